Source: an optimization exercise on an open RTL-to-GDS flow (aim: small area). Production flows keep margins and buffers that such runs may drop.
Where RTL was checked, it was by simulation tests only, not by an equivalence proof against the original.
Order is by start time. A run may have started before the one above it ended, and the first run may already hold edits.
Some runs may be left out. An edit can pass the tests and still lose a function that they never use.
The RTL of runs 4 to 7 and 11 was laid out without a check of its function.
No activity file was given, so power comes from the tool's default toggle rates.

File: design.v
module operand_fetch_stage #(
    parameter int DATA_W    = 32,
    parameter int REG_SEL_W = 5
) (
    input  logic                 clk,
    input  logic                 rst,
    input  logic                 flush,
    input  logic                 in_valid,
    output logic                 in_ready,
    input  logic [REG_SEL_W-1:0] in_rs1_addr,
    input  logic                 in_rs1_en,
    input  logic [REG_SEL_W-1:0] in_rs2_addr,
    input  logic                 in_rs2_en,
    input  logic [REG_SEL_W-1:0] in_rd_addr,
    input  logic                 in_rd_en,
    input  logic [3:0]           in_funct3,
    input  logic [7:0]           in_funct7,
    input  logic [DATA_W:0]      in_imm,
    input  logic [6:0]           in_opcode,
    input  logic                 wb_en,
    input  logic [REG_SEL_W-1:0] wb_addr,
    input  logic [DATA_W-1:0]    wb_data,
    output logic                 out_valid,
    input  logic                 out_ready,
    output logic [DATA_W:0]      out_rs1,
    output logic [DATA_W:0]      out_rs2,
    output logic [REG_SEL_W:0]   out_rd,
    output logic [3:0]           out_funct3,
    output logic [7:0]           out_funct7,
    output logic [DATA_W:0]      out_imm,
    output logic [6:0]           out_opcode
);
    localparam int NREG = 1 << REG_SEL_W;
    logic [DATA_W-1:0] rf_q [NREG];
    logic              wb_wr;
    assign wb_wr = wb_en && (wb_addr != '0);
    always_ff @(posedge clk) begin
        if (rst) begin
            for (int i = 0; i < NREG; i++) begin
                rf_q[i] <= '0;
            end
        end else if (wb_wr) begin
            rf_q[wb_addr] <= wb_data;
        end
    end
    logic out_valid_q, out_valid_d;
    logic accept;
    logic stall;
    assign in_ready = !out_valid_q || out_ready;
    assign accept       = in_valid && in_ready && !flush;
    assign stall        = out_valid_q && !out_ready;
    logic [DATA_W-1:0] rs1_data;
    logic [DATA_W-1:0] rs2_data;
    always_comb begin
        rs1_data = '0;
        if (in_rs1_en && (in_rs1_addr != '0)) begin
            rs1_data = rf_q[in_rs1_addr];
            if (wb_wr && (wb_addr == in_rs1_addr)) begin
                rs1_data = wb_data;
            end
        end
    end
    always_comb begin
        rs2_data = '0;
        if (in_rs2_en && (in_rs2_addr != '0)) begin
            rs2_data = rf_q[in_rs2_addr];
            if (wb_wr && (wb_addr == in_rs2_addr)) begin
                rs2_data = wb_data;
            end
        end
    end
    logic [DATA_W:0]    out_rs1_q,    out_rs1_d;
    logic [DATA_W:0]    out_rs2_q,    out_rs2_d;
    logic [REG_SEL_W:0] out_rd_q,     out_rd_d;
    logic [3:0]         out_funct3_q, out_funct3_d;
    logic [7:0]         out_funct7_q, out_funct7_d;
    logic [DATA_W:0]    out_imm_q,    out_imm_d;
    logic [6:0]         out_opcode_q, out_opcode_d;
    logic [REG_SEL_W-1:0] rs1_addr_q, rs1_addr_d;
    logic [REG_SEL_W-1:0] rs2_addr_q, rs2_addr_d;
    always_comb begin
        out_rs1_d    = out_rs1_q;
        out_rs2_d    = out_rs2_q;
        out_rd_d     = out_rd_q;
        out_funct3_d = out_funct3_q;
        out_funct7_d = out_funct7_q;
        out_imm_d    = out_imm_q;
        out_opcode_d = out_opcode_q;
        rs1_addr_d   = rs1_addr_q;
        rs2_addr_d   = rs2_addr_q;
        if (accept) begin
            out_rs1_d    = {rs1_data, in_rs1_en};
            out_rs2_d    = {rs2_data, in_rs2_en};
            out_rd_d     = {in_rd_addr, in_rd_en};
            out_funct3_d = in_funct3;
            out_funct7_d = in_funct7;
            out_imm_d    = in_imm;
            out_opcode_d = in_opcode;
            rs1_addr_d   = in_rs1_addr;
            rs2_addr_d   = in_rs2_addr;
        end
        else if (stall && wb_wr) begin
            if (out_rs1_q[0] && (rs1_addr_q == wb_addr)) begin
                out_rs1_d = {wb_data, 1'b1};
            end
            if (out_rs2_q[0] && (rs2_addr_q == wb_addr)) begin
                out_rs2_d = {wb_data, 1'b1};
            end
        end
    end
    always_comb begin
        out_valid_d = out_valid_q;
        if (flush) begin
            out_valid_d = 1'b0;
        end else if (accept) begin
            out_valid_d = 1'b1;
        end else if (out_ready) begin
            out_valid_d = 1'b0;
        end
    end
    always_ff @(posedge clk) begin
        if (rst) begin
            out_valid_q  <= 1'b0;
            out_rs1_q    <= '0;
            out_rs2_q    <= '0;
            out_rd_q     <= '0;
            out_funct3_q <= '0;
            out_funct7_q <= '0;
            out_imm_q    <= '0;
            out_opcode_q <= '0;
            rs1_addr_q   <= '0;
            rs2_addr_q   <= '0;
        end else begin
            out_valid_q  <= out_valid_d;
            out_rs1_q    <= out_rs1_d;
            out_rs2_q    <= out_rs2_d;
            out_rd_q     <= out_rd_d;
            out_funct3_q <= out_funct3_d;
            out_funct7_q <= out_funct7_d;
            out_imm_q    <= out_imm_d;
            out_opcode_q <= out_opcode_d;
            rs1_addr_q   <= rs1_addr_d;
            rs2_addr_q   <= rs2_addr_d;
        end
    end
    assign out_valid  = out_valid_q;
    assign out_rs1    = out_rs1_q;
    assign out_rs2    = out_rs2_q;
    assign out_rd     = out_rd_q;
    assign out_funct3 = out_funct3_q;
    assign out_funct7 = out_funct7_q;
    assign out_imm    = out_imm_q;
    assign out_opcode = out_opcode_q;
endmodule
File: run.sh
#!/bin/bash
# synth_recipe.tcl (not shown) runs the flow's synth.tcl, then flattens the netlist and writes it again
# the make line also repeats each setting of config.mk as NAME=value (left out here)
make -C /OpenROAD-flow-scripts/flow DESIGN_CONFIG=/design/flow/config.mk WORK_HOME=/design/flow/orfs CLKGATE_MAP_FILE= SYNTH_SCRIPT=/design/flow/synth_recipe.tcl finish
File: config.mk
export PLATFORM = sky130hd
export DESIGN_NAME = operand_fetch_stage
export DESIGN_NICKNAME = operand_fetch_stage
export VERILOG_FILES = /design/flow/design.v
export SDC_FILE = /design/flow/constraint.sdc
export NUM_CORES = 4
export LEC_CHECK = 0
export CAP_MARGIN = 20
export CORE_MARGIN = 2
export CORE_UTILIZATION = 40
export SLEW_MARGIN = 20
File: constraint.sdc
create_clock -name core_clock -period 4.0 [get_ports {clk}]
set_input_delay 0.8000 -clock core_clock [delete_from_list [all_inputs] [get_ports {clk}]]
set_output_delay 0.8000 -clock core_clock [all_outputs]
set_load 0.01 [all_outputs]
==> results of run 1 <==
==> Yosys cell counts (6+ instances only) <==
library cell / n
nor2b_1: 6
buf_2: 74
nand4_1: 36
nor2_1: 65
or2_2: 31
a32oi_1: 32
a22o_1: 64
and2_1: 995
dfxtp_1: 135
o31ai_1: 32
a22oi_1: 192
clkbuf_1: 318
o221ai_1: 32
mux2i_1: 32
xnor2_1: 14
nand2_1: 176
a2111o_1: 32
buf_4: 10
buf_1: 28
mux4_2: 512
a21oi_1: 168
edfxtp_1: 1024
nor2_2: 7
buf_6: 19
==> area by class of cell <==
| type | instances | share of cell area [%] |
|---|---|---|
| flip-flops and latches | 1159 | 48.1 |
| multi-input cells | 2495 | 35.1 |
| repair buffers | 461 | 6.73 |
| clock buffers | 187 | 5.55 |
| well taps | 1930 | 3.47 |
| clock inverters | 63 | 1.08 |
| diodes | 10 | 0.0360 |
| inverters | 3 | 0.0162 |
==> registers in the layout, summed over array words and instances, names as in the netlist <==
register      cells
out_valid_q       1
out_rd_q          6
out_imm_q        33
out_rs1_q        33
rs2_addr_q        5
out_funct7_q      8
out_funct3_q      4
out_rs2_q        33
rf_q           1024
out_opcode_q      7
rs1_addr_q        5
==> power breakdown <==
group          total, W  switching [W]  internal (W)
Sequential       0.0141       0.000340        0.0138
Combinational   0.00334        0.00187       0.00147
Clock            0.0130        0.00523       0.00775
Total            0.0305        0.00745        0.0230
==> stage by stage <==
stage	hold WS, ps	power, W	util [%]	instances
6_report	451	0.0305	47.2	6308
3_5_place_dp	446	0.0177	44.0	6048
2_1_floorplan	449	0.0162	-	4106
4_1_cts	453	0.0306	47.2	6298
3_3_place_gp	441	0.0176	44.0	6048
5_1_grt	468	0.0312	47.2	6300
==> per-layer routing <==
metal / up-vias / track usage, %
li1: 16100 / -
met1: 20600 / 37.5
met2: 2592 / 43.0
met3: 469 / 6.61
met4: 10 / 11.2
met5: - / 0
==> kinds of logic after synthesis <==
logic type | after synthesis
XOR/XNOR | 19
AND/OR/NAND/NOR | 1341
flip-flops | 1159
other | 1
buffers and inverters | 452
AO/OA/AOI/OAI | 559
multiplexers | 544
==> worst register-to-register path, stage by stage (launching register included) <==
cell	delay [ps]
dfxtp_1	320
and2b_1	270
inv_2	140
a211o_2	770
o31ai_1	490
a21oi_1	110
a2111o_1	380
==> worst max-delay path by stage <==
stage,start,endpoint,slack [ps],cells after the start
after floorplan,wb_addr[0],rf_q[12][0]$_SDFFCE_PN0P_,1150,7
after global routing,out_ready,in_ready,880,4
after CTS,out_ready,in_ready,900,4
final,out_ready,in_ready,910,4
after detailed placement,wb_addr[0],rf_q[24][25]$_SDFFCE_PN0P_,450,9
after global placement,wb_en,rf_q[24][7]$_SDFFCE_PN0P_,510,8
==> out/qor.txt, run 1 <==
Power density relative to cell area - 438 nW/µm²
Final worst-path cycle share - 77.3%
Area taken by flip-flops and latches - 33500 µm²
Met2 WL - 97800 µm
Register area share after synthesis - 56.4%
Total via count in the routed design - 39700
Smallest setup slack after layout - 909 ps
Multiplexer share of the synthesized area - 20.0%
R2r endpoint - out_rs2_q[19]$_SDFFE_PP0P_
Post-route clock skew - 37.3 ps
Pins over their slew limit - 0
Number of DRC violations after detailed routing - 0
Area added between synthesis and finish - 17.3%
Clk root buf - clkbuf_16
Wire length the detailed router placed on met1 - 81100 µm
Synthesized-area fraction occupied by adder cells - 0%
Vias in the first global route - 39700
Number of buffers created by CTS - 137
Most frequent cells in the layout - edfxtp_1, and2_1, mux4_2
Element type at the critical path end - output pin
Avg Vias per Cell - 6.30
Combined area of all synthesized cells - 59300 µm²
Worst Path Buf+Inv - 3
Depth of the worst hold-timing path - 2
Worst Max-Slew Pin Slew - 1220 ps
Top routing layer in use - met5
Layout cell share with drive strength beyond 1 - 23.6%
X dimension of the die - 389 µm
Average detailed-routed wire length per instance - 33.5 µm
Maximum level of the CTS H-tree - 4
Full die area - 151000 µm²
CP cell instances - clkdlybuf4s50_1 > and2b_1 > inv_2 > clkdlybuf4s50_1
Highest attainable clock frequency - 324 MHz
Summed area of non-filler cells in the final layout - 69600 µm²
Boundary Pins - 239
DP Area - 65000 µm²
Status - finished clean
Largest delay share family, worst path - buffers and inverters
Parity-gate share of the synthesized area counting xor and xnor cells - 0.280%
Sum of routed wire length over all layers - 211000 µm
Initial core utilization - 40.2%
Remaining global-route overflow - 0
Worst hold path startpoint - out_imm_q[22]$_SDFFE_PP0N_
Count of different cell masters after synthesis - 46
Largest net degree at the start of global routing - 71
# Max-Cap Violations - 0
Filler Cells Inserted - 12800
RSZ-0062 raised after global routing - no
Worst Hold Class - reg -> reg
Final Net Count - 4370
Post-cts gate resize count - 0
LEAKAGE - 23.9 nW
Final weighted congestion in routability-driven placement - 0.824
Mapped Avg Cell Area - 14.6 µm²
Most common cell after layout, fill and taps aside - edfxtp_1
Cell with the biggest individual delay on the critical path - clkdlybuf4s50_1
Simple-gate share of the synthesized area - 13.2%
All-layer global routing usage - 27.7%
EDFF count, synth - 1024
Height of the die - 389 µm
Critical path arrival - 2290 ps
Number of buffers inserted by hold repair at cts - 0
Multi-input gate area in the final layout - 24400 µm²
Setup tns final - 0 ps
Violation count after the first detailed-route iteration - 5917
Clock-pin slew reported for the worst setup and hold paths after clock tree synthesis - 50 ps
Sink Count - 1159
Synthesis Warnings - 1
Maximum buffer depth of the clock tree - 3
Crit path largest cell delay - 600 ps
Worst hold path endpoint - out_imm_q[22]$_SDFFE_PP0N_
WS Path Type - in -> out
VDD IR-drop max - 0.309 mV
Cells after Synth - 4075
Post-place setup slack - 454 ps
Number of detailed-routing iterations run before antenna repair - 8
Startpoint of the lowest-slack register-to-register path - out_valid_q$_SDFFE_PP0P_
Post-synth top flop - edfxtp_1
Startpoint type of the worst setup path - primary input
Required time of the worst setup path - 3200 ps
Post-synthesis compound-gate area fraction - 6.87%
Remaining antenna violation count - 0
Post-CTS Repair Setup Buffers - 0
Final HPWL from detailed placement - 126000 µm
Biggest fanout along the worst timing path - 5
Port bufs - 238
Register-to-Register Path Depth - 6
Period minus WS final - 3090 ps
WL met3 - 23700 µm
# setup viols final - 0
Proportion of netlist area held by the largest area contributor - 51.8%
TritonCTS clock tree - done
Register-to-register setup slack - 1410 ps
Number of failing hold endpoints at the final stage - 0
First-pass GRT wire length - 296000 µm
Yosys reg bits - 1159
Largest cells by area after synthesis - edfxtp_1, mux4_2, and2_1
Dominant combinational cell family by area after synthesis - multiplexers
Clock latency of the later-clocked register in the worst-skew pair - 790 ps
Relative slew margins - 18.9%
Most used cell along the critical path - clkdlybuf4s50_1
Cell row count - 141
Initial antenna violation count - 26
Fraction of registers with async set or reset after synthesis - 0%
Biggest area consumer among synthesized cells - edfxtp_1
Core box area - 147000 µm²
==> inputs of run 2 (changes only) <==
==> design.v (replaced) <==
module operand_fetch_stage #(
    parameter int DATA_W    = 32,
    parameter int REG_SEL_W = 5
) (
    input  logic                 clk,
    input  logic                 rst,
    input  logic                 flush,
    input  logic                 in_valid,
    output logic                 in_ready,
    input  logic [REG_SEL_W-1:0] in_rs1_addr,
    input  logic                 in_rs1_en,
    input  logic [REG_SEL_W-1:0] in_rs2_addr,
    input  logic                 in_rs2_en,
    input  logic [REG_SEL_W-1:0] in_rd_addr,
    input  logic                 in_rd_en,
    input  logic [3:0]           in_funct3,
    input  logic [7:0]           in_funct7,
    input  logic [DATA_W:0]      in_imm,
    input  logic [6:0]           in_opcode,
    input  logic                 wb_en,
    input  logic [REG_SEL_W-1:0] wb_addr,
    input  logic [DATA_W-1:0]    wb_data,
    output logic                 out_valid,
    input  logic                 out_ready,
    output logic [DATA_W:0]      out_rs1,
    output logic [DATA_W:0]      out_rs2,
    output logic [REG_SEL_W:0]   out_rd,
    output logic [3:0]           out_funct3,
    output logic [7:0]           out_funct7,
    output logic [DATA_W:0]      out_imm,
    output logic [6:0]           out_opcode
);
    localparam int NREG = 1 << REG_SEL_W;
    logic [DATA_W-1:0] rf_q [1:NREG-1];
    logic [DATA_W-1:0] wr_data;
    logic [NREG-1:1]   row_en;
    assign wr_data = wb_data & {DATA_W{~rst}};
    always_comb begin
        for (int i = 1; i < NREG; i++) begin
            row_en[i] = rst | (wb_en & (wb_addr == REG_SEL_W'(i)));
        end
    end
    always_ff @(posedge clk) begin
        for (int i = 1; i < NREG; i++) begin
            if (row_en[i]) rf_q[i] <= wr_data;
        end
    end
    logic out_valid_q;
    logic accept;
    assign in_ready = !out_valid_q || out_ready;
    assign accept   = in_valid && in_ready && !flush;
    always_ff @(posedge clk) begin
        if (rst || flush) begin
            out_valid_q <= 1'b0;
        end else if (in_ready) begin
            out_valid_q <= in_valid;
        end
    end
    logic [REG_SEL_W-1:0] rs1_addr_q, rs2_addr_q;
    logic                 rs1_en_q, rs2_en_q;
    logic [REG_SEL_W:0]   out_rd_q;
    logic [3:0]           out_funct3_q;
    logic [7:0]           out_funct7_q;
    logic [DATA_W:0]      out_imm_q;
    logic [6:0]           out_opcode_q;
    always_ff @(posedge clk) begin
        if (in_ready) begin
            rs1_addr_q   <= in_rs1_addr & {REG_SEL_W{in_rs1_en}};
            rs2_addr_q   <= in_rs2_addr & {REG_SEL_W{in_rs2_en}};
            rs1_en_q     <= in_rs1_en;
            rs2_en_q     <= in_rs2_en;
            out_rd_q     <= {in_rd_addr, in_rd_en};
            out_funct3_q <= in_funct3;
            out_funct7_q <= in_funct7;
            out_imm_q    <= in_imm;
            out_opcode_q <= in_opcode;
        end
    end
    logic [DATA_W-1:0] rs1_data, rs2_data;
    always_comb begin
        rs1_data = '0;
        rs2_data = '0;
        for (int i = 1; i < NREG; i++) begin
            rs1_data = rs1_data | (rf_q[i] & {DATA_W{rs1_addr_q == REG_SEL_W'(i)}});
            rs2_data = rs2_data | (rf_q[i] & {DATA_W{rs2_addr_q == REG_SEL_W'(i)}});
        end
    end
    assign out_valid  = out_valid_q;
    assign out_rs1    = {rs1_data, rs1_en_q};
    assign out_rs2    = {rs2_data, rs2_en_q};
    assign out_rd     = out_rd_q;
    assign out_funct3 = out_funct3_q;
    assign out_funct7 = out_funct7_q;
    assign out_imm    = out_imm_q;
    assign out_opcode = out_opcode_q;
endmodule
==> run 2 against run 1 <==
Setup slack got worse by 1100 ps. Utilization increased by 6.7 points. Die area decreased by 23%. The layout now fails its checks (setup timing). Sequential share of layout area increased by 3.9 points. Fmax decreased by 27%. Via count about the same. Synthesized area decreased by 23%. Sequential cell count decreased by 96.
==> out/qor.txt, run 2 <==
# setup viols final - 62
Status - complete, but fails checks
EDFF count, synth - 1062
Relative slew margins - 25.7%
Startpoint type of the worst setup path - register
Yosys reg bits - 1063
Port bufs - 238
Element type at the critical path end - output pin
Combined area of all synthesized cells - 45800 µm²
Count of different cell masters after synthesis - 53
WS Path Type - reg -> out
LEAKAGE - 21.8 nW
Crit path largest cell delay - 600 ps
Most used cell along the critical path - buf_6
CP Launch Point - rs1_addr_q[1]$_DFFE_PP_
# Max-Cap Violations - 0
Final Core Density - 53.9%
Sink Count - 1063
Initial core utilization - 40.2%
Most used standard cell by instance count after synthesis - edfxtp_1
Mapped Avg Cell Area - 14.0 µm²
Violation count after the first detailed-route iteration - 8863
Clk root buf - clkbuf_16
Most frequent cells in the layout - edfxtp_1, nand3_1, a22oi_1
Area added between synthesis and finish - 34.1%
Maximum level of the CTS H-tree - 3
Power density relative to cell area - 447 nW/µm²
Worst hold path startpoint - in_valid
Average detailed-routed wire length per instance - 41.4 µm
X dimension of the die - 342 µm
Largest cells by area after synthesis - edfxtp_1, a22oi_1, nand3_1
Biggest area consumer among synthesized cells - edfxtp_1
Height of the die - 342 µm
Sum of routed wire length over all layers - 226000 µm
Proportion of netlist area held by the largest area contributor - 69.6%
Startpoint of the lowest-slack register-to-register path - out_valid_q$_SDFFE_PP0P_
Final Total Pwr - 0.0275 W
CP cell instances - buf_6 > buf_6 > and3b_2 > and2_4 > buf_12 > a222oi_1 > nand3_1 > or4_4 > buf_6
Clock latency of the later-clocked register in the worst-skew pair - 740 ps
Highest attainable clock frequency - 238 MHz
Cell row count - 124
Cells after Synth - 3280
Maximum buffer depth of the clock tree - 3
RSZ-0062 raised after global routing - yes
Post-synth top flop - edfxtp_1
Final Net Count - 3956
DP Area - 52800 µm²
Final HPWL from detailed placement - 129000 µm
Ranking of synthesized cells by instance count - edfxtp_1, a22oi_1, nand3_1
Full die area - 117000 µm²
Number of failing hold endpoints at the final stage - 0
Fraction of registers with async set or reset after synthesis - 0%
Register area share after synthesis - 69.6%
Smallest setup slack after layout - -211 ps
Required time of the worst setup path - 3200 ps
Biggest fanout along the worst timing path - 15
TritonCTS clock tree - done
Remaining antenna violation count - 0
Period minus WS final - 4210 ps
Number of detailed-routing iterations run before antenna repair - 10
Summed area of non-filler cells in the final layout - 61500 µm²
All-layer global routing usage - 36.9%
Setup tns final - -5080 ps
Leading registers by flop count - rf_q x992, out_imm_q x33, out_funct7_q x8
Avg Vias per Cell - 7.29
First-pass GRT wire length - 298000 µm
Critical path arrival - 3410 ps
Most common cell after layout, fill and taps aside - edfxtp_1
Worst Max-Slew Pin Slew - 1110 ps
VDD IR-drop max - 0.356 mV
Initial antenna violation count - 7
Synthesis Warnings - 2
Boundary Pins - 239
Final worst-path cycle share - 105%
Cell with the biggest individual delay on the critical path - or4_4
Post-route clock skew - 41.1 ps
Worst Hold Class - in -> reg
Vias in the first global route - 37500
Top reg by flops - rf_q
Final weighted congestion in routability-driven placement - 0.976
Clock-pin slew reported for the worst setup and hold paths after clock tree synthesis - 70 ps
Core box area - 114000 µm²
Violated layout checks - setup timing
Register-to-register setup slack - 2420 ps
Number of buffers created by CTS - 110
Total via count in the routed design - 39700
Max FFs per register - 992
Number of DRC violations after detailed routing - 0
Remaining global-route overflow - 0
Largest net degree at the start of global routing - 72
Number of buffers inserted by hold repair at cts - 0
Layout cell share with drive strength beyond 1 - 29.9%
Pins over their slew limit - 0
-- run 2: changes by cell type after synthesis, moves of 144 or more --
cell / change
a22oi_1: +344
and2_1: -943
nand2_1: -144
and3_1: +218
nand3_1: +501
mux4_2: -512
a21oi_1: -162
-- run 2: worst paths after layout --
check	endpoint	cells past startpoint
max	out_rs1[19]	9
min	out_valid_q$_SDFFE_PP0P_	3
max reg2reg	rs2_en_q$_DFFE_PP_	2
min reg2reg	rs1_addr_q[1]$_DFFE_PP_	2
-- run 2: repair_timing --
item / CTS / global route
setup buffers: 112 / 74
pin swaps: 154 / 216
resized for setup: 665 / 329
gates cloned: 23 / 12
endpoints found under the setup margin: 64 / 64
-- run 2: layout make-up --
cell class,instances,area (µm²)
Tap cell,1512,1890
Clock inverter,65,475
Multi-Input combinational cell,1909,15300
Fill cell,9338,52600
Sequential cell,1063,31900
Clock buffer,138,2890
Antenna cell,7,17.5
Inverter,3,11.3
Timing Repair Buffer,756,8920
-- run 2: logic make-up (layout without fill, tap and decap cells) --
logic type	after synthesis	count (layout)	share of synthesized area (%)
buf+inv	317	962	2.93
mux	12	12	0.278
other cells	0	7	0
simple gates	1155	1164	14.5
flops	1063	1063	69.6
compound gates	733	733	12.7
-- run 2: critical path, delay by kind of cell, from the launching register on --
kind                   cells  cell delay [ps]
AOI/OAI and AO/OA          1              450
DFF                        1              430
buffers and inverters      4              540
and+or+nand+nor            4             1230
-- run 2: metal layers --
layer / wire length, µm / global-route usage, % / part of all wire [%]
met1: 76200 / 47.3 / 34
met2: 94800 / 53.5 / 42
met3: 35700 / 11.4 / 16
met4: 18800 / 25.3 / 8.3
met5: 177 / 0.858 / 0.078
-- run 2: where the power goes --
group	switching, W	internal [W]
logic	0.00216	0.00144
registers	0.000627	0.0133
clock network	0.00453	0.00537
total	0.00732	0.0201
-- run 2: stage by stage --
stage / setup slack (ps) / hold WS, ps / std cells
floorplan: -320 / 878 / 3280
CTS: -192 / 609 / 5373
global route: -193 / 631 / 5446
detailed placement: -164 / 1150 / 5036
global placement: -234 / 1130 / 5035
finish: -211 / 638 / 5453
==> inputs of run 3 (changes only) <==
--- a/config.mk
+++ b/config.mk
@@ -8,4 +8,5 @@
 export CAP_MARGIN = 20
 export CORE_MARGIN = 2
 export CORE_UTILIZATION = 40
+export CTS_BUF_LIST = sky130_fd_sc_hd__clkbuf_4 sky130_fd_sc_hd__clkbuf_8
 export SLEW_MARGIN = 20
==> run 3 against run 2 <==
Still fails the layout checks on setup timing. Hold slack lost 160 ps. Non-clock buffer count increased by 27. Register-to-register slack worse by 30 ps. Setup slack lost 140 ps. Via count is 1.7% higher. Clock-buffer cell count up 109. Synthesized area is the same. Synthesized cell count unchanged. Design area up 0.26%. Critical endpoint is now out_rs2[5].
==> out/qor.txt, run 3 <==
Status - complete, but fails checks
Violated layout checks - setup timing
Number of buffers inserted by hold repair at cts - 0
Largest net degree at the start of global routing - 72
Port bufs - 238
Ranking of synthesized cells by instance count - edfxtp_1, a22oi_1, nand3_1
Initial antenna violation count - 11
Parity-gate share of the synthesized area counting xor and xnor cells - 0%
Post-synthesis compound-gate area fraction - 12.7%
All-layer global routing usage - 37.5%
Final worst-path cycle share - 109%
Proportion of netlist area held by the largest area contributor - 69.6%
Sink Count - 1063
Area taken by flip-flops and latches - 31900 µm²
Number of failing hold endpoints at the final stage - 0
Max FFs per register - 992
Largest cells by area after synthesis - edfxtp_1, a22oi_1, nand3_1
Element type at the critical path end - output pin
Worst Hold Class - in -> reg
Worst Path Buf+Inv - 3
WS Path Type - reg -> out
Avg Vias per Cell - 7.23
Number of DRC violations after detailed routing - 0
Cell with the biggest individual delay on the critical path - or4_4
Clk root buf - clkbuf_8
Boundary Pins - 239
Final Net Count - 4049
# setup viols final - 64
RSZ-0062 raised after global routing - yes
TritonCTS clock tree - done
Crit path largest cell delay - 510 ps
Highest attainable clock frequency - 230 MHz
Biggest area consumer among synthesized cells - edfxtp_1
Synthesis Warnings - 2
Maximum level of the CTS H-tree - 4
Required time of the worst setup path - 3200 ps
First-pass GRT wire length - 302000 µm
Post-place setup slack - -164 ps
Most common cell after layout, fill and taps aside - edfxtp_1
Core box area - 114000 µm²
Cell row count - 124
Full die area - 117000 µm²
Relative slew margins - 26.7%
Number of buffers created by CTS - 177
Leading registers by flop count - rf_q x992, out_imm_q x33, out_funct7_q x8
Count of different cell masters after synthesis - 53
Cells after Synth - 3280
Number of detailed-routing iterations run before antenna repair - 12
Post-synth top flop - edfxtp_1
Count of non-filler cells in the finished layout - 5590
Critical path arrival - 3550 ps
CP cell instances - buf_4 > and3b_4 > and2_2 > buf_4 > a22oi_1 > nand2_1 > or4_4 > buf_2
Tightest hold margin - 479 ps
LEAKAGE - 22.0 nW
Top reg by flops - rf_q
Multi-input gate area in the final layout - 15300 µm²
Simple-gate share of the synthesized area - 14.5%
Mapped Avg Cell Area - 14.0 µm²
VDD IR-drop max - 0.266 mV
Smallest setup slack after layout - -347 ps
EDFF count, synth - 1062
Vias in the first global route - 38300
Remaining global-route overflow - 0
X dimension of the die - 342 µm
Most frequent cells in the layout - edfxtp_1, nand3_1, a22oi_1
Final HPWL from detailed placement - 129000 µm
Register area share after synthesis - 69.6%
Fraction of registers with async set or reset after synthesis - 0%
Yosys reg bits - 1063
Layout cell share with drive strength beyond 1 - 32.5%
Clock latency of the later-clocked register in the worst-skew pair - 860 ps
Final weighted congestion in routability-driven placement - 0.976
Biggest fanout along the worst timing path - 17
Most used cell along the critical path - buf_4
Largest delay share family, worst path - simple AND/OR/NAND/NOR gates
Remaining antenna violation count - 0
Maximum buffer depth of the clock tree - 3
Filler Cells Inserted - 9351
Dominant combinational cell family by area after synthesis - simple AND/OR/NAND/NOR gates
Clock-pin slew reported for the worst setup and hold paths after clock tree synthesis - 60 ps
Initial core utilization - 40.2%
Average detailed-routed wire length per instance - 41.1 µm
Number of placed cells counting well taps - 5036
Power density relative to cell area - 440 nW/µm²
Post-route clock skew - 22.9 ps
Sum of routed wire length over all layers - 230000 µm
Worst Max-Slew Pin Slew - 1090 ps
Multiplexer share of the synthesized area - 0.278%
Combined area of all synthesized cells - 45800 µm²
Area added between synthesis and finish - 34.5%
Startpoint type of the worst setup path - register
# Max-Cap Violations - 0
Violation count after the first detailed-route iteration - 8806
Most used standard cell by instance count after synthesis - edfxtp_1
Synthesized-area fraction occupied by adder cells - 0%
Period minus WS final - 4350 ps
Total via count in the routed design - 40400
Pins over their slew limit - 0
Height of the die - 342 µm
run 3: changes by cell type in the layout (fill, tap and decap cells not counted), sizes merged:
cell and delta:
clkbuf +105, buf +26, clkinv +8, clkdlybuf4s15 +3, bufinv -2, dlygate4sd2 +2, inv -2, and3b -1
clkinvlp -1, diode -1, nor2b +1, nor3b -1
run 3: worst min-delay path: stages:
cell             delay [ps]
clkdlybuf4s50_1         390
inv_1                    50
a211oi_1                 50
run 3: worst paths after layout:
path / startpoint / endpoint / cells past startpoint / slack (ps)
min reg2reg: out_valid_q$_SDFFE_PP0P_ / out_imm_q[1]$_DFFE_PP_ / 2 / 1150
min: in_valid / out_valid_q$_SDFFE_PP0P_ / 3 / 480
max: rs2_addr_q[4]$_DFFE_PP_ / out_rs2[5] / 8 / -350
max reg2reg: out_valid_q$_SDFFE_PP0P_ / out_funct7_q[1]$_DFFE_PP_ / 2 / 2390
run 3: kinds of logic after synthesis:
group / count (synthesis)
buffers and inverters: 317
muxes: 12
and+or+nand+nor: 1155
DFF: 1063
AOI/OAI and AO/OA: 733
run 3: timing repair:
item                       CTS  global route
setup endpoints to repair   64            64
cloned                      23            11
pin swaps                  158           135
resized for setup          741           216
setup buffers              149            59
run 3: through the flow:
stage / instance area, µm² / setup TNS, ps / utilization, % / power (W)
floorplan: 45900 / -69470 / - / 0.0150
global placement: 52800 / -6140 / 46.3 / 0.0169
detailed placement: 52800 / -1210 / 46.3 / 0.0170
CTS: 59900 / -15020 / 52.5 / 0.0267
global route: 61600 / -17720 / 54.0 / 0.0276
finish: 61600 / -15000 / 54.0 / 0.0271
run 3: layout make-up:
cell class | instances | area share (%)
Antenna cell | 6 | 0.0244
Clock buffer | 247 | 4.85
Clock inverter | 68 | 0.627
Inverter | 3 | 0.0183
Multi-Input combinational cell | 1908 | 24.9
Sequential cell | 1063 | 51.8
Tap cell | 1512 | 3.07
Timing Repair Buffer | 783 | 14.8
run 3: where the power goes:
group / total [W] / internal (W) / switching [W]
clock network: 0.00952 / 0.00494 / 0.00458
registers: 0.0140 / 0.0133 / 0.000628
logic: 0.00362 / 0.00143 / 0.00218
total: 0.0271 / 0.0197 / 0.00739
run 3: metal layers:
layer	global-route usage, %	wire length (µm)	vias up
met3	12.4	37800	1248
met4	27.0	21600	6
met2	53.7	94700	4568
met5	0	51	-
met1	47.7	75700	19600
li1	-	-	15000
==> inputs of run 4 (changes only) <==
--- a/design.v
+++ b/design.v
@@ -76,14 +76,21 @@
             out_opcode_q <= in_opcode;
         end
     end
+    logic [NREG-1:1]   rs1_sel, rs2_sel;
     logic [DATA_W-1:0] rs1_data, rs2_data;
     always_comb begin
-        rs1_data = '0;
-        rs2_data = '0;
         for (int i = 1; i < NREG; i++) begin
-            rs1_data = rs1_data | (rf_q[i] & {DATA_W{rs1_addr_q == REG_SEL_W'(i)}});
-            rs2_data = rs2_data | (rf_q[i] & {DATA_W{rs2_addr_q == REG_SEL_W'(i)}});
+            rs1_sel[i] = (rs1_addr_q == REG_SEL_W'(i));
+            rs2_sel[i] = (rs2_addr_q == REG_SEL_W'(i));
         end
+    end
+    for (genvar b = 0; b < DATA_W; b++) begin : g_rd
+        logic [NREG-1:1] col;
+        for (genvar i = 1; i < NREG; i++) begin : g_col
+            assign col[i] = rf_q[i][b];
+        end
+        opf_rdsel #(.N(NREG-1)) u_rs1 (.d(col), .sel(rs1_sel), .y(rs1_data[b]));
+        opf_rdsel #(.N(NREG-1)) u_rs2 (.d(col), .sel(rs2_sel), .y(rs2_data[b]));
     end
     assign out_valid  = out_valid_q;
     assign out_rs1    = {rs1_data, rs1_en_q};
@@ -94,3 +101,56 @@
     assign out_imm    = out_imm_q;
     assign out_opcode = out_opcode_q;
 endmodule
+module opf_rdsel #(
+    parameter int N = 31
+) (
+    input  logic [N-1:0] d,
+    input  logic [N-1:0] sel,
+    output logic         y
+);
+    logic [10:0] n;
+    logic [2:0]  h;
+    for (genvar g = 0; g < 10; g++) begin : g_aoi
+        opf_aoi222 u_aoi (
+            .a1(d[3*g]),   .a2(sel[3*g]),
+            .b1(d[3*g+1]), .b2(sel[3*g+1]),
+            .c1(d[3*g+2]), .c2(sel[3*g+2]),
+            .y(n[g])
+        );
+    end
+    opf_nand2 u_last (.a(d[30]), .b(sel[30]), .y(n[10]));
+    opf_nand4 u_h0 (.a(n[0]), .b(n[1]), .c(n[2]),  .d(n[3]), .y(h[0]));
+    opf_nand4 u_h1 (.a(n[4]), .b(n[5]), .c(n[6]),  .d(n[7]), .y(h[1]));
+    opf_nand3 u_h2 (.a(n[8]), .b(n[9]), .c(n[10]),           .y(h[2]));
+    opf_or3   u_y  (.a(h[0]), .b(h[1]), .c(h[2]),            .y(y));
+endmodule
+module opf_aoi222 (
+    input  logic a1, a2, b1, b2, c1, c2,
+    output logic y
+);
+    assign y = ~((a1 & a2) | (b1 & b2) | (c1 & c2));
+endmodule
+module opf_nand2 (
+    input  logic a, b,
+    output logic y
+);
+    assign y = ~(a & b);
+endmodule
+module opf_nand3 (
+    input  logic a, b, c,
+    output logic y
+);
+    assign y = ~(a & b & c);
+endmodule
+module opf_nand4 (
+    input  logic a, b, c, d,
+    output logic y
+);
+    assign y = ~(a & b & c & d);
+endmodule
+module opf_or3 (
+    input  logic a, b, c,
+    output logic y
+);
+    assign y = a | b | c;
+endmodule
--- a/config.mk
+++ b/config.mk
@@ -7,6 +7,8 @@
 export LEC_CHECK = 0
 export CAP_MARGIN = 20
 export CORE_MARGIN = 2
-export CORE_UTILIZATION = 40
-export CTS_BUF_LIST = sky130_fd_sc_hd__clkbuf_4 sky130_fd_sc_hd__clkbuf_8
+export CORE_UTILIZATION = 60
+export PLACE_DENSITY = 0.7
 export SLEW_MARGIN = 20
+export SYNTH_HIERARCHICAL = 1
+export SYNTH_MINIMUM_KEEP_SIZE = 0
==> run 4 against run 3 <==
Clock-buffer cell count fell by 115. Fmax rose by 2.4%. Wire length fell by 29%. Synthesized area fell by 10%. Via count fell by 19%. Sequential power barely moved. Cell count fell by 31%. The layout still fails its checks (setup timing). Critical endpoint is now out_rs2[32]. Combinational power fell by 25%. Non-clock buffer count fell by 188.
==> out/qor.txt, run 4 <==
Violation count after the first detailed-route iteration - 10300
Clk root buf - clkbuf_16
Combined area of all synthesized cells - 41200 µm²
Biggest fanout along the worst timing path - 7
Core box area - 68300 µm²
Number of DRC violations after detailed routing - 0
Setup tns final - -5690 ps
Startpoint of the lowest-slack register-to-register path - out_valid_q$_SDFFE_PP0P_
Final Net Count - 3017
Top reg by flops - rf_q
Initial antenna violation count - 4
X dimension of the die - 266 µm
Cells after Synth - 2219
Sink Count - 1063
Largest cells by area after synthesis - edfxtp_1, a222oi_1, nand4_1
LEAKAGE - 18.2 nW
Vias in the first global route - 31400
Yosys reg bits - 1063
Layout cell share with drive strength beyond 1 - 25.4%
Final HPWL from detailed placement - 87500 µm
Cell row count - 96
Critical path arrival - 3440 ps
Ranking of synthesized cells by instance count - edfxtp_1, a222oi_1, nand4_1
Worst Max-Slew Pin Slew - 1290 ps
Max FFs per register - 992
Synthesis Warnings - 8
Biggest area consumer among synthesized cells - edfxtp_1
All-layer global routing usage - 44.7%
Remaining global-route overflow - 0
Post-route clock skew - 4.13 ps
Sum of routed wire length over all layers - 162000 µm
Highest attainable clock frequency - 236 MHz
Final worst-path cycle share - 106%
Status - complete, but fails checks
Mapped Avg Cell Area - 18.6 µm²
Tightest hold margin - 684 ps
Most common cell after layout, fill and taps aside - edfxtp_1
Most used standard cell by instance count after synthesis - edfxtp_1
Maximum level of the CTS H-tree - 3
Full die area - 70800 µm²
Port bufs - 238
Worst hold path startpoint - flush
Most frequent cells in the layout - edfxtp_1, a222oi_1, buf_4
Period minus WS final - 4240 ps
Clock latency of the later-clocked register in the worst-skew pair - 660 ps
Startpoint type of the worst setup path - register
Area added between synthesis and finish - 29.0%
Leading registers by flop count - rf_q x992, out_imm_q x33, out_funct7_q x8
Element type at the critical path end - output pin
# Max-Cap Violations - 0
Height of the die - 266 µm
Final Core Density - 77.8%
Boundary Pins - 239
Largest net degree at the start of global routing - 72
Post-synth top flop - edfxtp_1
Remaining antenna violation count - 0
# setup viols final - 58
Fraction of registers with async set or reset after synthesis - 0%
CP Launch Point - rs2_addr_q[2]$_DFFE_PP_
Final weighted congestion in routability-driven placement - 1.07
RSZ-0062 raised after global routing - yes
First-pass GRT wire length - 222000 µm
Pins over their slew limit - 0
Total via count in the routed design - 32600
Average detailed-routed wire length per instance - 41.9 µm
Clock-pin slew reported for the worst setup and hold paths after clock tree synthesis - 60 ps
Smallest setup slack after layout - -244 ps
Number of failing hold endpoints at the final stage - 0
Power density relative to cell area - 496 nW/µm²
Avg Vias per Cell - 8.42
WS Path Type - reg -> out
Initial core utilization - 60.3%
Count of different cell masters after synthesis - 29
TritonCTS clock tree - done
Worst Hold Class - in -> reg
Violated layout checks - setup timing
Proportion of netlist area held by the largest area contributor - 77.3%
Maximum buffer depth of the clock tree - 3
Relative slew margins - 13.7%
Register area share after synthesis - 77.4%
Required time of the worst setup path - 3200 ps
Number of buffers created by CTS - 104
VDD IR-drop max - 0.346 mV
Number of detailed-routing iterations run before antenna repair - 14
Filler Cells Inserted - 3699
EDFF count, synth - 1062
==> run 4: layout make-up <==
type                       instances  area [µm²]  area share, %
sequential                      1063       31900           60.0
multi-input combinational       1139       10300           19.3
timing repair buffer             595        6500           12.2
clock buffer                     132        2840           5.33
tap                              882        1100           2.07
clock inverter                    55         571           1.07
inverter                           1        3.75        0.00706
antenna                            1        2.50        0.00470
==> run 4: path summary, 6_finish.rpt <==
check        cells past startpoint                       end  slack (ps)
max                             12               out_rs2[32]        -240
min                              2  out_valid_q$_SDFFE_PP0P_         680
max reg2reg                      2    out_imm_q[0]$_DFFE_PP_        2430
min reg2reg                      2        rs1_en_q$_DFFE_PP_        1150
==> run 4: metal layers <==
layer  global-route usage (%)  vias up  share of wire, %
met5                        0        -             0.031
met1                     57.3    15700                31
met3                     16.7      736                19
li1                         -    12300                 -
met4                     27.1        8               7.7
met2                     65.3     3884                43
==> run 4: cell families after synthesis <==
logic type / count (synthesis) / synth area share, %
flops: 1063 / 77.4
compound gates: 672 / 16.1
simple gates: 466 / 6.28
buf+inv: 18 / 0.197
==> run 4: per-module statistics from Yosys, one instance, submodules excluded, a selection <==
module / flops+latches / cell area [µm²] / times used
operand_fetch_stage: 1063 / 33100 / 1
opf_nand3: 0 / 5.00 / 64
opf_nand2: 0 / 3.75 / 64
opf_nand4: 0 / 6.26 / 128
opf_aoi222: 0 / 10.0 / 640
opf_or3: 0 / 6.26 / 64
==> run 4: timing repair <==
item                                    CTS  global route
hold buffers                              0             0
pin swaps                               311           108
cloned                                   20             5
gates resized for setup                 400            79
setup buffers                           109            40
endpoints found under the setup margin   64            64
==> run 4: stage by stage <==
stage / cells / power (W) / worst slack [ps] / instance area, µm²
floorplan: 2219 / 0.0147 / 273 / 41200
global placement: 3511 / 0.0162 / -150 / 47100
detailed placement: 3511 / 0.0163 / -121 / 47200
CTS: 3824 / 0.0261 / -103 / 52600
global route: 3867 / 0.0269 / -226 / 53200
finish: 3868 / 0.0264 / -244 / 53200
==> run 4: power by group <==
| group | switching, W | internal, W |
|---|---|---|
| sequential | 0.000504 | 0.0133 |
| clock | 0.00410 | 0.00575 |
| combinational | 0.00168 | 0.00104 |
| total | 0.00628 | 0.0201 |
==> run 4: worst max-delay path, cell delays in order (launching register included) <==
cell,delay [ps]
edfxtp_1,430
buf_6,150
buf_6,120
nand2_4,110
buf_6,130
nor3_4,90
buf_12,170
buf_12,140
buf_4,130
a222oi_1,340
nand4_1,330
or3_4,490
buf_6,130
==> inputs of run 5 (changes only) <==
--- a/design.v
+++ b/design.v
@@ -56,7 +56,14 @@
             out_valid_q <= in_valid;
         end
     end
-    logic [REG_SEL_W-1:0] rs1_addr_q, rs2_addr_q;
+    logic [NREG-1:1] rs1_sel, rs2_sel;
+    always_comb begin
+        for (int i = 1; i < NREG; i++) begin
+            rs1_sel[i] = in_rs1_en && (in_rs1_addr == REG_SEL_W'(i));
+            rs2_sel[i] = in_rs2_en && (in_rs2_addr == REG_SEL_W'(i));
+        end
+    end
+    logic [NREG-1:1]      rs1_sel_q, rs2_sel_q;
     logic                 rs1_en_q, rs2_en_q;
     logic [REG_SEL_W:0]   out_rd_q;
     logic [3:0]           out_funct3_q;
@@ -65,8 +72,8 @@
     logic [6:0]           out_opcode_q;
     always_ff @(posedge clk) begin
         if (in_ready) begin
-            rs1_addr_q   <= in_rs1_addr & {REG_SEL_W{in_rs1_en}};
-            rs2_addr_q   <= in_rs2_addr & {REG_SEL_W{in_rs2_en}};
+            rs1_sel_q    <= rs1_sel;
+            rs2_sel_q    <= rs2_sel;
             rs1_en_q     <= in_rs1_en;
             rs2_en_q     <= in_rs2_en;
             out_rd_q     <= {in_rd_addr, in_rd_en};
@@ -76,21 +83,14 @@
             out_opcode_q <= in_opcode;
         end
     end
-    logic [NREG-1:1]   rs1_sel, rs2_sel;
     logic [DATA_W-1:0] rs1_data, rs2_data;
-    always_comb begin
-        for (int i = 1; i < NREG; i++) begin
-            rs1_sel[i] = (rs1_addr_q == REG_SEL_W'(i));
-            rs2_sel[i] = (rs2_addr_q == REG_SEL_W'(i));
-        end
-    end
     for (genvar b = 0; b < DATA_W; b++) begin : g_rd
         logic [NREG-1:1] col;
         for (genvar i = 1; i < NREG; i++) begin : g_col
             assign col[i] = rf_q[i][b];
         end
-        opf_rdsel #(.N(NREG-1)) u_rs1 (.d(col), .sel(rs1_sel), .y(rs1_data[b]));
-        opf_rdsel #(.N(NREG-1)) u_rs2 (.d(col), .sel(rs2_sel), .y(rs2_data[b]));
+        opf_rdsel #(.N(NREG-1)) u_rs1 (.d(col), .sel(rs1_sel_q), .y(rs1_data[b]));
+        opf_rdsel #(.N(NREG-1)) u_rs2 (.d(col), .sel(rs2_sel_q), .y(rs2_data[b]));
     end
     assign out_valid  = out_valid_q;
     assign out_rs1    = {rs1_data, rs1_en_q};
==> run 5 against run 4 <==
Still fails the layout checks on setup timing. Sequential cell count up 52. Clock power grew 5%. Setup slack better by 220 ps. Design area is 3.7% lower. Utilization down 4.9 points. Clock skew is 8.1 ps higher. Global-route usage decreased by 6.2 points. Synthesized cell count increased by 1.8%. Register-to-register slack lost 30 ps. Clock-buffer cell count fell by 4. Wire length shrank 12%. Sequential power is 4% higher. Critical path type unchanged. Largest cell class unchanged. Largest power group unchanged. Highest routed layer unchanged.
==> out/qor.txt, run 5 <==
Ranking of synthesized cells by instance count - edfxtp_1, a222oi_1, nand4_1
Highest attainable clock frequency - 248 MHz
First-pass GRT wire length - 204000 µm
CP cell instances - buf_4 > a222oi_1 > nand4_1 > or3_4 > clkdlybuf4s50_1
Crit path largest cell delay - 540 ps
Fraction of registers with async set or reset after synthesis - 0%
Count of non-filler cells in the finished layout - 3751
Initial antenna violation count - 3
Smallest setup slack after layout - -24.3 ps
Tightest hold margin - 662 ps
TritonCTS clock tree - done
RSZ-0062 raised after global routing - no
X dimension of the die - 271 µm
Final HPWL from detailed placement - 78600 µm
Most used standard cell by instance count after synthesis - edfxtp_1
Dominant combinational cell family by area after synthesis - compound AO/OA/AOI/OAI gates
Simple-gate share of the synthesized area - 5.90%
Met2 global-route usage - 56.8%
Violation count after the first detailed-route iteration - 9265
GR met3 Demand/Resource - 10.7%
Vias in the first global route - 30600
Required time of the worst setup path - 3200 ps
Area added between synthesis and finish - 19.9%
Post-route clock skew - 12.2 ps
Multi-input gate area in the final layout - 9540 µm²
Port bufs - 238
Proportion of netlist area held by the largest area contributor - 78.3%
Register area share after synthesis - 78.3%
Average detailed-routed wire length per instance - 38.2 µm
WS Path Type - reg -> out
LEAKAGE - 17.0 nW
Number of placed cells counting well taps - 3545
Cell with the biggest individual delay on the critical path - a222oi_1
Most frequent cells in the layout - edfxtp_1, a222oi_1, clkdlybuf4s50_1
Number of buffers created by CTS - 110
Final worst-path cycle share - 101%
Mapped Avg Cell Area - 18.9 µm²
Period minus WS final - 4020 ps
Biggest fanout along the worst timing path - 32
Filler Cells Inserted - 4242
Worst Hold Class - in -> reg
Largest cells by area after synthesis - edfxtp_1, a222oi_1, nand4_1
Final weighted congestion in routability-driven placement - 0.956
Post-synthesis compound-gate area fraction - 15.6%
Power density relative to cell area - 537 nW/µm²
Number of DRC violations after detailed routing - 0
Maximum level of the CTS H-tree - 3
All-layer global routing usage - 38.5%
Top reg by flops - rf_q
Synthesized-area fraction occupied by adder cells - 0%
Count of different cell masters after synthesis - 26
Violated layout checks - setup timing
Clock-pin slew reported for the worst setup and hold paths after clock tree synthesis - 60 ps
Yosys reg bits - 1115
Remaining antenna violation count - 0
Final Net Count - 2833
Multiplexer share of the synthesized area - 0%
Biggest area consumer among synthesized cells - edfxtp_1
Combined area of all synthesized cells - 42700 µm²
Cell row count - 97
Register-to-Register Path Depth - 2
Cells after Synth - 2259
Worst Max-Slew Pin Slew - 956 ps
EDFF count, synth - 1114
Maximum buffer depth of the clock tree - 3
Max FFs per register - 992
Synthesis Warnings - 8
Final Total Pwr - 0.0275 W
Leading registers by flop count - rf_q x992, out_imm_q x33
Full die area - 73400 µm²
Boundary Pins - 239
Sum of routed wire length over all layers - 143000 µm
Clock latency of the later-clocked register in the worst-skew pair - 680 ps
Most common cell after layout, fill and taps aside - edfxtp_1
Post-synth top flop - edfxtp_1
Depth of the worst hold-timing path - 2
Initial core utilization - 60.8%
Layout cell share with drive strength beyond 1 - 12.7%
# setup viols final - 2
Pins over their slew limit - 0
Critical path arrival - 3220 ps
Remaining global-route overflow - 0
VDD IR-drop max - 0.410 mV
Number of detailed-routing iterations run before antenna repair - 15
Parity-gate share of the synthesized area counting xor and xnor cells - 0%
Sink Count - 1115
Avg Vias per Cell - 8.11
Status - complete, but fails checks
Met1 layer usage reported by global route - 51.9%
Height of the die - 271 µm
Largest net degree at the start of global routing - 74
Total via count in the routed design - 30400
Core box area - 70300 µm²
Relative slew margins - 36.3%
# Max-Cap Violations - 0
Global routing's busiest layer - met2
Element type at the critical path end - output pin
Area taken by flip-flops and latches - 33500 µm²
Number of failing hold endpoints at the final stage - 0
Startpoint type of the worst setup path - register
Clk root buf - clkbuf_16
[run 5: power breakdown]
| part | internal (W) | total, W | switching (W) | leakage (nW) |
|---|---|---|---|---|
| logic | 0.000986 | 0.00279 | 0.00181 | 4.25 |
| registers | 0.0139 | 0.0144 | 0.000491 | 11.0 |
| clock network | 0.00595 | 0.0103 | 0.00437 | 1.75 |
| total | 0.0209 | 0.0275 | 0.00667 | 17.0 |
[run 5: stage by stage]
step	TNS, ps	cell area [µm²]	worst slack (ps)	utilization [%]
final	-31.9	51200	-24.3	72.9
after global routing	0	51200	0.564	72.9
after CTS	0	51100	1.19	72.7
after detailed placement	0	47500	735	67.6
after global placement	0	47500	770	67.6
after floorplan	0	42700	776	-
[run 5: final timing paths]
check                         endpoint  slack, ps                startpoint
max reg2reg    out_imm_q[18]$_DFFE_PP_       2400  out_valid_q$_SDFFE_PP0P_
min           out_valid_q$_SDFFE_PP0P_        660                     flush
max                         out_rs2[4]        -20   rs2_sel_q[22]$_DFFE_PP_
min reg2reg  out_opcode_q[4]$_DFFE_PP_       1050  out_valid_q$_SDFFE_PP0P_
[run 5: kinds of logic after synthesis]
family	after synthesis
simple gates	454
flops	1115
compound gates	672
buf+inv	18
[run 5: Yosys stat by module (local to each module, per instance), a selection]
module	copies in the design	cells	cell area (µm²)
opf_aoi222	640	1	10.0
opf_nand4	128	1	6.26
opf_or3	64	1	6.26
opf_nand3	64	1	5.00
operand_fetch_stage	1	1299	34600
opf_nand2	64	1	3.75
[run 5: per-layer routing]
metal | share of wire, % | up-vias
met3 | 17 | 510
met1 | 32 | 14600
li1 | - | 12000
met5 | 0.010 | -
met2 | 44 | 3319
met4 | 6.5 | 2
[run 5: timing repair]
item,CTS,global route
resized for setup,0,23
hold buffers,0,0
endpoints found under the setup margin,0,16
setup buffers,0,3
[run 5: area by class of cell]
type	instances	area share (%)
flip-flops and latches	1115	65.3
diodes	1	0.00488
inverters	1	0.00733
clock inverters	74	1.34
clock buffers	128	5.67
well taps	940	2.30
multi-input cells	1126	18.6
repair buffers	366	6.74
[run 5: worst max-delay path: cells and delay by family (launching register included)]
family | cells | cell delay, ps
flip-flops | 1 | 380
AO/OA/AOI/OAI | 1 | 540
buffers and inverters | 2 | 810
AND/OR/NAND/NOR | 2 | 800
==> inputs of run 6 (changes only) <==
--- a/design.v
+++ b/design.v
@@ -34,6 +34,8 @@
     logic [DATA_W-1:0] rf_q [1:NREG-1];
     logic [DATA_W-1:0] wr_data;
     logic [NREG-1:1]   row_en;
+    logic              wb_wr;
+    assign wb_wr   = wb_en && (wb_addr != '0);
     assign wr_data = wb_data & {DATA_W{~rst}};
     always_comb begin
         for (int i = 1; i < NREG; i++) begin
@@ -56,15 +58,38 @@
             out_valid_q <= in_valid;
         end
     end
-    logic [NREG-1:1] rs1_sel, rs2_sel;
+    logic [REG_SEL_W-1:0] rs1_addr_q, rs2_addr_q;
+    logic                 rs1_en_q, rs2_en_q;
+    logic                 rs1_fwd, rs2_fwd;
+    logic                 rs1_ref, rs2_ref;
+    logic [NREG-1:0]      rs1_sel, rs2_sel;      
+    logic [DATA_W-1:0]    rs1_rd, rs2_rd;
+    logic [DATA_W-1:0]    rs1_data_q, rs2_data_q;
+    assign rs1_fwd = wb_wr && in_rs1_en && (wb_addr == in_rs1_addr);
+    assign rs2_fwd = wb_wr && in_rs2_en && (wb_addr == in_rs2_addr);
+    assign rs1_ref = wb_wr && rs1_en_q && (wb_addr == rs1_addr_q);
+    assign rs2_ref = wb_wr && rs2_en_q && (wb_addr == rs2_addr_q);
     always_comb begin
+        rs1_sel[0] = rs1_fwd || !in_ready;
+        rs2_sel[0] = rs2_fwd || !in_ready;
         for (int i = 1; i < NREG; i++) begin
-            rs1_sel[i] = in_rs1_en && (in_rs1_addr == REG_SEL_W'(i));
-            rs2_sel[i] = in_rs2_en && (in_rs2_addr == REG_SEL_W'(i));
+            rs1_sel[i] = in_ready && !rs1_fwd && in_rs1_en && (in_rs1_addr == REG_SEL_W'(i));
+            rs2_sel[i] = in_ready && !rs2_fwd && in_rs2_en && (in_rs2_addr == REG_SEL_W'(i));
         end
     end
-    logic [NREG-1:1]      rs1_sel_q, rs2_sel_q;
-    logic                 rs1_en_q, rs2_en_q;
+    for (genvar b = 0; b < DATA_W; b++) begin : g_rd
+        logic [NREG-1:0] col;
+        assign col[0] = wb_data[b];
+        for (genvar i = 1; i < NREG; i++) begin : g_col
+            assign col[i] = rf_q[i][b];
+        end
+        opf_rdsel u_rs1 (.d(col), .sel(rs1_sel), .y(rs1_rd[b]));
+        opf_rdsel u_rs2 (.d(col), .sel(rs2_sel), .y(rs2_rd[b]));
+    end
+    always_ff @(posedge clk) begin
+        if (in_ready || rs1_ref) rs1_data_q <= rs1_rd;
+        if (in_ready || rs2_ref) rs2_data_q <= rs2_rd;
+    end
     logic [REG_SEL_W:0]   out_rd_q;
     logic [3:0]           out_funct3_q;
     logic [7:0]           out_funct7_q;
@@ -72,8 +97,8 @@
     logic [6:0]           out_opcode_q;
     always_ff @(posedge clk) begin
         if (in_ready) begin
-            rs1_sel_q    <= rs1_sel;
-            rs2_sel_q    <= rs2_sel;
+            rs1_addr_q   <= in_rs1_addr;
+            rs2_addr_q   <= in_rs2_addr;
             rs1_en_q     <= in_rs1_en;
             rs2_en_q     <= in_rs2_en;
             out_rd_q     <= {in_rd_addr, in_rd_en};
@@ -83,30 +108,19 @@
             out_opcode_q <= in_opcode;
         end
     end
-    logic [DATA_W-1:0] rs1_data, rs2_data;
-    for (genvar b = 0; b < DATA_W; b++) begin : g_rd
-        logic [NREG-1:1] col;
-        for (genvar i = 1; i < NREG; i++) begin : g_col
-            assign col[i] = rf_q[i][b];
-        end
-        opf_rdsel #(.N(NREG-1)) u_rs1 (.d(col), .sel(rs1_sel_q), .y(rs1_data[b]));
-        opf_rdsel #(.N(NREG-1)) u_rs2 (.d(col), .sel(rs2_sel_q), .y(rs2_data[b]));
-    end
     assign out_valid  = out_valid_q;
-    assign out_rs1    = {rs1_data, rs1_en_q};
-    assign out_rs2    = {rs2_data, rs2_en_q};
+    assign out_rs1    = {rs1_data_q, rs1_en_q};
+    assign out_rs2    = {rs2_data_q, rs2_en_q};
     assign out_rd     = out_rd_q;
     assign out_funct3 = out_funct3_q;
     assign out_funct7 = out_funct7_q;
     assign out_imm    = out_imm_q;
     assign out_opcode = out_opcode_q;
 endmodule
-module opf_rdsel #(
-    parameter int N = 31
-) (
-    input  logic [N-1:0] d,
-    input  logic [N-1:0] sel,
-    output logic         y
+module opf_rdsel (
+    input  logic [31:0] d,
+    input  logic [31:0] sel,
+    output logic        y
 );
     logic [10:0] n;
     logic [2:0]  h;
@@ -118,23 +132,23 @@
             .y(n[g])
         );
     end
-    opf_nand2 u_last (.a(d[30]), .b(sel[30]), .y(n[10]));
+    opf_aoi22 u_last (.a1(d[30]), .a2(sel[30]), .b1(d[31]), .b2(sel[31]), .y(n[10]));
     opf_nand4 u_h0 (.a(n[0]), .b(n[1]), .c(n[2]),  .d(n[3]), .y(h[0]));
     opf_nand4 u_h1 (.a(n[4]), .b(n[5]), .c(n[6]),  .d(n[7]), .y(h[1]));
     opf_nand3 u_h2 (.a(n[8]), .b(n[9]), .c(n[10]),           .y(h[2]));
     opf_or3   u_y  (.a(h[0]), .b(h[1]), .c(h[2]),            .y(y));
+endmodule
+module opf_aoi22 (
+    input  logic a1, a2, b1, b2,
+    output logic y
+);
+    assign y = ~((a1 & a2) | (b1 & b2));
 endmodule
 module opf_aoi222 (
     input  logic a1, a2, b1, b2, c1, c2,
     output logic y
 );
     assign y = ~((a1 & a2) | (b1 & b2) | (c1 & c2));
-endmodule
-module opf_nand2 (
-    input  logic a, b,
-    output logic y
-);
-    assign y = ~(a & b);
 endmodule
 module opf_nand3 (
     input  logic a, b, c,
==> flow/run.sh (new file) <==
#!/bin/bash
# Standard layout (standard.sh), with buf_1 port buffers and a clock
# tree of larger sink clusters and no dummy loads. Each step's full log is in
# orfs/logs; make's own output goes to standard.log.
export BUFFER_PORTS_ARGS="-buffer_cell sky130_fd_sc_hd__buf_1"
export CTS_ARGS="-sink_clustering_enable -repair_clock_nets -dont_use_dummy_load -buf_list {sky130_fd_sc_hd__clkbuf_16} -sink_clustering_size 24 -sink_clustering_max_diameter 80"
bash standard.sh > standard.log 2>&1
==> standard.sh (new file) <==
#!/bin/bash
# synth_recipe.tcl (not shown) runs the flow's synth.tcl, then flattens the netlist and writes it again
# the make line also repeats each setting of config.mk as NAME=value (left out here)
make -C /OpenROAD-flow-scripts/flow DESIGN_CONFIG=/design/flow/config.mk WORK_HOME=/design/flow/orfs CLKGATE_MAP_FILE= SYNTH_SCRIPT=/design/flow/synth_recipe.tcl "${@:-finish}"
--- a/config.mk
+++ b/config.mk
@@ -5,10 +5,11 @@
 export SDC_FILE = /design/flow/constraint.sdc
 export NUM_CORES = 4
 export LEC_CHECK = 0
-export CAP_MARGIN = 20
+export CAP_MARGIN = 0
 export CORE_MARGIN = 2
 export CORE_UTILIZATION = 60
 export PLACE_DENSITY = 0.7
-export SLEW_MARGIN = 20
+export SETUP_SLACK_MARGIN = 0.1
+export SLEW_MARGIN = 0
 export SYNTH_HIERARCHICAL = 1
 export SYNTH_MINIMUM_KEEP_SIZE = 0
removed: run.sh
==> run 6 against run 5 <==
Fails layout checks on capacitance limit, slew limit. Clock-buffer cell count shrank 74. Global-route usage grew 2.8 points. Critical path depth grew 5. Sequential share of layout area grew 0.82 points. Clock skew grew 45 ps. Clock power shrank 43%. Power shrank 19%. Wire length grew 11%. Die area grew 3.0%. Via count grew 6.8%. Hold slack lost 350 ps. Design area shrank 0.17%.
==> out/qor.txt, run 6 <==
Most used standard cell by instance count after synthesis - edfxtp_1
Summed area of non-filler cells in the final layout - 51100 µm²
Top reg by flops - rf_q
DP Area - 49800 µm²
R2r endpoint - rs2_data_q[5]$_DFFE_PP_
Boundary Pins - 239
Initial core utilization - 60.4%
Number of failing hold endpoints at the final stage - 0
All-layer global routing usage - 41.3%
Remaining antenna violation count - 0
Number of DRC violations after detailed routing - 0
Vias in the first global route - 31100
Met2 global-route usage - 60.9%
Layout cell share with drive strength beyond 1 - 18.0%
GR met3 Demand/Resource - 10.6%
Worst hold path startpoint - in_imm[7]
RSZ-0062 raised after global routing - no
Number of buffers created by CTS - 54
X dimension of the die - 275 µm
Status - complete, but fails checks
Total via count in the routed design - 32500
Number of placed cells counting well taps - 3757
Power density relative to cell area - 437 nW/µm²
Mapped Avg Cell Area - 18.9 µm²
Largest net degree at the start of global routing - 71
Combined area of all synthesized cells - 44000 µm²
Initial antenna violation count - 4
Worst Max-Slew Pin Slew - 1530 ps
Synthesis Warnings - 8
Leading registers by flop count - rf_q x992, out_imm_q x33
Port bufs - 238
Violation count after the first detailed-route iteration - 8586
Relative slew margins - -2.42%
Final weighted congestion in routability-driven placement - 0.963
Pins over their slew limit - 19
Fraction of registers with async set or reset after synthesis - 0%
Post-synth top flop - edfxtp_1
Ranking of synthesized cells by instance count - edfxtp_1, a222oi_1, nand4_1
Element type at the critical path end - register
Full die area - 75600 µm²
Smallest setup slack after layout - 184 ps
# setup viols final - 0
Core box area - 72800 µm²
WS Path Type - in -> reg
Worst hold path endpoint - out_imm_q[7]$_DFFE_PN_
Most common cell after layout, fill and taps aside - edfxtp_1
Avg Vias per Cell - 8.52
Final Core Density - 70.2%
Startpoint of the lowest-slack register-to-register path - out_valid_q$_SDFFE_PP0N_
Worst Hold Class - in -> reg
Proportion of netlist area held by the largest area contributor - 76.8%
Highest attainable clock frequency - 262 MHz
Most frequent cells in the layout - edfxtp_1, a222oi_1, buf_1
Startpoint type of the worst setup path - primary input
Number of detailed-routing iterations run before antenna repair - 17
CP Launch Point - wb_addr[2]
Number of buffers inserted by hold repair at cts - 0
Final HPWL from detailed placement - 100000 µm
Area added between synthesis and finish - 16.2%
Global routing's busiest layer - met2
TritonCTS clock tree - done
LEAKAGE - 16.6 nW
Register area share after synthesis - 76.8%
Post-cts gate resize count - 0
Biggest area consumer among synthesized cells - edfxtp_1
Required time of the worst setup path - 4480 ps
Height of the die - 275 µm
Final worst-path cycle share - 95.4%
Register-to-register setup slack - 360 ps
Largest cells by area after synthesis - edfxtp_1, a222oi_1, nand4_1
Period minus WS final - 3820 ps
VDD IR-drop max - 0.388 mV
EDFF count, synth - 1126
Filler Cells Inserted - 4701
Count of non-filler cells in the finished layout - 3813
Violated layout checks - capacitance limit, slew limit
First-pass GRT wire length - 220000 µm
Biggest fanout along the worst timing path - 18
Maximum level of the CTS H-tree - 2
Maximum buffer depth of the clock tree - 3
Clk root buf - clkbuf_16
Clock-pin slew reported for the worst setup and hold paths after clock tree synthesis - 90 ps
Cells after Synth - 2324
Count of different cell masters after synthesis - 31
# Max-Cap Violations - 4
Average detailed-routed wire length per instance - 41.6 µm
Cell row count - 99
Sum of routed wire length over all layers - 159000 µm
Sink Count - 1127
Final Net Count - 2967
Post-CTS Repair Setup Buffers - 0
Remaining global-route overflow - 0
Yosys reg bits - 1127
Depth of the worst hold-timing path - 1
Clock latency of the later-clocked register in the worst-skew pair - 680 ps
Post-place setup slack - -260 ps
Register-to-Register Path Depth - 9
Critical path arrival - 4300 ps
Post-route clock skew - 57.2 ps
Max FFs per register - 992
Met1 layer usage reported by global route - 52.9%
run 6: cells by family (layout without fill, tap and decap cells):
group	count (synthesis)	count (layout)	share of synthesized area, %
compound gates	738	738	17.0
xor+xnor	20	20	0.398
flops	1127	1127	76.8
simple gates	405	405	5.42
other cells	0	2	0
buf+inv	34	562	0.330
run 6: power by group:
group / total, W / switching (W) / internal [W]
registers: 0.0148 / 0.000608 / 0.0142
clock network: 0.00589 / 0.00348 / 0.00240
logic: 0.00168 / 0.00123 / 0.000448
run 6: worst max-delay path by stage:
stage / to / depth (start not counted)
6_report: rs2_data_q[2]$_DFFE_PP_ / 10
2_1_floorplan: rs2_data_q[0]$_DFFE_PP_ / 8
3_5_place_dp: rs2_data_q[2]$_DFFE_PP_ / 10
4_1_cts: rs2_data_q[2]$_DFFE_PP_ / 10
5_1_grt: rs2_data_q[2]$_DFFE_PP_ / 10
3_3_place_gp: rs2_data_q[2]$_DFFE_PP_ / 10
run 6: per-stage QoR:
stage,hold slack (ps),total power [W],TNS [ps]
3_5_place_dp,659,0.0166,-2670
6_report,311,0.0224,0
2_1_floorplan,623,0.0155,-6380
5_1_grt,320,0.0228,0
3_3_place_gp,647,0.0165,-1420
4_1_cts,304,0.0223,0
run 6: critical path: stages:
cell and delay [ps]:
buf_1 220, o41ai_4 590, nor4_4 120, buf_12 190, buf_4 210, nor4_4 1130, buf_4 440, a222oi_1 200
nand4_1 160, or3_1 200
run 6: cell type report:
class	count	area (µm²)	share of cell area [%]
inverters	3	15.0	0.0294
diodes	2	5.00	0.00978
well taps	959	1200	2.35
repair buffers	505	3610	7.06
multi-input cells	1163	11100	21.8
clock buffers	54	1350	2.64
flip-flops and latches	1127	33800	66.1
run 6: per-layer routing:
layer  wire (µm)  part of all wire (%)
met1       49700                    31
met2       69400                    44
met3       24600                    15
met4       15100                   9.5
met5          34                 0.021
run 6: Yosys stat by module (local to each module, per instance), excerpt:
module	flip-flops and latches	times used
opf_aoi222	0	640
opf_nand3	0	64
opf_aoi22	0	64
operand_fetch_stage	1127	1
opf_nand4	0	128
opf_or3	0	64
==> inputs of run 7 (changes only) <==
==> design.v: back to that of run 5 <==
==> run 7 against run 6 <==
The layout fails its checks (setup timing). Utilization is 2.8 points lower. Largest cell class unchanged. Fmax decreased by 4.7%. Clock skew is 35 ps lower. Die area down 2.9%. Synthesized area decreased by 3.0%. Highest routed layer unchanged.
==> out/qor.txt, run 7 <==
Filler Cells Inserted - 4671
Biggest area consumer among synthesized cells - edfxtp_1
Number of DRC violations after detailed routing - 0
Synthesis Warnings - 8
Port bufs - 238
X dimension of the die - 271 µm
Required time of the worst setup path - 3200 ps
Maximum buffer depth of the clock tree - 3
Initial core utilization - 60.8%
Boundary Pins - 239
Sink Count - 1115
Fraction of registers with async set or reset after synthesis - 0%
Final worst-path cycle share - 100%
Area added between synthesis and finish - 10.9%
Number of buffers created by CTS - 52
Final weighted congestion in routability-driven placement - 0.911
Critical path arrival - 3210 ps
Final Net Count - 2787
Post-synth top flop - edfxtp_1
Final HPWL from detailed placement - 84600 µm
Clk root buf - clkbuf_16
EDFF count, synth - 1114
Status - complete, but fails checks
Pins over their slew limit - 0
Count of different cell masters after synthesis - 26
All-layer global routing usage - 38.9%
Maximum level of the CTS H-tree - 2
Combined area of all synthesized cells - 42700 µm²
WS Path Type - reg -> out
WL met3 - 26400 µm
Power density relative to cell area - 477 nW/µm²
RSZ-0062 raised after global routing - no
Avg Vias per Cell - 8.45
Post-place setup slack - 707 ps
Cell row count - 97
Cells after Synth - 2259
Period minus WS final - 4010 ps
Remaining global-route overflow - 0
Highest attainable clock frequency - 250 MHz
Post-route clock skew - 21.9 ps
Top reg by flops - rf_q
Worst Hold Class - in -> reg
Post-cts gate resize count - 0
Yosys reg bits - 1115
Largest net degree at the start of global routing - 124
Area taken by flip-flops and latches - 33500 µm²
Core box area - 70300 µm²
Clock-pin slew reported for the worst setup and hold paths after clock tree synthesis - 90 ps
Clock latency of the later-clocked register in the worst-skew pair - 660 ps
Startpoint type of the worst setup path - register
# setup viols final - 1
Most common cell after layout, fill and taps aside - edfxtp_1
First-pass GRT wire length - 204000 µm
Largest cells by area after synthesis - edfxtp_1, a222oi_1, nand4_1
Register area share after synthesis - 78.3%
Register-to-register setup slack - 2600 ps
Full die area - 73400 µm²
VDD IR-drop max - 0.342 mV
Most frequent cells in the layout - edfxtp_1, a222oi_1, buf_1
Top routing layer in use - met5
Layout cell share with drive strength beyond 1 - 9.36%
Most used standard cell by instance count after synthesis - edfxtp_1
Number of buffers inserted by hold repair at cts - 0
DP Area - 46000 µm²
Smallest setup slack after layout - -5.18 ps
Element type at the critical path end - output pin
Max FFs per register - 992
Biggest fanout along the worst timing path - 17
Proportion of netlist area held by the largest area contributor - 78.3%
Leading registers by flop count - rf_q x992, out_imm_q x33
Summed area of non-filler cells in the final layout - 47400 µm²
TritonCTS clock tree - done
Multi-input gate area in the final layout - 9450 µm²
Remaining antenna violation count - 0
Worst Max-Slew Pin Slew - 1290 ps
Number of failing hold endpoints at the final stage - 0
Ranking of synthesized cells by instance count - edfxtp_1, a222oi_1, nand4_1
Height of the die - 271 µm
LEAKAGE - 15.2 nW
Wire length the detailed router placed on met1 - 46900 µm
# Max-Cap Violations - 0
Average detailed-routed wire length per instance - 40.3 µm
Violation count after the first detailed-route iteration - 9013
Violated layout checks - setup timing
Total via count in the routed design - 30600
Sum of routed wire length over all layers - 146000 µm
Initial antenna violation count - 5
Vias in the first global route - 29900
Number of detailed-routing iterations run before antenna repair - 15
Met2 WL - 62900 µm
Relative slew margins - 13.6%
Mapped Avg Cell Area - 18.9 µm²
==> run 7: timing repair <==
action                                  4_1_cts  5_1_grt
setup buffers                                 2        3
endpoints found under the setup margin        2       17
hold endpoints to repair                      0        0
pin swaps                                     1        0
gates cloned                                  0        0
==> run 7: routing by layer <==
layer | vias up | track usage [%]
li1 | 11800 | -
met1 | 14900 | 52.7
met2 | 3389 | 56.5
met3 | 527 | 12.5
met4 | 8 | 20.9
met5 | - | 0.724
==> run 7: worst max-delay path, stage by stage, from the launching register on <==
cell and delay [ps]:
edfxtp_1 810, buf_4 420, a222oi_1 520, nand3_1 210, or3_1 410, buf_1 160
==> run 7: path summary, 6_finish.rpt <==
kind                       startpoint                   endpoint  cells after the start
max           rs1_sel_q[28]$_DFFE_PP_                 out_rs1[9]                      5
min                             flush   out_valid_q$_SDFFE_PP0P_                      2
max reg2reg  out_valid_q$_SDFFE_PP0P_  out_opcode_q[6]$_DFFE_PP_                      2
min reg2reg  out_valid_q$_SDFFE_PP0P_     rs2_sel_q[8]$_DFFE_PP_                      2
==> run 7: cells by family after synthesis <==
| family | Yosys count | share of synthesized area [%] |
|---|---|---|
| AO/OA/AOI/OAI | 672 | 15.6 |
| buffers and inverters | 18 | 0.179 |
| AND/OR/NAND/NOR | 454 | 5.90 |
| flip-flops | 1115 | 78.3 |
==> run 7: layout make-up <==
| cell class | instances | share of cell area [%] |
|---|---|---|
| diodes | 3 | 0.0158 |
| clock buffers | 52 | 2.75 |
| inverters | 1 | 0.00792 |
| multi-input cells | 1126 | 19.9 |
| flip-flops and latches | 1115 | 70.7 |
| well taps | 940 | 2.48 |
| repair buffers | 378 | 4.14 |
==> run 7: through the flow <==
step / utilization [%] / setup TNS, ps / hold WS [ps] / total power (W) / instances
2_1_floorplan: - / 0 / 878 / 0.0156 / 2259
3_3_place_gp: 65.5 / 0 / 964 / 0.0169 / 3555
3_5_place_dp: 65.5 / 0 / 970 / 0.0170 / 3555
4_1_cts: 67.4 / 0 / 285 / 0.0224 / 3609
5_1_grt: 67.4 / 0 / 298 / 0.0231 / 3612
6_report: 67.4 / -5.18 / 291 / 0.0226 / 3615
==> run 7: per-module statistics from Yosys (local to each module, per instance), excerpt <==
module               times used  cells
operand_fetch_stage           1   1299
opf_aoi222                  640      1
opf_nand2                    64      1
opf_nand3                    64      1
opf_nand4                   128      1
opf_or3                      64      1
==> run 7: power breakdown <==
group          switching (W)  internal, W
Sequential          0.000506       0.0139
Clock                0.00338      0.00232
Combinational        0.00184     0.000654
==> inputs of run 8 (changes only) <==
--- a/design.v
+++ b/design.v
@@ -56,14 +56,20 @@
             out_valid_q <= in_valid;
         end
     end
-    logic [NREG-1:1] rs1_sel, rs2_sel;
+    logic [3:0] rs1_lo, rs2_lo;
+    logic [7:0] rs1_hi, rs2_hi;
     always_comb begin
-        for (int i = 1; i < NREG; i++) begin
-            rs1_sel[i] = in_rs1_en && (in_rs1_addr == REG_SEL_W'(i));
-            rs2_sel[i] = in_rs2_en && (in_rs2_addr == REG_SEL_W'(i));
+        for (int i = 0; i < 4; i++) begin
+            rs1_lo[i] = (in_rs1_addr[1:0] == 2'(i));
+            rs2_lo[i] = (in_rs2_addr[1:0] == 2'(i));
+        end
+        for (int i = 0; i < 8; i++) begin
+            rs1_hi[i] = in_rs1_en && (in_rs1_addr[4:2] == 3'(i));
+            rs2_hi[i] = in_rs2_en && (in_rs2_addr[4:2] == 3'(i));
         end
     end
-    logic [NREG-1:1]      rs1_sel_q, rs2_sel_q;
+    logic [3:0]           rs1_lo_q, rs2_lo_q;
+    logic [7:0]           rs1_hi_q, rs2_hi_q;
     logic                 rs1_en_q, rs2_en_q;
     logic [REG_SEL_W:0]   out_rd_q;
     logic [3:0]           out_funct3_q;
@@ -72,8 +78,10 @@
     logic [6:0]           out_opcode_q;
     always_ff @(posedge clk) begin
         if (in_ready) begin
-            rs1_sel_q    <= rs1_sel;
-            rs2_sel_q    <= rs2_sel;
+            rs1_lo_q     <= rs1_lo;
+            rs2_lo_q     <= rs2_lo;
+            rs1_hi_q     <= rs1_hi;
+            rs2_hi_q     <= rs2_hi;
             rs1_en_q     <= in_rs1_en;
             rs2_en_q     <= in_rs2_en;
             out_rd_q     <= {in_rd_addr, in_rd_en};
@@ -84,6 +92,13 @@
         end
     end
     logic [DATA_W-1:0] rs1_data, rs2_data;
+    logic [NREG-1:1]   rs1_sel_q, rs2_sel_q;
+    always_comb begin
+        for (int i = 1; i < NREG; i++) begin
+            rs1_sel_q[i] = rs1_hi_q[i / 4] && rs1_lo_q[i % 4];
+            rs2_sel_q[i] = rs2_hi_q[i / 4] && rs2_lo_q[i % 4];
+        end
+    end
     for (genvar b = 0; b < DATA_W; b++) begin : g_rd
         logic [NREG-1:1] col;
         for (genvar i = 1; i < NREG; i++) begin : g_col
--- a/config.mk
+++ b/config.mk
@@ -5,11 +5,11 @@
 export SDC_FILE = /design/flow/constraint.sdc
 export NUM_CORES = 4
 export LEC_CHECK = 0
-export CAP_MARGIN = 0
+export CAP_MARGIN = 10
 export CORE_MARGIN = 2
 export CORE_UTILIZATION = 60
 export PLACE_DENSITY = 0.7
 export SETUP_SLACK_MARGIN = 0.1
-export SLEW_MARGIN = 0
+export SLEW_MARGIN = 10
 export SYNTH_HIERARCHICAL = 1
 export SYNTH_MINIMUM_KEEP_SIZE = 0
==> run 8 against run 7 <==
Now clean on timing, DRC and antenna. First-iteration DRC count down 3.2%. Critical path depth grew 1. Register-to-register slack got worse by 230 ps. Sequential cell count decreased by 38. Synthesized area shrank 2.4%. Hold slack gained 19 ps. Fmax up 1.6%. Global-route usage fell by 0.97 points. Clock skew up 4.7 ps. Wire length shrank 5.1%. Clock power decreased by 1%. Power fell by 4.2%. Highest routed layer unchanged.
==> out/qor.txt, run 8 <==
All-layer global routing usage - 37.9%
Port bufs - 238
Height of the die - 268 µm
Remaining global-route overflow - 0
Summed area of non-filler cells in the final layout - 46600 µm²
Combinational share of power - 9.6%
Register-to-register setup slack - 2370 ps
Clock-pin slew reported for the worst setup and hold paths after clock tree synthesis - 90 ps
Net switching power - 0.00530 W
TritonCTS clock tree - done
Worst Path Buf+Inv - 2
Largest delay share family, worst path - simple AND/OR/NAND/NOR gates
EDFF count, synth - 1076
Clk root buf - clkbuf_16
Final worst-path cycle share - 98.5%
Layout cell share with drive strength beyond 1 - 11.0%
Most frequent cells in the layout - edfxtp_1, a222oi_1, buf_1
Final Total Pwr - 0.0217 W
Yosys reg bits - 1077
Worst Max-Slew Pin Slew - 1280 ps
Vias in the first global route - 28700
Post-route clock skew - 26.6 ps
Element type at the critical path end - output pin
# setup viols final - 0
Period minus WS final - 3940 ps
DP Area - 44900 µm²
VDD IR-drop max - 0.379 mV
Area added between synthesis and finish - 11.8%
Initial core utilization - 60.7%
Largest net degree at the start of global routing - 86
Cell internal pwr - 0.0163 W
LEAKAGE - 15.1 nW
Worst Hold Class - in -> reg
Proportion of netlist area held by the largest area contributor - 77.5%
Power density relative to cell area - 464 nW/µm²
Pins over their slew limit - 0
Crit path largest cell delay - 560 ps
Count of different cell masters after synthesis - 29
Number of detailed-routing iterations run before antenna repair - 14
Ranking of synthesized cells by instance count - edfxtp_1, a222oi_1, nand4_1
WS Path Type - reg -> out
Number of buffers created by CTS - 52
Largest cells by area after synthesis - edfxtp_1, a222oi_1, nand4_1
Most common cell after layout, fill and taps aside - edfxtp_1
Relative slew margins - 14.6%
X dimension of the die - 268 µm
Full die area - 71600 µm²
Worst hold path startpoint - in_imm[24]
Cell row count - 96
Final weighted congestion in routability-driven placement - 0.971
CP cell instances - and2_1 > buf_6 > a222oi_1 > nand4_1 > or3_1 > buf_1
Cell with the biggest individual delay on the critical path - edfxtp_1
Startpoint of the lowest-slack register-to-register path - out_valid_q$_SDFFE_PP0P_
Maximum level of the CTS H-tree - 2
Violation count after the first detailed-route iteration - 8721
Setup tns final - 0 ps
Leading registers by flop count - rf_q x992, out_imm_q x33
Average detailed-routed wire length per instance - 38.7 µm
Cells after Synth - 2232
Register-to-Register Path Depth - 2
Post-synth top flop - edfxtp_1
Sum of routed wire length over all layers - 138000 µm
Register area share after synthesis - 77.5%
Number of failing hold endpoints at the final stage - 0
Startpoint type of the worst setup path - register
Total via count in the routed design - 29500
Final Core Density - 67.9%
Clock latency of the later-clocked register in the worst-skew pair - 650 ps
Share of power burned in the clock network - 26.0%
Number of DRC violations after detailed routing - 0
Count of inserted antenna diode cells - 0
Final HPWL from detailed placement - 80100 µm
Critical path arrival - 3140 ps
Max FFs per register - 992
Most used standard cell by instance count after synthesis - edfxtp_1
Relative contribution of sequential cells to total power - 64.5%
Remaining antenna violation count - 0
First-pass GRT wire length - 193000 µm
Mapped Avg Cell Area - 18.7 µm²
R2r endpoint - out_imm_q[19]$_DFFE_PP_
Boundary Pins - 239
Share of total power consumed by net switching - 24.5%
Fraction of registers with async set or reset after synthesis - 0%
RSZ-0062 raised after global routing - yes
Final Net Count - 2757
Core box area - 68700 µm²
Highest attainable clock frequency - 254 MHz
Worst hold path endpoint - out_imm_q[24]$_DFFE_PP_
Status - finished clean
Synthesis Warnings - 8
Depth of the worst hold-timing path - 1
Number of buffers inserted by hold repair at cts - 0
Initial antenna violation count - 1
Maximum buffer depth of the clock tree - 3
Sink Count - 1077
Required time of the worst setup path - 3200 ps
Combined area of all synthesized cells - 41700 µm²
# Max-Cap Violations - 0
Top reg by flops - rf_q
Avg Vias per Cell - 8.26
Biggest area consumer among synthesized cells - edfxtp_1
Biggest fanout along the worst timing path - 32
run 8: changes by cell type after synthesis, moves of 5 or more:
cell | previous run | this run
nand4b_1 | 9 | 3
o21bai_1 | 16 | 0
a31o_2 | 0 | 5
edfxtp_1 | 1114 | 1076
a21o_1 | 11 | 6
buf_2 | 1 | 6
and2_1 | 0 | 64
nor2_1 | 63 | 15
clkbuf_1 | 12 | 3
nand4bb_1 | 6 | 0
o21ai_0 | 0 | 15
run 8: what timing repair did:
action                                  CTS  global route
cloned                                    0             1
gates resized for setup                  22            71
setup buffers                             0             4
endpoints found under the setup margin   45            54
pin swaps                                15            42
endpoints found under the hold margin     0             0
run 8: worst max-delay path by stage:
stage,from,end,cells past startpoint
2_1_floorplan,wb_addr[0],rf_q[20][0]$_DFFE_PP_,3
3_3_place_gp,rs1_lo_q[1]$_DFFE_PP_,out_rs1[28],6
3_5_place_dp,rs2_lo_q[1]$_DFFE_PP_,out_rs2[21],6
4_1_cts,rs1_lo_q[3]$_DFFE_PP_,out_rs1[14],6
5_1_grt,rs2_lo_q[3]$_DFFE_PP_,out_rs2[26],7
6_report,rs2_lo_q[0]$_DFFE_PP_,out_rs2[11],6
run 8: metrics by stage:
step | hold slack (ps) | std cells | setup slack (ps)
floorplan | 878 | 2232 | -23.5
global placement | 968 | 3516 | 647
detailed placement | 970 | 3516 | 568
CTS | 280 | 3568 | 102
global route | 296 | 3573 | 85.3
finish | 310 | 3573 | 58.4
run 8: cells by family (layout without fill, tap and decap cells):
kind of cell / Yosys count / in the layout / share of synthesized area [%]
AO/OA/AOI/OAI: 672 / 672 / 15.9
buffers and inverters: 16 / 426 / 0.198
flip-flops: 1077 / 1077 / 77.5
AND/OR/NAND/NOR: 467 / 467 / 6.40
run 8: power groups by stage:
stage / registers (W) / clock network [W] / logic (W)
floorplan: 0.0141 / 0 / 0.000868
global placement: 0.0141 / 0 / 0.00189
detailed placement: 0.0142 / 0 / 0.00192
CTS: 0.0139 / 0.00562 / 0.00194
global route: 0.0141 / 0.00594 / 0.00211
finish: 0.0140 / 0.00562 / 0.00207
run 8: area by class of cell:
class | count | area [µm²]
clock buffers | 52 | 1300
fillers | 4600 | 22100
inverters | 4 | 15.0
multi-input cells | 1139 | 9720
flip-flops and latches | 1077 | 32300
well taps | 931 | 1160
repair buffers | 370 | 2100
run 8: metal layers:
layer	global-route usage [%]	part of all wire, %	up-vias
li1	-	-	11600
met1	50.9	33	14400
met2	56.5	44	3076
met3	10.8	17	412
met4	20.9	6.4	2
met5	0	0.0065	-
run 8: worst reg2reg max path: stages (launching register included):
cell and delay [ps]:
dfxtp_1 340, nand2b_4 90, buf_4 810
run 8: Yosys stat by module, one instance, submodules excluded, excerpt:
| module | cell area, µm² | cells inside | flip-flops and latches |
|---|---|---|---|
| operand_fetch_stage | 33500 | 1272 | 1077 |
| opf_nand2 | 3.75 | 1 | 0 |
| opf_or3 | 6.26 | 1 | 0 |
| opf_nand4 | 6.26 | 1 | 0 |
| opf_aoi222 | 10.0 | 1 | 0 |
| opf_nand3 | 5.00 | 1 | 0 |
==> inputs of run 9 (changes only) <==
--- a/flow/run.sh
+++ b/flow/run.sh
@@ -4,4 +4,5 @@
 # orfs/logs; make's own output goes to standard.log.
 export BUFFER_PORTS_ARGS="-buffer_cell sky130_fd_sc_hd__buf_1"
 export CTS_ARGS="-sink_clustering_enable -repair_clock_nets -dont_use_dummy_load -buf_list {sky130_fd_sc_hd__clkbuf_16} -sink_clustering_size 24 -sink_clustering_max_diameter 80"
+export RECOVER_POWER=100
 bash standard.sh > standard.log 2>&1
==> run 9 against run 8 <==
Now fails the layout checks on capacitance limit, slew limit, setup timing. Clock-buffer cell count did not move. Design area is 0.62% lower. Setup slack got worse by 72 ps. Cell count about the same. Power about the same. Clock power about the same. Clock skew up 1.3 ps. Non-clock buffer count is the same. Sequential power hardly changed. Wire length shrank 0.14%. Critical path type unchanged. Largest cell class unchanged. Highest routed layer unchanged.
==> out/qor.txt, run 9 <==
LEAKAGE - 14.9 nW
Violated layout checks - capacitance limit, slew limit, setup timing
Clock latency of the later-clocked register in the worst-skew pair - 650 ps
Boundary Pins - 239
Area added between synthesis and finish - 11.1%
Ranking of synthesized cells by instance count - edfxtp_1, a222oi_1, nand4_1
Height of the die - 268 µm
Biggest fanout along the worst timing path - 17
RSZ-0062 raised after global routing - yes
X dimension of the die - 268 µm
Remaining antenna violation count - 0
Largest cells by area after synthesis - edfxtp_1, a222oi_1, nand4_1
Period minus WS final - 4010 ps
Register-to-Register Path Depth - 3
EDFF count, synth - 1076
Final worst-path cycle share - 100%
# setup viols final - 1
CP Launch Point - rs1_lo_q[2]$_DFFE_PP_
Final Net Count - 2757
Highest attainable clock frequency - 249 MHz
TritonCTS clock tree - done
Leading registers by flop count - rf_q x992, out_imm_q x33
Power density relative to cell area - 467 nW/µm²
Simple-gate share of the synthesized area - 6.40%
Most used standard cell by instance count after synthesis - edfxtp_1
Layout cell share with drive strength beyond 1 - 8.89%
Parity-gate share of the synthesized area counting xor and xnor cells - 0%
Final Core Density - 67.4%
GR met3 Demand/Resource - 10.8%
Top reg by flops - rf_q
Depth of the worst hold-timing path - 1
Yosys reg bits - 1077
Mapped Avg Cell Area - 18.7 µm²
Status - complete, but fails checks
Total via count in the routed design - 29800
Register-to-register setup slack - 1660 ps
Startpoint type of the worst setup path - register
Element type at the critical path end - output pin
Synthesis Warnings - 8
Maximum level of the CTS H-tree - 2
Proportion of netlist area held by the largest area contributor - 77.5%
Fraction of registers with async set or reset after synthesis - 0%
# Max-Cap Violations - 24
Worst Hold Class - in -> reg
Port bufs - 238
Post-synthesis compound-gate area fraction - 15.9%
Count of different cell masters after synthesis - 29
Synthesized-area fraction occupied by adder cells - 0%
Sink Count - 1077
Final weighted congestion in routability-driven placement - 0.971
Number of buffers created by CTS - 52
Post-route clock skew - 27.9 ps
Number of detailed-routing iterations run before antenna repair - 13
Max FFs per register - 992
Last element of the critical path - out_rs1[28]
Met1 layer usage reported by global route - 50.9%
Clk root buf - clkbuf_16
Pins over their slew limit - 807
First-pass GRT wire length - 193000 µm
Post-synth top flop - edfxtp_1
Vias in the first global route - 28700
Dominant combinational cell family by area after synthesis - compound AO/OA/AOI/OAI gates
Smallest setup slack after layout - -13.9 ps
Biggest area consumer among synthesized cells - edfxtp_1
Critical path arrival - 3210 ps
Initial antenna violation count - 1
Core box area - 68700 µm²
Largest net degree at the start of global routing - 86
Global routing's busiest layer - met2
Full die area - 71600 µm²
Number of DRC violations after detailed routing - 0
Met2 global-route usage - 56.5%
Initial core utilization - 60.7%
Post-place setup slack - 568 ps
Register area share after synthesis - 77.5%
VDD IR-drop max - 0.379 mV
Worst Max-Slew Pin Slew - 2490 ps
Maximum buffer depth of the clock tree - 3
R2r endpoint - out_valid_q$_SDFFE_PP0P_
Final HPWL from detailed placement - 80100 µm
Most common cell after layout, fill and taps aside - edfxtp_1
Combined area of all synthesized cells - 41700 µm²
Cells after Synth - 2232
Relative slew margins - -65.9%
Most frequent cells in the layout - edfxtp_1, a222oi_1, buf_1
Required time of the worst setup path - 3200 ps
Remaining global-route overflow - 0
Filler Cells Inserted - 4686
Avg Vias per Cell - 8.32
Number of failing hold endpoints at the final stage - 0
Sum of routed wire length over all layers - 138000 µm
Cell row count - 96
Violation count after the first detailed-route iteration - 8465
Worst hold path startpoint - in_imm[24]
WS Path Type - reg -> out
Clock-pin slew reported for the worst setup and hold paths after clock tree synthesis - 90 ps
Multiplexer share of the synthesized area - 0%
Startpoint of the lowest-slack register-to-register path - out_valid_q$_SDFFE_PP0P_
Average detailed-routed wire length per instance - 38.7 µm
Setup tns final - -13.9 ps
All-layer global routing usage - 37.9%
run 9: critical path, cell delays in order (launching register included):
cell	delay (ps)
edfxtp_1	530
and2_1	360
buf_4	310
a222oi_1	300
nand4_1	380
or3_4	540
buf_1	150
run 9: final cells by class:
type / count / area (µm²) / share of cell area [%]
repair buffers: 370 / 1870 / 4.04
clock buffers: 52 / 1300 / 2.81
flip-flops and latches: 1077 / 32300 / 69.8
multi-input cells: 1139 / 9650 / 20.8
well taps: 931 / 1160 / 2.51
diodes: 2 / 5.00 / 0.0108
inverters: 4 / 15.0 / 0.0324
run 9: per-layer routing:
metal / part of all wire [%] / routed length, µm / vias to the layer above
met5: 0.0065 / 9 / -
met4: 6.7 / 9310 / 2
met3: 17 / 23700 / 464
met2: 44 / 60600 / 3155
met1: 32 / 44600 / 14500
li1: - / - / 11600
run 9: kinds of logic after synthesis:
group | count (synthesis)
and+or+nand+nor | 467
DFF | 1077
AOI/OAI and AO/OA | 672
buffers and inverters | 16
run 9: metrics by stage:
stage / std cells / instance area (µm²) / power [W] / hold WS (ps)
CTS: 3568 / 46300 / 0.0215 / 280
finish: 3575 / 46300 / 0.0216 / 307
global placement: 3516 / 44900 / 0.0160 / 968
detailed placement: 3516 / 44900 / 0.0161 / 970
global route: 3573 / 46300 / 0.0221 / 296
floorplan: 2232 / 41700 / 0.0149 / 878
run 9: worst min path at each step:
stage                                           to  slack (ps)
after global routing         out_rd_q[3]$_DFFE_PP_         300
after detailed placement   out_imm_q[18]$_DFFE_PP_         970
after floorplan           out_valid_q$_SDFFE_PP0P_         880
final                      out_imm_q[24]$_DFFE_PP_         310
after CTS                   out_imm_q[2]$_DFFE_PP_         280
after global placement     out_imm_q[21]$_DFFE_PP_         970
run 9: what timing repair did:
action / 4_1_cts / 5_1_grt
gates cloned: 0 / 1
hold buffers: 0 / 0
setup buffers: 0 / 4
resized for setup: 22 / 71
endpoints found under the setup margin: 45 / 54
pin swaps: 15 / 42
run 9: per-module statistics from Yosys (local to each module, per instance), excerpt:
module	area (µm²)	times used	flip-flops and latches
operand_fetch_stage	33500	1	1077
opf_aoi222	10.0	640	0
opf_nand2	3.75	64	0
opf_nand3	5.00	64	0
opf_nand4	6.26	128	0
opf_or3	6.26	64	0
run 9: power by group:
| part | internal (W) | leakage [nW] | total, W | switching, W |
|---|---|---|---|---|
| Clock | 0.00232 | 0.641 | 0.00562 | 0.00331 |
| Combinational | 0.000530 | 3.73 | 0.00203 | 0.00150 |
| Sequential | 0.0135 | 10.5 | 0.0140 | 0.000496 |
==> inputs of run 10 (changes only) <==
--- a/flow/run.sh
+++ b/flow/run.sh
@@ -4,5 +4,4 @@
 # orfs/logs; make's own output goes to standard.log.
 export BUFFER_PORTS_ARGS="-buffer_cell sky130_fd_sc_hd__buf_1"
 export CTS_ARGS="-sink_clustering_enable -repair_clock_nets -dont_use_dummy_load -buf_list {sky130_fd_sc_hd__clkbuf_16} -sink_clustering_size 24 -sink_clustering_max_diameter 80"
-export RECOVER_POWER=100
 bash standard.sh > standard.log 2>&1
--- a/config.mk
+++ b/config.mk
@@ -7,8 +7,8 @@
 export LEC_CHECK = 0
 export CAP_MARGIN = 10
 export CORE_MARGIN = 2
-export CORE_UTILIZATION = 60
-export PLACE_DENSITY = 0.7
+export CORE_UTILIZATION = 70
+export PLACE_DENSITY = 0.8
 export SETUP_SLACK_MARGIN = 0.1
 export SLEW_MARGIN = 10
 export SYNTH_HIERARCHICAL = 1
==> run 10 against run 9 <==
The layout fails its checks (setup timing). Hold slack gained 12 ps. Clock-buffer cell count fell by 1. Sequential power barely moved. Synthesized area unchanged. Critical endpoint is now out_rs2[4].
==> out/qor.txt, run 10 <==
Status - complete, but fails checks
Violated layout checks - setup timing
Initial antenna violation count - 2
Final worst-path cycle share - 103%
Most common cell after layout, fill and taps aside - edfxtp_1
Filler Cells Inserted - 3020
Initial core utilization - 70.8%
Combinational share of power - 9.8%
Cells after Synth - 2232
LEAKAGE - 15.4 nW
Critical path arrival - 3320 ps
Sum of routed wire length over all layers - 139000 µm
Layout cell share with drive strength beyond 1 - 13.5%
Worst Hold Class - in -> reg
Number of buffers inserted by hold repair at cts - 0
Final Net Count - 2820
# Max-Cap Violations - 0
Leading registers by flop count - rf_q x992, out_imm_q x33
CP cell instances - buf_4 > and2_4 > buf_4 > a222oi_1 > nand4_1 > or3_4 > buf_1
Number of detailed-routing iterations run before antenna repair - 22
Most frequent cells in the layout - edfxtp_1, a222oi_1, buf_1
Multi-input gate area in the final layout - 9770 µm²
Startpoint type of the worst setup path - register
Area taken by flip-flops and latches - 32300 µm²
Largest net degree at the start of global routing - 71
RSZ-0062 raised after global routing - yes
Period minus WS final - 4120 ps
Number of failing hold endpoints at the final stage - 0
VDD IR-drop max - 0.393 mV
WS Path Type - reg -> out
Biggest area consumer among synthesized cells - edfxtp_1
Fraction of registers with async set or reset after synthesis - 0%
Combined area of all synthesized cells - 41700 µm²
Element type at the critical path end - output pin
Smallest setup slack after layout - -122 ps
Cell internal pwr - 0.0164 W
Maximum level of the CTS H-tree - 2
Pins over their slew limit - 0
Share of total power consumed by net switching - 24.5%
Final HPWL from detailed placement - 80500 µm
Number of buffers created by CTS - 51
Boundary Pins - 239
Relative slew margins - 11.2%
Cell row count - 89
Final weighted congestion in routability-driven placement - 0.998
Core box area - 58900 µm²
Height of the die - 248 µm
Number of DRC violations after detailed routing - 0
Violation count after the first detailed-route iteration - 9894
Highest attainable clock frequency - 243 MHz
Mapped Avg Cell Area - 18.7 µm²
Full die area - 61500 µm²
First-pass GRT wire length - 194000 µm
Proportion of netlist area held by the largest area contributor - 77.5%
Remaining antenna violation count - 0
All-layer global routing usage - 44.2%
Worst Path Buf+Inv - 3
EDFF count, synth - 1076
Top reg by flops - rf_q
Avg Vias per Cell - 8.90
Yosys reg bits - 1077
Share of power burned in the clock network - 25.5%
Cell with the biggest individual delay on the critical path - edfxtp_1
TritonCTS clock tree - done
Sink Count - 1077
Vias in the first global route - 29100
Count of different cell masters after synthesis - 29
Port bufs - 238
Synthesis Warnings - 8
Clock-pin slew reported for the worst setup and hold paths after clock tree synthesis - 100 ps
Largest cells by area after synthesis - edfxtp_1, a222oi_1, nand4_1
Total via count in the routed design - 31000
Most used standard cell by instance count after synthesis - edfxtp_1
Average detailed-routed wire length per instance - 40.1 µm
Ranking of synthesized cells by instance count - edfxtp_1, a222oi_1, nand4_1
Clk root buf - clkbuf_16
Post-route clock skew - 23.3 ps
Register area share after synthesis - 77.5%
# setup viols final - 4
Net switching power - 0.00531 W
Clock latency of the later-clocked register in the worst-skew pair - 640 ps
Remaining global-route overflow - 0
Required time of the worst setup path - 3200 ps
Biggest fanout along the worst timing path - 15
Most used cell along the critical path - buf_4
X dimension of the die - 248 µm
Crit path largest cell delay - 560 ps
Worst Max-Slew Pin Slew - 1330 ps
Maximum buffer depth of the clock tree - 3
Area added between synthesis and finish - 12.6%
Post-synth top flop - edfxtp_1
Max FFs per register - 992
Power density relative to cell area - 462 nW/µm²
Tightest hold margin - 319 ps
Largest delay share family, worst path - simple AND/OR/NAND/NOR gates
Post-place setup slack - 418 ps
Relative contribution of sequential cells to total power - 64.7%
run 10: cell types whose count changed in the layout (fill, tap and decap cells not counted), sizes merged:
cell,change
diode,-1
and2,+2
buf,+123
clkbuf,-62
run 10: logic make-up after synthesis:
logic type             after synthesis  share of synthesized area, %
AOI/OAI and AO/OA                  672                          15.9
buffers and inverters               16                         0.198
and+or+nand+nor                    467                          6.40
DFF                               1077                          77.5
run 10: layer usage:
metal	global-route usage (%)	wire length, µm
met5	0	27
met4	24.3	11400
met3	12.9	26900
met2	66.4	60600
met1	59.3	40600
run 10: power by group through the flow:
stage / clock [W] / combinational, W / sequential, W
2_1_floorplan: 0 / 0.000868 / 0.0141
3_3_place_gp: 0 / 0.00182 / 0.0141
3_5_place_dp: 0 / 0.00187 / 0.0142
4_1_cts: 0.00546 / 0.00190 / 0.0140
5_1_grt: 0.00585 / 0.00214 / 0.0141
6_report: 0.00553 / 0.00212 / 0.0140
run 10: path summary, 6_finish.rpt:
check                                         startpoint                       end  slack (ps)  depth (start not counted)
worst min register to register  out_valid_q$_SDFFE_PP0P_  out_valid_q$_SDFFE_PP0P_         700                          2
worst min-delay path                            in_rd_en     out_rd_q[0]$_DFFE_PP_         320                          1
worst max register to register  out_valid_q$_SDFFE_PP0P_    out_imm_q[1]$_DFFE_PP_        2270                          2
worst max-delay path               rs2_lo_q[2]$_DFFE_PP_                out_rs2[4]        -120                          7
run 10: cell type report:
class / count / area share, %
Sequential cell: 1077 / 68.9
Timing Repair Buffer: 432 / 5.50
Antenna cell: 1 / 0.00533
Clock buffer: 51 / 2.72
Tap cell: 773 / 2.06
Multi-Input combinational cell: 1141 / 20.8
Inverter: 4 / 0.0320
run 10: what timing repair did:
action	CTS	global route
gates resized for setup	40	84
pin swaps	14	96
cloned	0	5
setup endpoints to repair	57	46
setup buffers	6	45
hold endpoints to repair	0	0
run 10: per-module statistics from Yosys, one instance, submodules excluded, excerpt:
module               flip-flops and latches  cells  area (µm²)  copies in the design
opf_nand4                                 0      1        6.26                   128
opf_nand3                                 0      1        5.00                    64
operand_fetch_stage                    1077   1272       33500                     1
opf_or3                                   0      1        6.26                    64
opf_aoi222                                0      1        10.0                   640
opf_nand2                                 0      1        3.75                    64
run 10: per-stage QoR:
step                      power (W)  util, %  std cells  setup TNS [ps]  cell area [µm²]
after detailed placement     0.0161     76.1       3370               0            44800
final                        0.0217     79.7       3479            -158            46900
after CTS                    0.0213     78.4       3427               0            46200
after global placement       0.0159     76.1       3370               0            44800
after floorplan              0.0149        -       2232           -2250            41700
after global routing         0.0221     79.7       3478            -159            46900
==> inputs of run 11 (changes only) <==
--- a/design.v
+++ b/design.v
@@ -31,10 +31,10 @@
     output logic [6:0]           out_opcode
 );
     localparam int NREG = 1 << REG_SEL_W;
-    logic [DATA_W-1:0] rf_q [1:NREG-1];
-    logic [DATA_W-1:0] wr_data;
+    logic [DATA_W-1:0] rf_n_q [1:NREG-1];
+    logic [DATA_W-1:0] wr_data_n;
     logic [NREG-1:1]   row_en;
-    assign wr_data = wb_data & {DATA_W{~rst}};
+    assign wr_data_n = ~wb_data | {DATA_W{rst}};
     always_comb begin
         for (int i = 1; i < NREG; i++) begin
             row_en[i] = rst | (wb_en & (wb_addr == REG_SEL_W'(i)));
@@ -42,7 +42,7 @@
     end
     always_ff @(posedge clk) begin
         for (int i = 1; i < NREG; i++) begin
-            if (row_en[i]) rf_q[i] <= wr_data;
+            if (row_en[i]) rf_n_q[i] <= wr_data_n;
         end
     end
     logic out_valid_q;
@@ -93,6 +93,9 @@
     end
     logic [DATA_W-1:0] rs1_data, rs2_data;
     logic [NREG-1:1]   rs1_sel_q, rs2_sel_q;
+    logic              rs1_some, rs2_some;    
+    assign rs1_some = |rs1_hi_q & ~(rs1_hi_q[0] & rs1_lo_q[0]);
+    assign rs2_some = |rs2_hi_q & ~(rs2_hi_q[0] & rs2_lo_q[0]);
     always_comb begin
         for (int i = 1; i < NREG; i++) begin
             rs1_sel_q[i] = rs1_hi_q[i / 4] && rs1_lo_q[i % 4];
@@ -102,10 +105,10 @@
     for (genvar b = 0; b < DATA_W; b++) begin : g_rd
         logic [NREG-1:1] col;
         for (genvar i = 1; i < NREG; i++) begin : g_col
-            assign col[i] = rf_q[i][b];
+            assign col[i] = rf_n_q[i][b];
         end
-        opf_rdsel #(.N(NREG-1)) u_rs1 (.d(col), .sel(rs1_sel_q), .y(rs1_data[b]));
-        opf_rdsel #(.N(NREG-1)) u_rs2 (.d(col), .sel(rs2_sel_q), .y(rs2_data[b]));
+        opf_rdsel u_rs1 (.d_n(col), .sel(rs1_sel_q), .some(rs1_some), .y(rs1_data[b]));
+        opf_rdsel u_rs2 (.d_n(col), .sel(rs2_sel_q), .some(rs2_some), .y(rs2_data[b]));
     end
     assign out_valid  = out_valid_q;
     assign out_rs1    = {rs1_data, rs1_en_q};
@@ -116,28 +119,27 @@
     assign out_imm    = out_imm_q;
     assign out_opcode = out_opcode_q;
 endmodule
-module opf_rdsel #(
-    parameter int N = 31
-) (
-    input  logic [N-1:0] d,
-    input  logic [N-1:0] sel,
-    output logic         y
+module opf_rdsel (
+    input  logic [30:0] d_n,
+    input  logic [30:0] sel,
+    input  logic        some,
+    output logic        y
 );
     logic [10:0] n;
     logic [2:0]  h;
     for (genvar g = 0; g < 10; g++) begin : g_aoi
         opf_aoi222 u_aoi (
-            .a1(d[3*g]),   .a2(sel[3*g]),
-            .b1(d[3*g+1]), .b2(sel[3*g+1]),
-            .c1(d[3*g+2]), .c2(sel[3*g+2]),
+            .a1(d_n[3*g]),   .a2(sel[3*g]),
+            .b1(d_n[3*g+1]), .b2(sel[3*g+1]),
+            .c1(d_n[3*g+2]), .c2(sel[3*g+2]),
             .y(n[g])
         );
     end
-    opf_nand2 u_last (.a(d[30]), .b(sel[30]), .y(n[10]));
-    opf_nand4 u_h0 (.a(n[0]), .b(n[1]), .c(n[2]),  .d(n[3]), .y(h[0]));
-    opf_nand4 u_h1 (.a(n[4]), .b(n[5]), .c(n[6]),  .d(n[7]), .y(h[1]));
-    opf_nand3 u_h2 (.a(n[8]), .b(n[9]), .c(n[10]),           .y(h[2]));
-    opf_or3   u_y  (.a(h[0]), .b(h[1]), .c(h[2]),            .y(y));
+    opf_nand2 u_last (.a(d_n[30]), .b(sel[30]), .y(n[10]));
+    opf_nand4 u_h0 (.a(n[0]), .b(n[1]), .c(n[2]),  .d(n[3]),  .y(h[0]));
+    opf_nand4 u_h1 (.a(n[4]), .b(n[5]), .c(n[6]),  .d(n[7]),  .y(h[1]));
+    opf_nand4 u_h2 (.a(n[8]), .b(n[9]), .c(n[10]), .d(some),  .y(h[2]));
+    opf_nor3  u_y  (.a(h[0]), .b(h[1]), .c(h[2]),             .y(y));
 endmodule
 module opf_aoi222 (
     input  logic a1, a2, b1, b2, c1, c2,
@@ -151,21 +153,15 @@
 );
     assign y = ~(a & b);
 endmodule
-module opf_nand3 (
-    input  logic a, b, c,
-    output logic y
-);
-    assign y = ~(a & b & c);
-endmodule
 module opf_nand4 (
     input  logic a, b, c, d,
     output logic y
 );
     assign y = ~(a & b & c & d);
 endmodule
-module opf_or3 (
+module opf_nor3 (
     input  logic a, b, c,
     output logic y
 );
-    assign y = a | b | c;
+    assign y = ~(a | b | c);
 endmodule
--- a/config.mk
+++ b/config.mk
@@ -7,8 +7,8 @@
 export LEC_CHECK = 0
 export CAP_MARGIN = 10
 export CORE_MARGIN = 2
-export CORE_UTILIZATION = 70
-export PLACE_DENSITY = 0.8
+export CORE_UTILIZATION = 60
+export PLACE_DENSITY = 0.7
 export SETUP_SLACK_MARGIN = 0.1
 export SLEW_MARGIN = 10
 export SYNTH_HIERARCHICAL = 1
==> run 11 against run 10 <==
Still fails the layout checks on setup timing. Sequential share of layout area is 0.12 points higher. Non-clock buffer count is 41 lower. Die area is 17% higher. Clock-buffer cell count stayed put. Sequential cell count stayed put. Critical endpoint is now out_rs1[20].
==> out/qor.txt, run 11 <==
All-layer global routing usage - 41.6%
Boundary Pins - 239
Register-to-Register Path Depth - 2
Cell internal pwr - 0.0163 W
EDFF count, synth - 1076
Number of detailed-routing iterations run before antenna repair - 17
Worst hold path startpoint - flush
Crit path largest cell delay - 990 ps
Net switching power - 0.00555 W
Top reg by flops - rf_n_q
RSZ-0062 raised after global routing - yes
Maximum buffer depth of the clock tree - 3
Count of non-filler cells in the finished layout - 3601
CP cell instances - and2_4 > buf_12 > a222oi_1 > nand4_1 > nor3_2 > buf_2
Leading registers by flop count - rf_n_q x992, out_imm_q x33
Worst Path Buf+Inv - 2
Required time of the worst setup path - 3200 ps
Yosys reg bits - 1077
Layout cell share with drive strength beyond 1 - 12.1%
Core box area - 68900 µm²
Worst hold path endpoint - out_valid_q$_SDFFE_PP0P_
Combinational share of power - 10.6%
Violation count after the first detailed-route iteration - 8944
TritonCTS clock tree - done
Ranking of synthesized cells by instance count - edfxtp_1, a222oi_1, nand4_1
Proportion of netlist area held by the largest area contributor - 77.0%
WS Path Type - reg -> out
Final Core Density - 68.0%
Sum of routed wire length over all layers - 152000 µm
R2r endpoint - out_funct7_q[4]$_DFFE_PP_
Pins over their slew limit - 0
Status - complete, but fails checks
# Max-Cap Violations - 0
LEAKAGE - 15.2 nW
Largest net degree at the start of global routing - 59
Avg Vias per Cell - 8.61
Cell row count - 96
Most common cell after layout, fill and taps aside - edfxtp_1
Final HPWL from detailed placement - 90400 µm
Full die area - 72100 µm²
Startpoint type of the worst setup path - register
Combined area of all synthesized cells - 42000 µm²
Mapped Avg Cell Area - 18.8 µm²
Register area share after synthesis - 77.0%
Post-route clock skew - 16.5 ps
Cells after Synth - 2239
Height of the die - 269 µm
Area added between synthesis and finish - 11.6%
Worst Hold Class - in -> reg
Largest delay share family, worst path - compound AO/OA/AOI/OAI gates
First-pass GRT wire length - 210000 µm
Share of power burned in the clock network - 25.5%
Count of different cell masters after synthesis - 29
Register-to-register setup slack - 2260 ps
Clk root buf - clkbuf_16
Most frequent cells in the layout - edfxtp_1, a222oi_1, buf_1
Post-place setup slack - 658 ps
Startpoint of the lowest-slack register-to-register path - out_valid_q$_SDFFE_PP0P_
Max FFs per register - 992
Smallest setup slack after layout - -39.5 ps
Critical path arrival - 3240 ps
Depth of the worst hold-timing path - 2
Biggest fanout along the worst timing path - 10
Remaining antenna violation count - 0
Synthesis Warnings - 8
Number of failing hold endpoints at the final stage - 0
Sink Count - 1077
Initial core utilization - 60.9%
Number of DRC violations after detailed routing - 0
DP Area - 45400 µm²
Cell with the biggest individual delay on the critical path - a222oi_1
Period minus WS final - 4040 ps
Highest attainable clock frequency - 248 MHz
Clock-pin slew reported for the worst setup and hold paths after clock tree synthesis - 90 ps
Clock latency of the later-clocked register in the worst-skew pair - 650 ps
Vias in the first global route - 30700
Largest cells by area after synthesis - edfxtp_1, a222oi_1, nand4_1
Final weighted congestion in routability-driven placement - 0.971
Setup tns final - -39.5 ps
Post-synth top flop - edfxtp_1
Fraction of registers with async set or reset after synthesis - 0%
Element type at the critical path end - output pin
Power density relative to cell area - 467 nW/µm²
Most used standard cell by instance count after synthesis - edfxtp_1
Summed area of non-filler cells in the final layout - 46900 µm²
X dimension of the die - 269 µm
Average detailed-routed wire length per instance - 42.1 µm
Violated layout checks - setup timing
Total via count in the routed design - 31000
Worst Max-Slew Pin Slew - 1220 ps
Relative slew margins - 18.4%
Port bufs - 238
Relative contribution of sequential cells to total power - 63.9%
Number of buffers created by CTS - 51
# setup viols final - 1
Biggest area consumer among synthesized cells - edfxtp_1
Remaining global-route overflow - 0
VDD IR-drop max - 0.363 mV
Number of placed cells counting well taps - 3542
Final worst-path cycle share - 101%
Maximum level of the CTS H-tree - 2
Initial antenna violation count - 1
Final Net Count - 2783
Filler Cells Inserted - 4644
Share of total power consumed by net switching - 25.3%
[run 11: cell count changes in the layout (fill, tap and decap cells not counted), sizes merged, moves of 5 or more]
cell,previous run,this run
buf,427,391
clkbuf,56,51
nand2,70,102
nand3,64,0
nand4,129,193
nor2b,38,6
nor3,4,68
or3,64,0
[run 11: power groups by stage]
stage          logic, W  registers (W)  clock network, W
2_1_floorplan   0.00102         0.0141                 0
3_3_place_gp    0.00213         0.0141                 0
3_5_place_dp    0.00217         0.0142                 0
4_1_cts         0.00218         0.0140           0.00556
5_1_grt         0.00234         0.0141           0.00590
6_report        0.00231         0.0140           0.00558
[run 11: how the worst max path moves through the flow]
stage / to / cells past startpoint / slack, ps / startpoint
2_1_floorplan: rf_n_q[20][0]$_DFFE_PP_ / 3 / 60 / wb_addr[3]
3_3_place_gp: out_rs1[20] / 6 / 690 / rs1_lo_q[0]$_DFFE_PP_
3_5_place_dp: out_rs1[20] / 6 / 660 / rs1_lo_q[0]$_DFFE_PP_
4_1_cts: out_rs1[20] / 6 / 70 / rs1_lo_q[0]$_DFFE_PP_
5_1_grt: out_rs1[20] / 6 / 9 / rs1_lo_q[2]$_DFFE_PP_
6_report: out_rs1[20] / 6 / -40 / rs1_lo_q[0]$_DFFE_PP_
[run 11: Yosys stat by module, one instance, submodules excluded, excerpt]
module               cells inside  copies in the design  area (µm²)  flops+latches
opf_nand2                       1                    64        3.75              0
operand_fetch_stage          1279                     1       33500           1077
opf_nand4                       1                   192        6.26              0
opf_aoi222                      1                   640        10.0              0
opf_nor3                        1                    64        10.0              0
[run 11: what timing repair did]
action	4_1_cts	5_1_grt
gates cloned	0	0
setup buffers	0	6
resized for setup	12	24
pin swaps	2	15
hold buffers	0	0
endpoints found under the setup margin	25	28
[run 11: logic make-up after synthesis]
| family | count (synthesis) | synth area share (%) |
|---|---|---|
| DFF | 1077 | 77.0 |
| AOI/OAI and AO/OA | 674 | 15.8 |
| buffers and inverters | 17 | 0.221 |
| and+or+nand+nor | 471 | 6.96 |
[run 11: layer usage]
layer	wire length [µm]	GRT usage, %	share of wire, %
met4	11400	26.6	7.5
met1	46900	54.4	31
met5	0	0.405	0
met3	28700	14.6	19
met2	64600	59.8	43
[run 11: final cells by class]
cell class,instances,area [µm²],area share [%]
flip-flops and latches,1077,32300,69.0
multi-input cells,1145,9840,21.0
repair buffers,391,2230,4.75
clock buffers,51,1280,2.72
well taps,931,1160,2.49
inverters,4,15.0,0.0320
diodes,2,5.00,0.0107
[run 11: through the flow]
step,power [W],hold WS (ps)
floorplan,0.0151,878
global placement,0.0163,820
detailed placement,0.0164,843
CTS,0.0217,272
global route,0.0223,283
finish,0.0219,292
==> inputs of run 12 (changes only) <==
==> design.v: back to that of run 8 <==
--- a/config.mk
+++ b/config.mk
@@ -5,11 +5,11 @@
 export SDC_FILE = /design/flow/constraint.sdc
 export NUM_CORES = 4
 export LEC_CHECK = 0
-export CAP_MARGIN = 10
+export CAP_MARGIN = 5
 export CORE_MARGIN = 2
 export CORE_UTILIZATION = 60
 export PLACE_DENSITY = 0.7
 export SETUP_SLACK_MARGIN = 0.1
-export SLEW_MARGIN = 10
+export SLEW_MARGIN = 5
 export SYNTH_HIERARCHICAL = 1
 export SYNTH_MINIMUM_KEEP_SIZE = 0
==> run 12 against run 11 <==
Now clean on timing, DRC and antenna. Die area decreased by 0.66%. Critical path depth unchanged. Via count decreased by 4.9%. First-iteration DRC count decreased by 3.8%. Wire length decreased by 8.7%. Non-clock buffer count decreased by 21. Combinational power decreased by about 10%. Cell count decreased by 0.75%. Power decreased by 1.0%. Clock skew increased by 8.0 ps. Clock-buffer cell count increased by 1.
==> out/qor.txt, run 12 <==
DP Area - 44900 µm²
# setup viols final - 0
Pins over their slew limit - 0
WS Path Type - reg -> out
Clk root buf - clkbuf_16
Sink Count - 1077
Multiplexer share of the synthesized area - 0%
Largest cells by area after synthesis - edfxtp_1, a222oi_1, nand4_1
Avg Vias per Cell - 8.25
Number of placed cells counting well taps - 3516
Number of buffers created by CTS - 52
Required time of the worst setup path - 3200 ps
Final worst-path cycle share - 98.3%
TritonCTS clock tree - done
Worst Path Buf+Inv - 2
Total via count in the routed design - 29500
VDD IR-drop max - 0.380 mV
Most used standard cell by instance count after synthesis - edfxtp_1
Sum of routed wire length over all layers - 138000 µm
Relative slew margins - 10.9%
Area added between synthesis and finish - 11.8%
Element type at the critical path end - output pin
Post-synth top flop - edfxtp_1
Dominant combinational cell family by area after synthesis - compound AO/OA/AOI/OAI gates
Initial core utilization - 60.7%
All-layer global routing usage - 37.9%
Yosys reg bits - 1077
Most frequent cells in the layout - edfxtp_1, a222oi_1, buf_1
Proportion of netlist area held by the largest area contributor - 77.5%
EDFF count, synth - 1076
Worst Max-Slew Pin Slew - 1330 ps
X dimension of the die - 268 µm
Share of power burned in the clock network - 26.0%
Count of different cell masters after synthesis - 29
Crit path largest cell delay - 580 ps
Relative contribution of sequential cells to total power - 64.5%
Worst Hold Class - in -> reg
Synthesis Warnings - 8
Final Core Density - 67.8%
Remaining global-route overflow - 0
Cell row count - 96
Top reg by flops - rf_q
Post-place setup slack - 568 ps
Layout cell share with drive strength beyond 1 - 11.0%
Status - finished clean
Number of buffers inserted by hold repair at cts - 0
Register area share after synthesis - 77.5%
Most common cell after layout, fill and taps aside - edfxtp_1
Period minus WS final - 3930 ps
Critical path arrival - 3130 ps
Largest net degree at the start of global routing - 86
Maximum level of the CTS H-tree - 2
Biggest area consumer among synthesized cells - edfxtp_1
Setup tns final - 0 ps
Final Net Count - 2757
Combined area of all synthesized cells - 41700 µm²
Maximum buffer depth of the clock tree - 3
Filler Cells Inserted - 4603
Ranking of synthesized cells by instance count - edfxtp_1, a222oi_1, nand4_1
Smallest setup slack after layout - 68.3 ps
Vias in the first global route - 28700
Highest attainable clock frequency - 254 MHz
Final weighted congestion in routability-driven placement - 0.971
Full die area - 71600 µm²
Mapped Avg Cell Area - 18.7 µm²
Post-route clock skew - 24.5 ps
Power density relative to cell area - 465 nW/µm²
Biggest fanout along the worst timing path - 32
Core box area - 68700 µm²
Share of total power consumed by net switching - 24.5%
Startpoint type of the worst setup path - register
Number of detailed-routing iterations run before antenna repair - 15
LEAKAGE - 15.1 nW
RSZ-0062 raised after global routing - yes
Number of failing hold endpoints at the final stage - 0
Average detailed-routed wire length per instance - 38.7 µm
Port bufs - 238
Boundary Pins - 239
Leading registers by flop count - rf_q x992, out_imm_q x33
Synthesized-area fraction occupied by adder cells - 0%
Largest delay share family, worst path - simple AND/OR/NAND/NOR gates
Max FFs per register - 992
Height of the die - 268 µm
CP cell instances - and2_1 > buf_6 > a222oi_1 > nand4_1 > or3_1 > buf_1
Parity-gate share of the synthesized area counting xor and xnor cells - 0%
Combinational share of power - 9.6%
Fraction of registers with async set or reset after synthesis - 0%
Cell with the biggest individual delay on the critical path - a222oi_1
Count of non-filler cells in the finished layout - 3574
First-pass GRT wire length - 193000 µm
Net switching power - 0.00531 W
Remaining antenna violation count - 0
Violation count after the first detailed-route iteration - 8605
Initial antenna violation count - 1
Summed area of non-filler cells in the final layout - 46600 µm²
Clock latency of the later-clocked register in the worst-skew pair - 650 ps
Simple-gate share of the synthesized area - 6.40%
Cell internal pwr - 0.0163 W
Clock-pin slew reported for the worst setup and hold paths after clock tree synthesis - 100 ps
Cells after Synth - 2232
Number of DRC violations after detailed routing - 0
Final HPWL from detailed placement - 80100 µm
Post-synthesis compound-gate area fraction - 15.9%
# Max-Cap Violations - 0
==> run 12: worst paths after layout <==
check	start	to	slack, ps	cells past startpoint
max	rs1_lo_q[3]$_DFFE_PP_	out_rs1[15]	70	6
min	in_imm[24]	out_imm_q[24]$_DFFE_PP_	310	1
max reg2reg	out_valid_q$_SDFFE_PP0P_	out_imm_q[19]$_DFFE_PP_	2360	2
min reg2reg	out_valid_q$_SDFFE_PP0P_	out_imm_q[15]$_DFFE_PP_	1180	2
==> run 12: kinds of logic (layout without fill, tap and decap cells) <==
| kind of cell | after synthesis | after routing |
|---|---|---|
| other | 0 | 1 |
| AND/OR/NAND/NOR | 467 | 467 |
| AO/OA/AOI/OAI | 672 | 672 |
| buffers and inverters | 16 | 426 |
| flip-flops | 1077 | 1077 |
==> run 12: timing repair <==
action,4_1_cts,5_1_grt
gates cloned,0,1
pin swaps,15,42
resized for setup,22,71
setup buffers,0,4
setup endpoints to repair,45,54
==> run 12: metal layers <==
layer,vias to the layer above,wire length (µm),global-route usage (%)
met4,2,8810,20.9
met5,-,9,0
met1,14300,45200,50.9
met2,3105,61000,56.5
met3,415,23300,10.8
li1,11600,-,-
==> run 12: power groups by stage <==
| stage | clock, W | combinational [W] | sequential (W) |
|---|---|---|---|
| 2_1_floorplan | 0 | 0.000868 | 0.0141 |
| 3_3_place_gp | 0 | 0.00189 | 0.0141 |
| 3_5_place_dp | 0 | 0.00192 | 0.0142 |
| 4_1_cts | 0.00562 | 0.00194 | 0.0139 |
| 5_1_grt | 0.00594 | 0.00211 | 0.0141 |
| 6_report | 0.00563 | 0.00207 | 0.0140 |
==> run 12: final cells by class <==
type	count	area, µm²	share of cell area (%)
flip-flops and latches	1077	32300	69.4
multi-input cells	1139	9700	20.8
repair buffers	370	2100	4.50
clock buffers	52	1300	2.79
well taps	931	1160	2.50
inverters	4	15.0	0.0322
diodes	1	2.50	0.00537
==> run 12: Yosys stat by module (local to each module, per instance), excerpt <==
module | cells | flops+latches | area [µm²] | times used
opf_nand3 | 1 | 0 | 5.00 | 64
operand_fetch_stage | 1272 | 1077 | 33500 | 1
opf_nand2 | 1 | 0 | 3.75 | 64
opf_nand4 | 1 | 0 | 6.26 | 128
opf_or3 | 1 | 0 | 6.26 | 64
opf_aoi222 | 1 | 0 | 10.0 | 640
==> run 12: per-stage QoR <==
step,hold WS [ps],total power (W)
2_1_floorplan,878,0.0149
6_report,312,0.0217
4_1_cts,280,0.0215
3_5_place_dp,970,0.0161
5_1_grt,296,0.0221
3_3_place_gp,968,0.0160

afterwards: timing with drivers on the ports:
How much do the figures lean on ideal ports? The routed layouts below were timed once more, with nothing changed but the port constraints.
Step 1 assumes that a clkbuf_16 drives the clock port and a buf_2 every other input.
Step 2 moves the port delays by t, midway between the first and last clock arrival at a register: inputs arrive t later, outputs are due t later. That takes back most of the time a late clock gives input paths.
a / b / c = ideal / step 1 / step 2; a / b = the first two.
| run | shift t [ns] | slack for setup (ns) | latest minus earliest clock arrival (ns) |
|---|---|---|---|
| run 1 | 0.853 | 0.909 / 0.876 / 0.361 | 0.039 / 0.039 |
| run 2 | 0.800 | -0.211 / -0.288 / 0.512 | 0.050 / 0.050 |
| run 3 | 0.949 | -0.347 / -0.427 / 0.521 | 0.059 / 0.059 |
| run 4 | 0.732 | -0.244 / -0.315 / 0.417 | 0.026 / 0.026 |
| run 5 | 0.742 | -0.024 / -0.092 / 0.650 | 0.029 / 0.028 |
| run 6 | 0.715 | 0.184 / 0.232 / -0.483 | 0.066 / 0.067 |
| run 7 | 0.716 | -0.005 / -0.080 / 0.468 | 0.061 / 0.060 |
| run 8 | 0.703 | 0.058 / -0.008 / 0.695 | 0.032 / 0.032 |
| run 9 | 0.708 | -0.014 / -0.081 / -0.594 | 0.033 / 0.033 |
| run 10 | 0.688 | -0.122 / -0.186 / 0.502 | 0.041 / 0.041 |
| run 11 | 0.713 | -0.040 / -0.110 / 0.603 | 0.046 / 0.046 |
| run 12 | 0.703 | 0.068 / 0.002 / 0.705 | 0.029 / 0.028 |
The setup slack of run 6, which loses most, moves by +0.048 ns with the drivers and by -0.667 ns with both steps.
